Context: an optimization exercise on an open-source flow, tuned for small area. The choices shown serve that exercise and are no tape-out recipe.
Only simulation tests tie the RTL to the original design; equivalence was not proved.
The runs stand in the order in which they began. Some may have run side by side, so a run need not build on the results above it, and the first need not be the original design.
Some runs may be left out. An edit can pass the tests and still lose a function that they never use.

==> flow/design.v <==
package sprite_pkg;
    typedef logic [5:0] addr_t;
    typedef logic [7:0] byte_t;
    typedef logic [9:0] coord_t;
    typedef logic [7:0] lcoord_t;
    typedef logic [5:0] bmp_addr_t;
    typedef struct packed {
        logic [1:0]  write_n;
        logic [1:0]  read_n;
        addr_t       address;
        logic [31:0] wdata;
    } bus_req_t;
    typedef struct packed {
        coord_t pix_x;
        coord_t pix_y;
        logic   visible;
        logic   hsync;
        logic   vsync;
    } raster_t;
    typedef logic [(4 * 2)*8-1:0] obj_table_t;
    typedef enum logic [1:0] {
        IDLE,
        COPY,
        DONE
    } commit_state_t;
endpackage
`timescale 1ns/1ps
module video_timing (
    input  logic                clk,
    input  logic                rst_n,
    output sprite_pkg::raster_t raster
);
    localparam int H_TOTAL = 64 + 4 + 8 + 4;
    localparam int V_TOTAL = 32 + 1 + 2 + 1;
    localparam sprite_pkg::coord_t H_LAST    = sprite_pkg::coord_t'(H_TOTAL - 1);
    localparam sprite_pkg::coord_t V_LAST    = sprite_pkg::coord_t'(V_TOTAL - 1);
    localparam sprite_pkg::coord_t H_VIS_END = sprite_pkg::coord_t'(64);
    localparam sprite_pkg::coord_t V_VIS_END = sprite_pkg::coord_t'(32);
    localparam sprite_pkg::coord_t HS_START  = sprite_pkg::coord_t'(64 + 4);
    localparam sprite_pkg::coord_t HS_END    = sprite_pkg::coord_t'(64 + 4 + 8);
    localparam sprite_pkg::coord_t VS_START  = sprite_pkg::coord_t'(32 + 1);
    localparam sprite_pkg::coord_t VS_END    = sprite_pkg::coord_t'(32 + 1 + 2);
    localparam logic SYNC_ON = 1'(1);
    sprite_pkg::coord_t h_cnt;
    sprite_pkg::coord_t v_cnt;
    logic               h_in_sync;
    logic               v_in_sync;
    always_ff @(posedge clk) begin
        if (!rst_n) begin
            h_cnt <= '0;
            v_cnt <= '0;
        end else if (h_cnt == H_LAST) begin
            h_cnt <= '0;
            v_cnt <= (v_cnt == V_LAST) ? '0 : v_cnt + 1'b1;
        end else begin
            h_cnt <= h_cnt + 1'b1;
        end
    end
    assign h_in_sync = (h_cnt >= HS_START) && (h_cnt < HS_END);
    assign v_in_sync = (v_cnt >= VS_START) && (v_cnt < VS_END);
    assign raster.pix_x   = h_cnt;
    assign raster.pix_y   = v_cnt;
    assign raster.visible = (h_cnt < H_VIS_END) && (v_cnt < V_VIS_END);
    assign raster.hsync   = h_in_sync ? SYNC_ON : ~SYNC_ON;
    assign raster.vsync   = v_in_sync ? SYNC_ON : ~SYNC_ON;
endmodule
`timescale 1ns/1ps
module frame_commit_fsm (
    input  logic                clk,
    input  logic                rst_n,
    input  sprite_pkg::raster_t raster,
    input  logic                staging_ready,
    output logic                copy_en,
    output sprite_pkg::addr_t   copy_idx,
    output logic                commit_done,
    output logic                user_interrupt
);
    localparam sprite_pkg::addr_t LAST_IDX = sprite_pkg::addr_t'((4 * 2) - 1);
    localparam logic SYNC_ON = 1'(1);
    sprite_pkg::commit_state_t state;
    sprite_pkg::commit_state_t state_nxt;
    logic                      vsync_q;
    logic                      vsync_qq;
    logic                      frame_start;
    always_ff @(posedge clk) begin
        if (!rst_n) begin
            vsync_q  <= ~SYNC_ON;
            vsync_qq <= ~SYNC_ON;
        end else begin
            vsync_q  <= raster.vsync;
            vsync_qq <= vsync_q;
        end
    end
    assign frame_start = (vsync_q == SYNC_ON) && (vsync_qq != SYNC_ON);
    always_comb begin
        state_nxt = state;
        case (state)
            sprite_pkg::IDLE: begin
                if (frame_start && staging_ready) begin
                    state_nxt = sprite_pkg::COPY;
                end
            end
            sprite_pkg::COPY: begin
                if (copy_idx == LAST_IDX) begin
                    state_nxt = sprite_pkg::DONE;
                end
            end
            default: state_nxt = sprite_pkg::IDLE;
        endcase
    end
    always_ff @(posedge clk) begin
        if (!rst_n) begin
            state          <= sprite_pkg::IDLE;
            copy_idx       <= '0;
            user_interrupt <= 1'b0;
        end else begin
            state          <= state_nxt;
            copy_idx       <= (state == sprite_pkg::COPY) ? copy_idx + 1'b1 : '0;
            user_interrupt <= (state == sprite_pkg::IDLE) && frame_start && !staging_ready;
        end
    end
    assign copy_en     = (state == sprite_pkg::COPY);
    assign commit_done = (state == sprite_pkg::DONE);
endmodule
`timescale 1ns/1ps
module object_table (
    input  logic                   clk,
    input  logic                   rst_n,
    input  logic                   stage_we,
    input  sprite_pkg::addr_t      stage_idx,
    input  sprite_pkg::byte_t      stage_data,
    input  logic                   copy_en,
    input  sprite_pkg::addr_t      copy_idx,
    input  sprite_pkg::addr_t      rd_idx,
    output sprite_pkg::byte_t      rd_data,
    output sprite_pkg::obj_table_t active
);
    localparam int IDX_W = $clog2((4 * 2));
    sprite_pkg::obj_table_t staging;
    always_ff @(posedge clk) begin
        if (!rst_n) begin
            staging <= '0;
            active  <= '0;
        end else begin
            if (stage_we) begin
                staging[8*stage_idx[IDX_W-1:0] +: 8] <= stage_data;
            end
            if (copy_en) begin
                active[8*copy_idx[IDX_W-1:0] +: 8] <= staging[8*copy_idx[IDX_W-1:0] +: 8];
            end
        end
    end
    assign rd_data = active[8*rd_idx[IDX_W-1:0] +: 8];
endmodule
`timescale 1ns/1ps
module host_regs (
    input  logic                 clk,
    input  logic                 rst_n,
    input  sprite_pkg::bus_req_t req,
    input  logic                 commit_done,
    input  logic [2*6-1:0] bmp_addr,
    output logic [2*8-1:0] bmp_data,
    output logic                 stage_we,
    output sprite_pkg::addr_t    stage_idx,
    output sprite_pkg::byte_t    stage_data,
    output sprite_pkg::addr_t    obj_rd_idx,
    input  sprite_pkg::byte_t    obj_rd_data,
    output logic                 staging_ready,
    output logic [31:0]          data_out,
    output logic                 data_ready
);
    localparam sprite_pkg::addr_t OBJ_END  = sprite_pkg::addr_t'((4 * 2));
    localparam sprite_pkg::addr_t BMP_BASE = sprite_pkg::addr_t'(8);
    localparam sprite_pkg::addr_t BMP_END  = sprite_pkg::addr_t'(8 + 55);
    localparam sprite_pkg::addr_t CTRL     = sprite_pkg::addr_t'(63);
    localparam sprite_pkg::bmp_addr_t BMP_SIZE = sprite_pkg::bmp_addr_t'(55);
    sprite_pkg::byte_t     bitmap_mem [55];
    sprite_pkg::byte_t     control_reg;
    sprite_pkg::byte_t     rd_byte;
    sprite_pkg::bmp_addr_t bmp_idx;
    logic                  wr_byte;
    logic                  rd_req;
    logic                  in_obj;
    logic                  in_bmp;
    logic                  in_ctrl;
    assign wr_byte = (req.write_n == 2'b00);
    assign rd_req  = (req.read_n != 2'b11);
    assign in_obj  = (req.address < OBJ_END);
    assign in_bmp  = (req.address >= BMP_BASE) && (req.address < BMP_END);
    assign in_ctrl = (req.address == CTRL);
    assign bmp_idx = req.address - BMP_BASE;
    assign stage_we   = wr_byte && in_obj;
    assign stage_idx  = req.address;
    assign stage_data = req.wdata[7:0];
    assign obj_rd_idx = req.address;
    always_ff @(posedge clk) begin
        if (!rst_n) begin
            control_reg <= '0;
            for (int i = 0; i < 55; i++) begin
                bitmap_mem[i] <= '0;
            end
        end else begin
            if (wr_byte && in_bmp && control_reg[0]) begin
                bitmap_mem[bmp_idx] <= req.wdata[7:0];
            end
            if (wr_byte && in_ctrl) begin
                control_reg <= req.wdata[7:0];
            end else if (commit_done) begin
                control_reg[1] <= 1'b0;
            end
        end
    end
    assign staging_ready = control_reg[1];
    for (genvar s = 0; s < 2; s++) begin : g_fetch
        assign bmp_data[8*s +: 8] = (bmp_addr[6*s +: 6] < BMP_SIZE) ? bitmap_mem[bmp_addr[6*s +: 6]] : '0;
    end
    always_comb begin
        rd_byte = '0;
        if (in_obj) begin
            rd_byte = obj_rd_data;
        end else if (in_bmp) begin
            rd_byte = bitmap_mem[bmp_idx];
        end else if (in_ctrl) begin
            rd_byte = control_reg;
        end
    end
    always_ff @(posedge clk) begin
        if (!rst_n) begin
            data_ready <= 1'b0;
            data_out   <= '0;
        end else begin
            data_ready <= rd_req;
            data_out   <= (req.read_n == 2'b00) ? {24'b0, rd_byte} : '0;
        end
    end
endmodule
`timescale 1ns/1ps
module sprite_renderer (
    input  logic                   clk,
    input  logic                   rst_n,
    input  sprite_pkg::raster_t    raster,
    input  sprite_pkg::obj_table_t active,
    output logic [2*6-1:0] bmp_addr,
    input  logic [2*8-1:0] bmp_data,
    output logic                   pixel_on,
    output logic                   hsync,
    output logic                   vsync
);
    localparam logic [8:0] BMP_LIMIT = 9'(55);
    sprite_pkg::lcoord_t    lx;
    sprite_pkg::lcoord_t    ly;
    logic [2-1:0] bit_set;
    logic                   hsync_q;
    logic                   vsync_q;
    assign lx = sprite_pkg::lcoord_t'(raster.pix_x >> 2);
    assign ly = sprite_pkg::lcoord_t'(raster.pix_y >> 2);
    for (genvar s = 0; s < 2; s++) begin : g_spr
        localparam int BASE = s * 4;
        sprite_pkg::byte_t     spr_x;
        sprite_pkg::byte_t     spr_y;
        sprite_pkg::byte_t     spr_off;
        sprite_pkg::byte_t     spr_size;
        logic [4:0]            spr_w;
        logic [4:0]            spr_h;
        logic                  in_box;
        logic [3:0]            dx;
        logic [3:0]            dy;
        logic [8:0]            bit_off;
        logic [8:0]            byte_addr;
        logic                  hit_q;
        sprite_pkg::bmp_addr_t addr_q;
        logic [2:0]            bit_q;
        assign spr_x    = active[8*(BASE + 0) +: 8];
        assign spr_y    = active[8*(BASE + 1) +: 8];
        assign spr_off  = active[8*(BASE + 2) +: 8];
        assign spr_size = active[8*(BASE + 3) +: 8];
        assign spr_w    = {1'b0, spr_size[7:4]} + 5'd1;
        assign spr_h    = {1'b0, spr_size[3:0]} + 5'd1;
        assign in_box = raster.visible
            && (lx >= spr_x) && ({1'b0, lx} < {1'b0, spr_x} + {4'b0, spr_w})
            && (ly >= spr_y) && ({1'b0, ly} < {1'b0, spr_y} + {4'b0, spr_h});
        assign dx = 4'(lx - spr_x);
        assign dy = 4'(ly - spr_y);
        assign bit_off   = {5'b0, dy} * {4'b0, spr_w} + {5'b0, dx};
        assign byte_addr = {1'b0, spr_off} + {3'b0, bit_off[8:3]};
        always_ff @(posedge clk) begin
            if (!rst_n) begin
                hit_q <= 1'b0;
            end else begin
                hit_q <= in_box && (byte_addr < BMP_LIMIT);
            end
        end
        always_ff @(posedge clk) begin
            addr_q <= sprite_pkg::bmp_addr_t'(byte_addr);
            bit_q  <= bit_off[2:0];
        end
        assign bmp_addr[6*s +: 6] = addr_q;
        assign bit_set[s]  = hit_q && bmp_data[8*s + bit_q];
    end
    always_ff @(posedge clk) begin
        if (!rst_n) begin
            hsync_q  <= 1'b0;
            vsync_q  <= 1'b0;
            pixel_on <= 1'b0;
            hsync    <= 1'b0;
            vsync    <= 1'b0;
        end else begin
            hsync_q  <= raster.hsync;
            vsync_q  <= raster.vsync;
            pixel_on <= |bit_set;
            hsync    <= hsync_q;
            vsync    <= vsync_q;
        end
    end
endmodule
`timescale 1ns/1ps
module sprite_engine_top (
    input  logic              clk,
    input  logic              rst_n,
    input  sprite_pkg::addr_t address,
    input  logic [31:0]       data_in,
    input  logic [1:0]        data_write_n,
    input  logic [1:0]        data_read_n,
    output logic [31:0]       data_out,
    output logic              data_ready,
    output logic [7:0]        uo_out,
    output logic              user_interrupt
);
    sprite_pkg::bus_req_t   req;
    sprite_pkg::raster_t    raster;
    sprite_pkg::obj_table_t active;
    logic [2*6-1:0] bmp_addr;
    logic [2*8-1:0] bmp_data;
    sprite_pkg::addr_t      stage_idx;
    sprite_pkg::byte_t      stage_data;
    sprite_pkg::addr_t      obj_rd_idx;
    sprite_pkg::byte_t      obj_rd_data;
    sprite_pkg::addr_t      copy_idx;
    logic                   stage_we;
    logic                   staging_ready;
    logic                   copy_en;
    logic                   commit_done;
    logic                   pixel_on;
    logic                   hsync;
    logic                   vsync;
    assign req = {data_write_n, data_read_n, address, data_in};
    video_timing u_timing (.clk(clk), .rst_n(rst_n), .raster(raster));
    frame_commit_fsm u_commit (
        .clk(clk), .rst_n(rst_n), .raster(raster), .staging_ready(staging_ready),
        .copy_en(copy_en), .copy_idx(copy_idx), .commit_done(commit_done),
        .user_interrupt(user_interrupt)
    );
    object_table u_tables (
        .clk(clk), .rst_n(rst_n), .stage_we(stage_we), .stage_idx(stage_idx),
        .stage_data(stage_data), .copy_en(copy_en), .copy_idx(copy_idx),
        .rd_idx(obj_rd_idx), .rd_data(obj_rd_data), .active(active)
    );
    host_regs u_regs (
        .clk(clk), .rst_n(rst_n), .req(req), .commit_done(commit_done),
        .bmp_addr(bmp_addr), .bmp_data(bmp_data), .stage_we(stage_we),
        .stage_idx(stage_idx), .stage_data(stage_data), .obj_rd_idx(obj_rd_idx),
        .obj_rd_data(obj_rd_data), .staging_ready(staging_ready),
        .data_out(data_out), .data_ready(data_ready)
    );
    sprite_renderer u_render (
        .clk(clk), .rst_n(rst_n), .raster(raster), .active(active),
        .bmp_addr(bmp_addr), .bmp_data(bmp_data), .pixel_on(pixel_on),
        .hsync(hsync), .vsync(vsync)
    );
    assign uo_out = {vsync, hsync, {6{pixel_on}}};
endmodule
==> flow/run.sh <==
#!/bin/bash
# synth_recipe.tcl (not shown) runs the flow's synth.tcl, then flattens the netlist and writes it again
# the make line also repeats each setting of config.mk as NAME=value (left out here)
make -C /OpenROAD-flow-scripts/flow DESIGN_CONFIG=/design/flow/config.mk WORK_HOME=/design/flow/orfs CLKGATE_MAP_FILE= SYNTH_SCRIPT=/design/flow/synth_recipe.tcl finish
==> flow/config.mk <==
export PLATFORM = sky130hd
export DESIGN_NAME = sprite_engine_top
export DESIGN_NICKNAME = sprite_engine_top
export VERILOG_FILES = /design/flow/design.v
export SDC_FILE = /design/flow/constraint.sdc
export NUM_CORES = 4
export LEC_CHECK = 0
export CAP_MARGIN = 20
export CORE_MARGIN = 2
export CORE_UTILIZATION = 30
export SLEW_MARGIN = 20
==> flow/constraint.sdc <==
create_clock -name core_clock -period 10.0 [get_ports {clk}]
set_input_delay 2.0000 -clock core_clock [delete_from_list [all_inputs] [get_ports {clk}]]
set_output_delay 2.0000 -clock core_clock [all_outputs]
set_load 0.01 [all_outputs]
==> results.txt, run 1 <==
run status=timing/DRC/antenna clean; WL/cell=28.7 um; Cells after Synth=3731; initial antenna violation count=10; Reg area=between 15000 and 20000 um^2; Post-CTS Setup Bufs=0; ranking of synthesized cells by area=edfxtp_1, mux4_2, dfxtp_1; clk sinks=711; startpoint type of the worst setup path=input port; number of synthesized flops with an enable pin=approximately 510; Via density=~6; vias in the first global route=~33000; Final TNS setup=0 ps; Layout area overhead=11.0%; top flop regs=u_regs.bitmap_mem (512), u_tables.active (64), u_tables.staging (64); Setup-failing EPs final=0; number of routed nets with antenna violations=0; Max Fclk=150 MHz; Cell Rows=roughly 140; Primary FF master, synth=edfxtp_1; Synth Register Bits=711; Slew Viols, Final=0; Worst Path Max Fanout=28; Netlist cell types=just over 70; Routed WL=161000 um; top-count cell post-synth=edfxtp_1; RSZ-0062 raised after global routing=false; asr flop ratio synth=0%; GR Overflow Total=0; Die Ht=around 380 um; Ys Warns=5; die area=147000 um^2; GR peak layer=met2; GRT Total Usage=21.3%; Placeable Area=roughly 140000 um^2; initial cell density of the core=a little under a third; Worst-Margin Slew=1230 ps; area of the multi-input gates=22000 um^2; clock latency (worst-skew pair)=690 ps; H-Tree Depth=3; HP Class=flip-flop to flip-flop; share of cells above drive strength 1=around 14%; CTS root buf=clkbuf_16; CTS tree=built; post-cts gate resize count=0; largest net degree at the start of global routing=105; # hold bufs at CTS=0; number of flip-flops under the largest register name=512; met1 Usage GRT=28.1%; Die Width=about 380 um; GPL Wtd Cong=0.985; first-pass GRT wire length=231000 um; Slew HR=17.2%; layout filler cell count=approximately 14000; Final Critical Period=6680 ps; Crit. End Element=flip-flop; period utilisation layout=66.8%; drt initial violations=5403; Reg clk slew, reported paths=around 70 ps; Max-Cap Viols=0; Mapped Area=43300 um^2; CP Class=input port to flip-flop; DR DRC count=0; DRT Pass-1 Iters=6; global routing usage on met2=31.4%; TritonCTS buffer count=80; Max Root-Sink Buffers=3; top post-synthesis cells by count=edfxtp_1, and2_1, a22oi_1; average size of a mapped cell=around 12 um^2; worst path required time=10550 ps; io pins=86; HPWL Detailed=roughly 110000 um; register area share after synthesis=between 40% and 50%; largest register by flop count=u_regs.bitmap_mem; Via Count=34300; Fin. Hold Viols=0; Worst Skew=between 40 and 50 ps; Critical Path AT=7230 ps; Synth area leader=edfxtp_1; post-synth top area share=35.5%; number of buffers added on ports=37; grt met3 use=6.02%; nets=3863
-- cells in the final DEF (no fill, tap or decap), drive strengths merged, types with 106 or more instances in the layout --
cell type / Yosys / routed
and2: 403 / 403
nor2: 296 / 296
edfxtp: 512 / 512
mux4: 259 / 259
inv: 119 / 122
nand2: 113 / 113
mux2i: 120 / 120
dfxtp: 199 / 199
ha: 151 / 151
a22oi: 355 / 355
a21oi: 106 / 106
-- layer usage --
layer  wire, um  part of all wire (%)  vias to the layer above
met5         40                 0.025                        -
met4       9760                   6.1                        8
met3      21100                    13                      617
met2      68800                    43                     2633
met1      61600                    38                    16900
li1           -                     -                    14100
-- final timing paths --
kind                                                      from                                 end  slack, ps  cells after the start
worst min-delay path               u_render.hsync_q$_SDFF_PN0_           u_render.hsync$_SDFF_PN0_        460                      1
worst min register to register     u_render.hsync_q$_SDFF_PN0_           u_render.hsync$_SDFF_PN0_        460                      1
worst max register to register  u_timing.v_cnt[3]$_SDFFE_PN0P_  u_render.g_spr[1].hit_q$_SDFF_PN0_       3610                     24
worst max-delay path                                address[3]       u_regs.data_out[4]$_SDFF_PN0_       3320                     11
-- metrics by stage --
| stage | instances | hold slack (ps) | worst slack [ps] | utilization, % | area (um^2) |
|---|---|---|---|---|---|
| floorplan | 3754 | 412 | 4740 | - | 43400 |
| global placement | 5458 | 431 | 3080 | 31.6 | 45200 |
| detailed placement | 5458 | 448 | 3010 | 31.6 | 45300 |
| CTS | 5605 | 464 | 3580 | 33.5 | 48000 |
| global route | 5609 | 479 | 3170 | 33.5 | 48000 |
| finish | 5612 | 459 | 3320 | 33.5 | 48000 |
-- layout make-up --
class	count	share of cell area, %
Multi-Input combinational cell	2595	45.9
Sequential cell	711	40.3
Tap cell	1903	4.96
Clock buffer	99	4.49
Timing Repair Buffer	132	2.18
Clock inverter	48	1.21
Inverter	120	0.943
Antenna cell	4	0.0208
-- kinds of logic (layout without fill, tap and decap cells) --
kind of cell             after synthesis  in the layout  share of synthesized area (%)
AO/OA/AOI/OAI                        846            846                           13.8
XOR/XNOR                              79             79                           1.60
adder cells (fa/ha/maj)              179            179                           5.66
buffers and inverters                448            399                           4.69
flip-flops                           711            711                           44.7
multiplexers                         387            387                           16.5
other                                  1             28                        0.00867
AND/OR/NAND/NOR                     1080           1080                           13.0
-- worst max-delay path: stages --
cell and delay [ps]:
clkdlybuf4s50_1 450, buf_4 310, inv_1 360, ha_1 680, nor2b_1 410, nand2_1 760
a31oi_1 310, nor4_1 990, o221ai_1 550, mux2i_1 280, a21oi_1 100
Power of run 1 is not shown: the default activity estimate is doubtful for this run.
==> inputs of run 2 (changes only) <==
==> flow/design.v (replaced) <==
package sprite_pkg;
    typedef logic [5:0] addr_t;
    typedef logic [7:0] byte_t;
    typedef logic [9:0] coord_t;
    typedef logic [7:0] lcoord_t;
    typedef logic [5:0] bmp_addr_t;
    typedef struct packed {
        logic [1:0]  write_n;
        logic [1:0]  read_n;
        addr_t       address;
        logic [31:0] wdata;
    } bus_req_t;
    typedef struct packed {
        coord_t pix_x;
        coord_t pix_y;
        logic   visible;
        logic   hsync;
        logic   vsync;
    } raster_t;
    typedef logic [(4 * 2)*8-1:0] obj_table_t;
    typedef enum logic [1:0] {
        IDLE,
        COPY,
        DONE
    } commit_state_t;
endpackage
`timescale 1ns/1ps
module sprite_hit (
    input  logic [6:0]  hx,      
    input  logic [5:0]  vy,      
    input  logic [31:0] obj,     
    output logic        hit,
    output logic [5:0]  byte_a,  
    output logic [2:0]  bit_a
);
    logic [7:0] x, y, off;
    logic [3:0] wm1, hm1;
    logic [3:0] lx, dx;
    logic [2:0] ly, dy;
    logic       in_x, in_y;
    logic [6:0] bo;
    logic [8:0] bt;
    assign x   = obj[7:0];
    assign y   = obj[15:8];
    assign off = obj[23:16];
    assign wm1 = obj[31:28];
    assign hm1 = obj[27:24];
    assign lx = hx[5:2];
    assign ly = vy[4:2];
    assign dx = lx - x[3:0];
    assign dy = ly - y[2:0];
    assign in_x = (x[7:4] == 4'd0) && (lx >= x[3:0]) && (dx <= wm1);
    assign in_y = (y[7:3] == 5'd0) && (ly >= y[2:0]) && ({1'b0, dy} <= hm1);
    assign bo = 7'(dy * wm1) + 7'(dy) + 7'(dx);
    assign bt = {1'b0, off} + {5'b0, bo[6:3]};
    assign hit    = !hx[6] && !vy[5] && in_x && in_y && (bt < 9'd55);
    assign byte_a = bt[5:0];
    assign bit_a  = bo[2:0];
endmodule
`timescale 1ns/1ps
module sprite_engine_top (
    input  logic        clk,
    input  logic        rst_n,
    input  logic [5:0]  address,
    input  logic [31:0] data_in,
    input  logic [1:0]  data_write_n,
    input  logic [1:0]  data_read_n,
    output logic [31:0] data_out,
    output logic        data_ready,
    output logic [7:0]  uo_out,
    output logic        user_interrupt
);
    logic [6:0] hc, hn;
    logic [5:0] vc, vn;
    logic       h_last, v_last;
    assign h_last = hc[6] & (&hc[3:0]);           
    assign v_last = vc[5] & vc[1] & vc[0];        
    assign hn = h_last ? 7'd0 : hc + 7'd1;
    assign vn = h_last ? (v_last ? 6'd0 : vc + 6'd1) : vc;
    always_ff @(posedge clk) begin
        if (!rst_n) begin
            hc <= 7'd79;
            vc <= 6'd35;
        end else begin
            hc <= hn;
            vc <= vn;
        end
    end
    logic v33;
    assign v33 = (vc == 6'd33);
    logic       wr;
    logic [7:0] wd;
    logic [7:0] ctrl;
    logic [63:0] stg, act;
    logic [439:0] bm;
    logic [63:0] dec;
    assign wr  = (data_write_n == 2'b00);
    assign wd  = data_in[7:0];
    assign dec = 64'd1 << address;
    logic cm;
    logic commit_done;
    always_ff @(posedge clk) begin
        if (hc == 7'd0 && v33) cm <= ctrl[1];
    end
    assign commit_done    = cm & v33 & (hc == 7'd9);
    assign user_interrupt = ~cm & v33 & (hc == 7'd1);
    for (genvar i = 0; i < 55; i++) begin : g_bm
        logic en, set, hold;
        assign en   = wr & dec[i + 8] & ctrl[0];
        assign set  = rst_n & en;
        assign hold = rst_n & ~en;
        always_ff @(posedge clk) begin
            bm[8*i +: 8] <= ({8{set}} & wd) | ({8{hold}} & bm[8*i +: 8]);
        end
    end
    for (genvar i = 0; i < 8; i++) begin : g_tab
        logic sen, sset, shold, cen, cset, chold;
        assign sen   = wr & dec[i];
        assign sset  = rst_n & sen;
        assign shold = rst_n & ~sen;
        assign cen   = cm & v33 & (hc == 7'(i + 1));
        assign cset  = rst_n & cen;
        assign chold = rst_n & ~cen;
        always_ff @(posedge clk) begin
            stg[8*i +: 8] <= ({8{sset}} & wd) | ({8{shold}} & stg[8*i +: 8]);
            act[8*i +: 8] <= ({8{cset}} & stg[8*i +: 8]) | ({8{chold}} & act[8*i +: 8]);
        end
    end
    always_ff @(posedge clk) begin
        if (!rst_n) begin
            ctrl <= 8'd0;
        end else if (wr & dec[63]) begin
            ctrl <= wd;
        end else if (commit_done) begin
            ctrl[1] <= 1'b0;
        end
    end
    logic [511:0] space;
    logic [7:0]   rd_byte;
    assign space   = {ctrl, bm, act};
    assign rd_byte = space[8*address +: 8];
    logic [7:0] dout;
    always_ff @(posedge clk) begin
        if (!rst_n) begin
            data_ready <= 1'b0;
            dout       <= 8'd0;
        end else begin
            data_ready <= (data_read_n != 2'b11);
            dout       <= (data_read_n == 2'b00) ? rd_byte : 8'd0;
        end
    end
    assign data_out = {24'd0, dout};
    logic       hit0, hit1;
    logic [5:0] a0, a1, pa;
    logic [2:0] b0, b1, pb;
    logic       fetch1, port;
    logic [5:0] wa;
    logic       bw, snoop0, snoop1;
    logic       cache0, cache1, pixel_on;
    logic [511:0] bm_ext;
    sprite_hit u_s0 (.hx(hc), .vy(vc), .obj(act[31:0]),  .hit(hit0), .byte_a(a0), .bit_a(b0));
    sprite_hit u_s1 (.hx(hn), .vy(vn), .obj(act[63:32]), .hit(hit1), .byte_a(a1), .bit_a(b1));
    assign fetch1 = (hc[1:0] == 2'b11);
    assign pa     = fetch1 ? a1 : a0;
    assign pb     = fetch1 ? b1 : b0;
    assign bm_ext = {72'd0, bm};
    assign port   = bm_ext[{pa, pb}];
    assign wa     = address - 6'd8;
    assign bw     = wr & ctrl[0] & (address >= 6'd8) & (address != 6'd63);
    assign snoop0 = bw & (wa == a0);
    assign snoop1 = bw & (wa == a1);
    always_ff @(posedge clk) begin
        cache0 <= snoop0 ? wd[b0] : port;
    end
    always_ff @(posedge clk) begin
        if (!rst_n) begin
            cache1   <= 1'b0;
            pixel_on <= 1'b0;
        end else begin
            if (snoop1) begin
                cache1 <= hit1 & wd[b1];
            end else if (fetch1) begin
                cache1 <= hit1 & port;
            end
            pixel_on <= (hit0 & (fetch1 ? cache0 : port)) | cache1;
        end
    end
    logic hs_o, vs_o;
    assign hs_o = (hc >= 7'd69) && (hc < 7'd77);
    assign vs_o = (hc != 7'd0) ? (vc == 6'd33 || vc == 6'd34) : (vc == 6'd34 || v_last);
    assign uo_out = {vs_o, hs_o, {6{pixel_on}}};
endmodule
==> results.txt, run 2 <==
WL/cell=around 27 um; Worst Path Max Fanout=11; top flop regs=bm (440), act (64), stg (64); CP Class=flip-flop to flip-flop; GPL Wtd Cong=about 0.96; Placeable Area=100000 um^2; Slew HR=10.8%; clock latency (worst-skew pair)=between 600 and 700 ps; Reg clk slew, reported paths=~60 ps; HPWL Detailed=72600 um; drt initial violations=about 2800; first-pass GRT wire length=159000 um; TritonCTS buffer count=70; Netlist cell types=79; Max-Cap Viols=0; Ys Warns=1; R2R Setup Slk=approximately 1100 ps; DRT Pass-1 Iters=6; Primary FF master, synth=dfxtp_1; Cells after Synth=2673; Mapped Area=approximately 30000 um^2; diode count=0; Slew Viols, Final=0; hold path cells=1; GRT Total Usage=around a fifth; Cell Rows=116; CTS root buf=clkbuf_16; Die Ht=approximately 320 um; Worst path slowest cell=fa_1; HP Class=flip-flop to flip-flop; Reg area=between 10000 and 15000 um^2; reg2reg start=hc[3]$_SDFF_PN1_; io pins=86; Final TNS setup=0 ps; Critical Path AT=roughly 9400 ps; Worst Path Buf+Inv=4; Fin. Hold Viols=0; post-synth top area share=39.6%; area of the multi-input gates=17100 um^2; asr flop ratio synth=0%; nets=2769; vias in the first global route=23000; Via Count=about 24000; crit-path leading delay family=adder cells; share of cells above drive strength 1=14.9%; Layout area overhead=12.3%; initial cell density of the core=between 30% and 40%; pre-CTS setup slack=1350 ps; Synth Register Bits=about 600; period utilisation layout=89.0%; crit-path max cell delay=670 ps; commonest non-fill, non-tap cell in the layout=dfxtp_1; register area share after synthesis=39.7%; Worst-Margin Slew=1330 ps; Routed WL=107000 um; die area=roughly 100000 um^2; Synth area leader=dfxtp_1; number of routed nets with antenna violations=0; GR Overflow Total=0; CTS tree=built; largest net degree at the start of global routing=about 120; clk sinks=602; Setup-failing EPs final=0; Die Width=around 320 um; Final Critical Period=roughly 8900 ps; H-Tree Depth=3; ranking of synthesized cells by area=dfxtp_1, a22o_1, mux4_2; R2R Path End=cache1$_SDFFE_PN0P_; worst path required time=10500 ps; origin of the worst setup path=hc[3]$_SDFF_PN1_; Post-CTS Setup Bufs=0; Max Root-Sink Buffers=3; startpoint type of the worst setup path=flip-flop; most frequent cells in the layout=dfxtp_1, a22o_1, mux4_2; most used cell, CP=fa_1; Worst Skew=approximately 33 ps; top-count cell post-synth=dfxtp_1; top post-synthesis cells by count=dfxtp_1, a22o_1, mux4_2; average size of a mapped cell=11.4 um^2; Crit. End Element=flip-flop; PnR worst setup slack=between 1000 and 1500 ps; number of buffers added on ports=37; run status=timing/DRC/antenna clean; Via density=~6.1; largest register by flop count=bm; number of flip-flops under the largest register name=440; # hold bufs at CTS=0; path length in cells of the critical path=28; post-cts gate resize count=0; Max Fclk=112 MHz; RSZ-0062 raised after global routing=false; Worst Reg-to-Reg Cells=28; number of synthesized flops with an enable pin=1; layout filler cell count=9935; crit path to=cache1$_SDFFE_PN0P_; initial antenna violation count=3; DR DRC count=0
==> run 2: kinds of logic (layout without fill, tap and decap cells) <==
logic type / count (synthesis) / after routing / synth area share [%]
compound gates: 848 / 848 / 22.9
flops: 602 / 602 / 39.7
simple gates: 482 / 482 / 7.33
mux: 327 / 327 / 20.1
buf+inv: 282 / 274 / 4.45
fa+ha+maj: 92 / 92 / 4.33
xor+xnor: 39 / 39 / 1.12
other cells: 1 / 24 / 0.0124
==> run 2: stage by stage <==
step                instances  hold slack (ps)  util (%)  area [um^2]
finish                   3986              445      34.1        34100
global route             3986              481      34.1        34100
CTS                      3985              452      34.1        34100
detailed placement       3859              453      31.6        31700
global placement         3859              451      31.6        31700
floorplan                2696              419         -        30500
==> run 2: layout make-up <==
cell class / count / area share [%]
multi-input combinational: 1812 / 50.0
sequential: 602 / 35.4
clock buffer: 107 / 6.38
tap: 1298 / 4.76
timing repair buffer: 79 / 2.01
inverter: 69 / 0.759
clock inverter: 19 / 0.737
==> run 2: worst register-to-register path, delay by kind of cell, from the launching register on <==
kind | cells | cell delay (ps)
fa+ha+maj | 7 | 3340
xor+xnor | 1 | 180
simple gates | 7 | 1760
compound gates | 9 | 2190
buf+inv | 4 | 720
flops | 1 | 590
==> run 2: routing by layer <==
layer	wire length (um)	global-route usage (%)
met1	44600	28.0
met2	46400	30.3
met3	11700	5.00
met4	4390	8.09
met5	18	0
==> run 2: worst min path at each step <==
stage / start / to / slack [ps]
after floorplan: ctrl[1]$_SDFFE_PN0P_ / cm$_DFFE_PP_ / 420
after global placement: stg[20]$_DFF_P_ / act[20]$_DFF_P_ / 450
after detailed placement: stg[20]$_DFF_P_ / act[20]$_DFF_P_ / 450
after CTS: stg[43]$_DFF_P_ / act[43]$_DFF_P_ / 450
after global routing: stg[43]$_DFF_P_ / act[43]$_DFF_P_ / 480
final: stg[43]$_DFF_P_ / act[43]$_DFF_P_ / 440
Power of run 2 is not shown: the default activity estimate is doubtful for this run.
==> inputs of run 3 (changes only) <==
--- a/flow/design.v
+++ b/flow/design.v
@@ -25,35 +25,65 @@
     } commit_state_t;
 endpackage
 `timescale 1ns/1ps
+module rca #(
+    parameter int W = 4
+) (
+    input  logic [W-1:0] a,
+    input  logic [W-1:0] b,
+    input  logic         ci,
+    output logic [W-1:0] s,
+    output logic         co
+);
+    logic [W:0] c;
+    assign c[0] = ci;
+    for (genvar i = 0; i < W; i++) begin : g_bit
+        assign s[i]   = a[i] ^ b[i] ^ c[i];
+        assign c[i+1] = (a[i] & b[i]) | (c[i] & (a[i] ^ b[i]));
+    end
+    assign co = c[W];
+endmodule
 module sprite_hit (
-    input  logic [6:0]  hx,      
-    input  logic [5:0]  vy,      
-    input  logic [31:0] obj,     
+    input  logic        vis,     
+    input  logic [3:0]  lx,      
+    input  logic [2:0]  ly,      
+    input  logic        x_on,    
+    input  logic        y_on,    
+    input  logic [22:0] obj,     
     output logic        hit,
     output logic [5:0]  byte_a,  
     output logic [2:0]  bit_a
 );
-    logic [7:0] x, y, off;
+    logic [3:0] x;
+    logic [2:0] y;
+    logic [7:0] off;
     logic [3:0] wm1, hm1;
-    logic [3:0] lx, dx;
-    logic [2:0] ly, dy;
-    logic       in_x, in_y;
-    logic [6:0] bo;
-    logic [8:0] bt;
-    assign x   = obj[7:0];
-    assign y   = obj[15:8];
-    assign off = obj[23:16];
-    assign wm1 = obj[31:28];
-    assign hm1 = obj[27:24];
-    assign lx = hx[5:2];
-    assign ly = vy[4:2];
-    assign dx = lx - x[3:0];
-    assign dy = ly - y[2:0];
-    assign in_x = (x[7:4] == 4'd0) && (lx >= x[3:0]) && (dx <= wm1);
-    assign in_y = (y[7:3] == 5'd0) && (ly >= y[2:0]) && ({1'b0, dy} <= hm1);
-    assign bo = 7'(dy * wm1) + 7'(dy) + 7'(dx);
-    assign bt = {1'b0, off} + {5'b0, bo[6:3]};
-    assign hit    = !hx[6] && !vy[5] && in_x && in_y && (bt < 9'd55);
+    logic [3:0] dx;
+    logic [2:0] dy;
+    logic       x_ge, y_ge, x_le, y_le;
+    logic [3:0] unused_x;
+    logic [3:0] unused_y;
+    assign x   = obj[3:0];
+    assign y   = obj[6:4];
+    assign off = obj[14:7];
+    assign wm1 = obj[22:19];
+    assign hm1 = obj[18:15];
+    rca #(4) u_dx (.a(lx), .b(~x[3:0]), .ci(1'b1), .s(dx), .co(x_ge));
+    rca #(3) u_dy (.a(ly), .b(~y[2:0]), .ci(1'b1), .s(dy), .co(y_ge));
+    rca #(4) u_xl (.a(wm1), .b(~dx), .ci(1'b1), .s(unused_x), .co(x_le));
+    rca #(4) u_yl (.a(hm1), .b(~{1'b0, dy}), .ci(1'b1), .s(unused_y), .co(y_le));
+    logic [6:0] p0, p1, p2, s1, s2, bo;
+    logic       c1, c2, c3;
+    assign p0 = {3'b0, dy[0] ? wm1 : 4'd0};
+    assign p1 = {2'b0, dy[1] ? wm1 : 4'd0, 1'b0};
+    assign p2 = {1'b0, dy[2] ? wm1 : 4'd0, 2'b0};
+    rca #(7) u_m1 (.a(p0), .b(p1), .ci(1'b0), .s(s1), .co(c1));
+    rca #(7) u_m2 (.a(s1), .b(p2), .ci(1'b0), .s(s2), .co(c2));
+    rca #(7) u_m3 (.a(s2), .b({4'b0, dy} + {3'b0, dx}), .ci(1'b0), .s(bo), .co(c3));
+    logic [7:0] bt;
+    logic       bc;
+    rca #(8) u_bt (.a(off), .b({4'b0, bo[6:3]}), .ci(1'b0), .s(bt), .co(bc));
+    assign hit    = vis && x_on && y_on && x_ge && y_ge && x_le && y_le
+                    && !bc && (bt < 8'd55);
     assign byte_a = bt[5:0];
     assign bit_a  = bo[2:0];
 endmodule
@@ -138,51 +168,104 @@
     logic [511:0] space;
     logic [7:0]   rd_byte;
     assign space   = {ctrl, bm, act};
-    assign rd_byte = space[8*address +: 8];
+    logic [63:0] rdec;
+    assign rdec = {64{rst_n && data_read_n == 2'b00}} & (64'd1 << address);
+    always_comb begin
+        rd_byte = 8'd0;
+        for (int i = 0; i < 64; i++) begin
+            rd_byte = rd_byte | ({8{rdec[i]}} & space[8*i +: 8]);
+        end
+    end
     logic [7:0] dout;
     always_ff @(posedge clk) begin
-        if (!rst_n) begin
-            data_ready <= 1'b0;
-            dout       <= 8'd0;
-        end else begin
-            data_ready <= (data_read_n != 2'b11);
-            dout       <= (data_read_n == 2'b00) ? rd_byte : 8'd0;
-        end
+        data_ready <= rst_n && (data_read_n != 2'b11);
+        dout       <= rd_byte;
     end
     assign data_out = {24'd0, dout};
-    logic       hit0, hit1;
-    logic [5:0] a0, a1, pa;
-    logic [2:0] b0, b1, pb;
-    logic       fetch1, port;
+    logic       slot2, slot3;
+    logic [4:0] gx;                  
+    logic [5:0] gy;                  
+    logic       u_vis;
+    logic       hit;
+    logic [5:0] a, a0r, a1r, pa;
+    logic [2:0] b, b0r, b1r, pb;
+    logic       h0r, h1r;
+    logic       port;
     logic [5:0] wa;
     logic       bw, snoop0, snoop1;
-    logic       cache0, cache1, pixel_on;
-    logic [511:0] bm_ext;
-    sprite_hit u_s0 (.hx(hc), .vy(vc), .obj(act[31:0]),  .hit(hit0), .byte_a(a0), .bit_a(b0));
-    sprite_hit u_s1 (.hx(hn), .vy(vn), .obj(act[63:32]), .hit(hit1), .byte_a(a1), .bit_a(b1));
-    assign fetch1 = (hc[1:0] == 2'b11);
-    assign pa     = fetch1 ? a1 : a0;
-    assign pb     = fetch1 ? b1 : b0;
-    assign bm_ext = {72'd0, bm};
-    assign port   = bm_ext[{pa, pb}];
+    logic       out0, cache0, cache1, pixel_on;
+    assign slot2 = (hc[1:0] == 2'b10);
+    assign slot3 = (hc[1:0] == 2'b11);
+    always_comb begin
+        gx = hc[6:2];
+        gy = vc;
+        if (hc[1]) begin
+            if (hc[6:2] == 5'd19) begin
+                gx = 5'd0;
+                gy = v_last ? 6'd0 : vc + 6'd1;
+            end else begin
+                gx = hc[6:2] + 5'd1;
+            end
+        end
+    end
+    assign u_vis = !gx[4] && !gy[5];
+    logic [22:0] o0, o1, u_obj;
+    logic        u_xon, u_yon;
+    assign o0 = {act[31:16], act[10:8], act[3:0]};
+    assign o1 = {act[63:48], act[42:40], act[35:32]};
+    assign u_obj = slot2 ? o1 : o0;
+    assign u_xon = slot2 ? (act[39:36] == 4'd0) : (act[7:4] == 4'd0);
+    assign u_yon = slot2 ? (act[47:43] == 5'd0) : (act[15:11] == 5'd0);
+    sprite_hit u_hit (.vis(u_vis), .lx(gx[3:0]), .ly(gy[4:2]), .x_on(u_xon), .y_on(u_yon), .obj(u_obj),
+                      .hit(hit), .byte_a(a), .bit_a(b));
+    always_ff @(posedge clk) begin
+        a0r <= a;
+        b0r <= b;
+        h0r <= hit;
+    end
+    always_ff @(posedge clk) begin
+        if (!rst_n) begin
+            a1r <= 6'd0;
+            b1r <= 3'd0;
+            h1r <= 1'b1;
+        end else if (slot2) begin
+            a1r <= a;
+            b1r <= b;
+            h1r <= hit;
+        end
+    end
+    assign pa = slot3 ? a1r : a0r;
+    assign pb = slot3 ? b1r : b0r;
+    logic [63:0] pdec;
+    logic [7:0]  pbyte;
+    assign pdec = 64'd1 << pa;
+    always_comb begin
+        pbyte = 8'd0;
+        for (int i = 0; i < 55; i++) begin
+            pbyte = pbyte | ({8{pdec[i]}} & bm[8*i +: 8]);
+        end
+    end
+    logic [7:0] pbd;
+    assign pbd  = 8'd1 << pb;
+    assign port = |(pbyte & pbd);
     assign wa     = address - 6'd8;
     assign bw     = wr & ctrl[0] & (address >= 6'd8) & (address != 6'd63);
-    assign snoop0 = bw & (wa == a0);
-    assign snoop1 = bw & (wa == a1);
-    always_ff @(posedge clk) begin
-        cache0 <= snoop0 ? wd[b0] : port;
-    end
-    always_ff @(posedge clk) begin
-        if (!rst_n) begin
+    assign snoop0 = bw & (wa == a0r);
+    assign snoop1 = bw & (wa == a1r);
+    assign out0 = slot3 ? cache0 : (h0r & port);
+    always_ff @(posedge clk) begin
+        if (!rst_n) begin
+            cache0   <= 1'b0;
             cache1   <= 1'b0;
             pixel_on <= 1'b0;
         end else begin
+            cache0 <= h0r & (snoop0 ? wd[b0r] : port);
             if (snoop1) begin
-                cache1 <= hit1 & wd[b1];
-            end else if (fetch1) begin
-                cache1 <= hit1 & port;
+                cache1 <= h1r & wd[b1r];
+            end else if (slot3) begin
+                cache1 <= h1r & port;
             end
-            pixel_on <= (hit0 & (fetch1 ? cache0 : port)) | cache1;
+            pixel_on <= out0 | cache1;
         end
     end
     logic hs_o, vs_o;
==> flow/flow/run.sh (new file) <==
#!/bin/bash
# Standard layout with two changes: the buffers ABC inserted during synthesis are
# removed at floorplan (repair then rebuffers only where needed), and the clock tree
# uses smaller buffers in smaller clusters, without dummy loads. Synthesis,
# floorplan, power grid, placement and routing are the standard flow's.
set -euo pipefail
export REMOVE_ABC_BUFFERS=1
export CTS_ARGS="-sink_clustering_enable -repair_clock_nets -dont_use_dummy_load -buf_list sky130_fd_sc_hd__clkbuf_8 -sink_clustering_size 12 -sink_clustering_max_diameter 60"
bash standard.sh > standard_flow.log 2>&1
==> flow/standard.sh (new file) <==
#!/bin/bash
# synth_recipe.tcl (not shown) runs the flow's synth.tcl, then flattens the netlist and writes it again
# the make line also repeats each setting of config.mk as NAME=value (left out here)
make -C /OpenROAD-flow-scripts/flow DESIGN_CONFIG=/design/flow/config.mk WORK_HOME=/design/flow/orfs CLKGATE_MAP_FILE= SYNTH_SCRIPT=/design/flow/synth_recipe.tcl "${@:-finish}"
--- a/flow/config.mk
+++ b/flow/config.mk
@@ -8,4 +8,6 @@
 export CAP_MARGIN = 20
 export CORE_MARGIN = 2
 export CORE_UTILIZATION = 30
+export GPL_ROUTABILITY_DRIVEN = 1
+export GPL_TIMING_DRIVEN = 0
 export SLEW_MARGIN = 20
removed: flow/run.sh
==> results.txt, run 3 <==
run status=timing/DRC/antenna clean; top post-synthesis cells by count=a22o_1, dfxtp_1, nor2_1; Worst-Margin Slew=1330 ps; Max Root-Sink Buffers=3; post-synth top area share=42.9%; largest register by flop count=bm; ranking of synthesized cells by area=dfxtp_1, a22o_1, a22oi_1; period utilisation layout=90.5%; CP Class=flip-flop to flip-flop; pre-CTS setup slack=926 ps; hold path cells=1; clock latency (worst-skew pair)=~800 ps; Via density=~7.2; H-Tree Depth=3; Die Ht=around 310 um; startpoint type of the worst setup path=flip-flop; Via Count=30000; Critical Path AT=9760 ps; asr flop ratio synth=0%; Primary FF master, synth=dfxtp_1; CTS tree=built; most used cell, CP=fa_1; largest net degree at the start of global routing=115; average size of a mapped cell=between 9 and 10 um^2; commonest non-fill, non-tap cell in the layout=a22o_1; clk sinks=622; Setup-failing EPs final=0; nets=2998; Ys Warns=1; GPL Wtd Cong=roughly 1.1; worst path required time=between 10000 and 15000 ps; GR Overflow Total=0; Final Critical Period=9050 ps; Worst path slowest cell=ha_2; CTS root buf=clkbuf_8; # hold bufs at CTS=0; DR DRC count=0; HP Class=flip-flop to flip-flop; number of routed nets with antenna violations=0; final instance area=32100 um^2; Cells after Synth=2928; top flop regs=bm (440), act (64), stg (64); post-cts gate resize count=0; placed cells=4089; initial antenna violation count=24; Worst Reg-to-Reg Cells=29; WL/cell=48.6 um; number of flip-flops under the largest register name=440; number of synthesized flops with an enable pin=1; DRT Pass-1 Iters=10; Placement Cell Area=31000 um^2; Crit. End Element=flip-flop; RSZ-0062 raised after global routing=false; first-pass GRT wire length=264000 um; Placeable Area=95300 um^2; layout filler cell count=just under 10000; Post-CTS Setup Bufs=0; Synth Register Bits=622; fin cells=4181; number of buffers added on ports=37; Reg clk slew, reported paths=around 80 ps; Fin. Hold Viols=0; initial cell density of the core=a little over 30%; crit-path max cell delay=610 ps; Cell Rows=about 110; Synth area leader=dfxtp_1; vias in the first global route=26800; Mapped Area=~29000 um^2; drt initial violations=5275; Slew Viols, Final=0; register area share after synthesis=between 40% and 50%; GRT Total Usage=roughly two fifths; HPWL Detailed=157000 um; top-count cell post-synth=a22o_1; Layout area overhead=10.9%; Worst Path Max Fanout=18; Die Width=between 300 and 400 um; most frequent cells in the layout=a22o_1, dfxtp_1, nor2_1; Netlist cell types=86; die area=99000 um^2; Slew HR=8.74%; PnR worst setup slack=952 ps; Worst Skew=97.1 ps; share of cells above drive strength 1=approximately 8%; Final Util=33.7%; TritonCTS buffer count=76; io pins=86; Max-Cap Viols=0; Routed WL=between 200000 and 250000 um; Max Fclk=about 110 MHz
run 3: cell types whose count changed after synthesis, sizes merged, moves of 37 or more:
cell,before,now
mux4,220,4
a22oi,4,169
nand4,9,98
nor2,117,199
a221oi,3,69
a22o,568,634
nand2,173,109
o21ai,20,66
mux2i,100,58
ha,69,32
run 3: cell type report:
cell class	instances	area (um^2)	area share, %
clock buffers	76	1050	3.26
multi-input cells	2066	15600	48.7
well taps	1265	1580	4.93
inverters	49	184	0.573
flip-flops and latches	622	12500	38.8
repair buffers	89	1180	3.69
diodes	14	35.0	0.109
run 3: cells by family (layout without fill, tap and decap cells):
logic type / after synthesis / after routing / synth area share [%]
flops: 622 / 622 / 43.0
fa+ha+maj: 50 / 50 / 2.63
xor+xnor: 22 / 22 / 0.665
simple gates: 685 / 685 / 12.3
mux: 76 / 76 / 2.86
buf+inv: 263 / 214 / 4.19
compound gates: 1209 / 1209 / 34.3
other cells: 1 / 38 / 0.0130
run 3: routing by layer:
| metal | global-route usage [%] | up-vias | wire length, um |
|---|---|---|---|
| met5 | 0 | - | 50 |
| li1 | - | 11600 | - |
| met3 | 13.3 | 633 | 23100 |
| met2 | 55.8 | 2406 | 81000 |
| met1 | 51.7 | 15300 | 82300 |
| met4 | 26.4 | 8 | 16800 |
run 3: metrics by stage:
| step | TNS [ps] | hold WS, ps |
|---|---|---|
| floorplan | 0 | 431 |
| global placement | -500000 | 448 |
| detailed placement | 0 | 453 |
| CTS | 0 | 459 |
| global route | 0 | 478 |
| finish | 0 | 454 |
run 3: worst max-delay path: cells and delay by family (launching register included):
family / cells / cell delay [ps]
multiplexers: 2 / 560
flip-flops: 1 / 580
adder cells (fa/ha/maj): 16 / 5940
AO/OA/AOI/OAI: 2 / 720
buffers and inverters: 4 / 250
AND/OR/NAND/NOR: 5 / 910
run 3: final timing paths:
path	startpoint	to	slack [ps]
worst max-delay path	hc[1]$_SDFF_PN1_	h1r$_SDFFE_PN1P_	950
worst min-delay path	stg[25]$_DFF_P_	act[25]$_DFF_P_	450
worst max register to register	hc[1]$_SDFF_PN1_	h1r$_SDFFE_PN1P_	950
worst min register to register	stg[25]$_DFF_P_	act[25]$_DFF_P_	450
Power of run 3 is not shown: the default activity estimate is doubtful for this run.
==> inputs of run 4 (changes only) <==
--- a/flow/design.v
+++ b/flow/design.v
@@ -109,8 +109,8 @@
     assign vn = h_last ? (v_last ? 6'd0 : vc + 6'd1) : vc;
     always_ff @(posedge clk) begin
         if (!rst_n) begin
-            hc <= 7'd79;
-            vc <= 6'd35;
+            hc <= 7'd1;
+            vc <= 6'd0;
         end else begin
             hc <= hn;
             vc <= vn;
@@ -130,10 +130,10 @@
     logic cm;
     logic commit_done;
     always_ff @(posedge clk) begin
-        if (hc == 7'd0 && v33) cm <= ctrl[1];
-    end
-    assign commit_done    = cm & v33 & (hc == 7'd9);
-    assign user_interrupt = ~cm & v33 & (hc == 7'd1);
+        if (hc == 7'd2 && v33) cm <= ctrl[1];
+    end
+    assign commit_done    = cm & v33 & (hc == 7'd11);
+    assign user_interrupt = ~cm & v33 & (hc == 7'd3);
     for (genvar i = 0; i < 55; i++) begin : g_bm
         logic en, set, hold;
         assign en   = wr & dec[i + 8] & ctrl[0];
@@ -148,7 +148,7 @@
         assign sen   = wr & dec[i];
         assign sset  = rst_n & sen;
         assign shold = rst_n & ~sen;
-        assign cen   = cm & v33 & (hc == 7'(i + 1));
+        assign cen   = cm & v33 & (hc == 7'(i + 3));
         assign cset  = rst_n & cen;
         assign chold = rst_n & ~cen;
         always_ff @(posedge clk) begin
@@ -194,20 +194,10 @@
     logic [5:0] wa;
     logic       bw, snoop0, snoop1;
     logic       out0, cache0, cache1, pixel_on;
-    assign slot2 = (hc[1:0] == 2'b10);
-    assign slot3 = (hc[1:0] == 2'b11);
-    always_comb begin
-        gx = hc[6:2];
-        gy = vc;
-        if (hc[1]) begin
-            if (hc[6:2] == 5'd19) begin
-                gx = 5'd0;
-                gy = v_last ? 6'd0 : vc + 6'd1;
-            end else begin
-                gx = hc[6:2] + 5'd1;
-            end
-        end
-    end
+    assign slot2 = (hc[1:0] == 2'b00);
+    assign slot3 = (hc[1:0] == 2'b01);
+    assign gx = hc[6:2];
+    assign gy = vc;
     assign u_vis = !gx[4] && !gy[5];
     logic [22:0] o0, o1, u_obj;
     logic        u_xon, u_yon;
@@ -219,23 +209,25 @@
     sprite_hit u_hit (.vis(u_vis), .lx(gx[3:0]), .ly(gy[4:2]), .x_on(u_xon), .y_on(u_yon), .obj(u_obj),
                       .hit(hit), .byte_a(a), .bit_a(b));
     always_ff @(posedge clk) begin
-        a0r <= a;
-        b0r <= b;
-        h0r <= hit;
-    end
-    always_ff @(posedge clk) begin
-        if (!rst_n) begin
-            a1r <= 6'd0;
-            b1r <= 3'd0;
-            h1r <= 1'b1;
-        end else if (slot2) begin
-            a1r <= a;
-            b1r <= b;
-            h1r <= hit;
-        end
-    end
-    assign pa = slot3 ? a1r : a0r;
-    assign pb = slot3 ? b1r : b0r;
+        if (!rst_n) begin
+            a0r <= 6'd0;
+            b0r <= 3'd0;
+            h0r <= 1'b1;
+        end else begin
+            a0r <= a;
+            b0r <= b;
+            h0r <= hit;
+        end
+    end
+    always_ff @(posedge clk) begin
+        if (slot3) begin
+            a1r <= a0r;
+            b1r <= b0r;
+            h1r <= h0r;
+        end
+    end
+    assign pa = a0r;
+    assign pb = b0r;
     logic [63:0] pdec;
     logic [7:0]  pbyte;
     assign pdec = 64'd1 << pa;
@@ -252,6 +244,8 @@
     assign bw     = wr & ctrl[0] & (address >= 6'd8) & (address != 6'd63);
     assign snoop0 = bw & (wa == a0r);
     assign snoop1 = bw & (wa == a1r);
+    logic sd0;
+    assign sd0  = snoop0 ? wd[b0r] : port;
     assign out0 = slot3 ? cache0 : (h0r & port);
     always_ff @(posedge clk) begin
         if (!rst_n) begin
@@ -259,17 +253,17 @@
             cache1   <= 1'b0;
             pixel_on <= 1'b0;
         end else begin
-            cache0 <= h0r & (snoop0 ? wd[b0r] : port);
-            if (snoop1) begin
+            cache0 <= h0r & sd0;
+            if (slot3) begin
+                cache1 <= h0r & sd0;
+            end else if (snoop1) begin
                 cache1 <= h1r & wd[b1r];
-            end else if (slot3) begin
-                cache1 <= h1r & port;
             end
             pixel_on <= out0 | cache1;
         end
     end
     logic hs_o, vs_o;
-    assign hs_o = (hc >= 7'd69) && (hc < 7'd77);
-    assign vs_o = (hc != 7'd0) ? (vc == 6'd33 || vc == 6'd34) : (vc == 6'd34 || v_last);
+    assign hs_o = (hc >= 7'd71) && (hc < 7'd79);
+    assign vs_o = (hc >= 7'd3) ? (vc == 6'd33 || vc == 6'd34) : (vc == 6'd34 || v_last);
     assign uo_out = {vs_o, hs_o, {6{pixel_on}}};
 endmodule
==> results.txt, run 4 <==
number of flip-flops under the largest register name=440; average size of a mapped cell=slightly below 10 um^2; Cell Rows=113; Worst path slowest cell=fa_1; first-pass GRT wire length=about 250000 um; Netlist cell types=80; die area=98500 um^2; top post-synthesis cells by count=a22o_1, dfxtp_1, nand3_1; worst hold slack=422 ps; Max-Cap Viols=0; DR DRC count=0; Slew HR=7.64%; number of routed nets with antenna violations=0; HP Class=flip-flop to flip-flop; Mapped Area=28800 um^2; period utilisation layout=80.4%; TritonCTS buffer count=about 70; post-synthesis simple-gate area fraction=15.3%; adder-cell share of the synthesized area=about 2.5%; startpoint type of the worst setup path=flip-flop; crit-path leading delay family=adder cells; top-count cell post-synth=a22o_1; Via density=6.97; Crit. End Element=flip-flop; Max Root-Sink Buffers=3; multiplexer share of the synthesized area=3.83%; largest family of logic cells by synthesized area=compound AO/OA/AOI/OAI gates; most used cell, CP=fa_1; # hold bufs at CTS=0; Worst-Margin Slew=1370 ps; Setup-failing EPs final=0; Ys Warns=1; number of synthesized flops with an enable pin=11; CTS root buf=clkbuf_8; top flop regs=bm (440), act (64), stg (64); Worst Path Buf+Inv=8; io pins=86; initial antenna violation count=20; H-Tree Depth=3; Critical Path AT=8730 ps; R2R Setup Slk=a little under 2000 ps; WL/cell=roughly 45 um; largest net degree at the start of global routing=101; Final Util=33.5%; Synth area leader=dfxtp_1; ranking of synthesized cells by area=dfxtp_1, a22o_1, nand3_1; GPL Wtd Cong=1.08; final instance area=31900 um^2; Compound-Gate Fraction of Synth Area=29.8%; DRT Pass-1 Iters=6; Layout area overhead=10.7%; RSZ-0062 raised after global routing=false; CTS tree=built; commonest non-fill, non-tap cell in the layout=a22o_1; Max Fclk=around 120 MHz; Fin. Hold Viols=0; post-synth top area share=42.5%; Die Ht=314 um; asr flop ratio synth=0%; Synth Register Bits=622; most frequent cells in the layout=a22o_1, dfxtp_1, nand3_1; Cells after Synth=2933; clock latency (worst-skew pair)=810 ps; drt initial violations=4940; Worst Path Max Fanout=28; clk sinks=622; Slew Viols, Final=0; vias in the first global route=between 20000 and 30000; largest register by flop count=bm; crit-path max cell delay=650 ps; number of buffers added on ports=37; CP Class=flip-flop to flip-flop; Via Count=29000; Placeable Area=around 95000 um^2; Placement Cell Area=30900 um^2; Reg clk slew, reported paths=80 ps; Routed WL=189000 um; Worst Skew=about 140 ps; nets=~3000; Die Width=~310 um; Post-CTS Setup Bufs=0; share of cells above drive strength 1=8.33%; HPWL Detailed=144000 um; worst path required time=10690 ps; initial cell density of the core=30.3%; layout filler cell count=9762; Final Critical Period=between 8000 and 9000 ps; GR Overflow Total=0; post-cts gate resize count=0; register area share after synthesis=43.6%; xor and xnor area share after synthesis=0.669%; Final TNS setup=0 ps; Primary FF master, synth=dfxtp_1; run status=timing/DRC/antenna clean; GRT Total Usage=37.4%
-- run 4: cell count changes in the layout (fill, tap and decap cells not counted), sizes merged, moves of 19 or more --
| cell | delta |
|---|---|
| nor2 | -31 |
| a22o | -19 |
| nand2 | -25 |
| o21ai | -42 |
| nand3 | +184 |
| a222oi | -22 |
| mux2 | +27 |
| a22oi | -36 |
-- run 4: final timing paths --
kind	from	endpoint	depth (start not counted)
setup / recovery	hc[0]$_SDFF_PN1_	h0r$_SDFF_PN1_	31
hold / removal	stg[21]$_DFF_P_	act[21]$_DFF_P_	1
setup reg to reg	hc[0]$_SDFF_PN1_	h0r$_SDFF_PN1_	31
hold reg to reg	stg[21]$_DFF_P_	act[21]$_DFF_P_	1
-- run 4: per-layer routing --
layer,vias up,track usage [%],share of wire (%)
li1,11400,-,-
met4,16,27.2,9.3
met3,727,12.8,11
met5,-,0.0484,0.054
met1,14500,46.2,38
met2,2259,54.1,41
-- run 4: layout make-up --
class | count | area [um^2] | share of cell area (%)
Inverter | 45 | 169 | 0.530
Tap cell | 1265 | 1580 | 4.96
Multi-Input combinational cell | 2056 | 15300 | 48.0
Antenna cell | 11 | 27.5 | 0.0863
Clock buffer | 71 | 977 | 3.06
Sequential cell | 622 | 12600 | 39.5
Timing Repair Buffer | 86 | 1250 | 3.91
-- run 4: logic make-up after synthesis --
| family | Yosys count |
|---|---|
| buf+inv | 278 |
| simple gates | 829 |
| compound gates | 1036 |
| fa+ha+maj | 46 |
| mux | 99 |
| flops | 622 |
| xor+xnor | 22 |
| other cells | 1 |
-- run 4: worst register-to-register path: cells and delay by family (launching register included) --
family	cells	cell delay, ps
adders and majority gates	16	5550
buffers and inverters	8	720
and+or+nand+nor	5	650
DFF	1	420
AOI/OAI and AO/OA	1	380
muxes	1	290
-- run 4: metrics by stage --
step | std cells | worst slack, ps
2_1_floorplan | 2723 | 2390
3_3_place_gp | 4025 | -2530
3_5_place_dp | 4074 | 1850
4_1_cts | 4145 | 1880
5_1_grt | 4149 | 1470
6_report | 4156 | 1960
Power of run 4 is not shown: the default activity estimate is doubtful for this run.
==> inputs of run 5 (changes only) <==
--- a/flow/design.v
+++ b/flow/design.v
@@ -189,7 +189,7 @@
     logic       hit;
     logic [5:0] a, a0r, a1r, pa;
     logic [2:0] b, b0r, b1r, pb;
-    logic       h0r, h1r;
+    logic       h0r;
     logic       port;
     logic [5:0] wa;
     logic       bw, snoop0, snoop1;
@@ -221,9 +221,8 @@
     end
     always_ff @(posedge clk) begin
         if (slot3) begin
-            a1r <= a0r;
+            a1r <= h0r ? a0r : 6'd63;
             b1r <= b0r;
-            h1r <= h0r;
         end
     end
     assign pa = a0r;
@@ -257,7 +256,7 @@
             if (slot3) begin
                 cache1 <= h0r & sd0;
             end else if (snoop1) begin
-                cache1 <= h1r & wd[b1r];
+                cache1 <= wd[b1r];
             end
             pixel_on <= out0 | cache1;
         end
==> results.txt, run 5 <==
nets=2934; period utilisation layout=80.4%; crit-path max cell delay=630 ps; Cells after Synth=just under 3000; WL met3=23100 um; top flop regs=bm (440), act (64), stg (64); asr flop ratio synth=0%; Routed WL=185000 um; most frequent cells in the layout=a22o_1, dfxtp_1, nand3_1; CTS root buf=clkbuf_8; number of flip-flops under the largest register name=440; io pins=86; most used cell, CP=fa_1; Cell Rows=112; Layout area overhead=10.7%; register area share after synthesis=44.4%; Max Root-Sink Buffers=3; Crit. End Element=flip-flop; layout filler cell count=between 9000 and 10000; largest register by flop count=bm; number of routed nets with antenna violations=0; vias in the first global route=26400; Die Ht=between 300 and 400 um; Via Count=28800; DR DRC count=0; number of synthesized flops with an enable pin=10; ranking of synthesized cells by area=dfxtp_1, a22o_1, nand3_1; Worst-Margin Slew=1320 ps; met2 WL post-DR=72700 um; Die Width=311 um; top post-synthesis cells by count=a22o_1, dfxtp_1, nand3_1; Netlist cell types=76; H-Tree Depth=3; largest net degree at the start of global routing=54; drt initial violations=5340; Primary FF master, synth=dfxtp_1; GRT Total Usage=36.9%; average size of a mapped cell=9.79 um^2; Slew Viols, Final=0; commonest non-fill, non-tap cell in the layout=a22o_1; Placeable Area=93300 um^2; Synth area leader=dfxtp_1; Slew HR=a little under an eighth; clock latency (worst-skew pair)=750 ps; Worst Path Max Fanout=24; RSZ-0062 raised after global routing=false; worst path required time=10640 ps; CP Class=flip-flop to flip-flop; Critical Path AT=8680 ps; # hold bufs at CTS=0; first-pass GRT wire length=245000 um; clk sinks=about 620; worst hold slack=468 ps; Via density=7.02; HP Class=flip-flop to flip-flop; Max Fclk=124 MHz; post-cts gate resize count=0; WL/cell=45.1 um; number of buffers added on ports=37; Reg clk slew, reported paths=about 80 ps; Setup-failing EPs final=0; share of cells above drive strength 1=under 10%; Max-Cap Viols=0; startpoint type of the worst setup path=flip-flop; DRT Pass-1 Iters=8; Reg area=12500 um^2; Worst path slowest cell=fa_1; run status=timing/DRC/antenna clean; met1 WL=around 73000 um; GPL Wtd Cong=1.09; Ys Warns=1; Worst Skew=70.5 ps; Post-CTS Setup Bufs=0; Synth Register Bits=621; initial antenna violation count=17; top-count cell post-synth=a22o_1; post-synth top area share=43.3%; TritonCTS buffer count=68; Mapped Area=28300 um^2; CTS tree=built; uppermost layer routed=met5; initial cell density of the core=a little under a third; die area=96700 um^2; GR Overflow Total=0; area of the multi-input gates=14700 um^2; HPWL Detailed=140000 um; Fin. Hold Viols=0; Final Critical Period=8040 ps
==> run 5: changes by cell type after synthesis, sizes merged, moves of 19 or more <==
cell and delta:
a31oi +38, a32oi +22, o21a -41, mux2i -20
a21boi -36, nor2b -31, nor2 +66, nand3 -22
nand2 -19
==> run 5: final timing paths <==
path	start	to	slack, ps	cells past startpoint
setup / recovery	hc[0]$_SDFF_PN1_	h0r$_SDFF_PN1_	1960	31
hold / removal	stg[12]$_DFF_P_	act[12]$_DFF_P_	470	1
setup reg to reg	hc[0]$_SDFF_PN1_	h0r$_SDFF_PN1_	1960	31
hold reg to reg	stg[12]$_DFF_P_	act[12]$_DFF_P_	470	1
==> run 5: per-layer routing <==
layer	vias up	GRT usage, %
met3	692	12.4
li1	11300	-
met5	-	1.48
met2	2481	51.3
met1	14300	47.6
met4	18	25.6
==> run 5: worst max-delay path: cells and delay by family (launching register included) <==
kind / cells / cell delay [ps]
adder cells (fa/ha/maj): 16 / 5600
buffers and inverters: 8 / 680
AO/OA/AOI/OAI: 2 / 520
AND/OR/NAND/NOR: 4 / 440
flip-flops: 1 / 400
multiplexers: 1 / 270
==> run 5: layout make-up <==
cell class / count / share of cell area [%]
Antenna cell: 9 / 0.0720
Clock buffer: 68 / 2.99
Inverter: 50 / 0.616
Multi-Input combinational cell: 2014 / 47.1
Sequential cell: 621 / 40.1
Tap cell: 1254 / 5.02
Timing Repair Buffer: 89 / 4.06
==> run 5: cells by family after synthesis <==
family,after synthesis,share of synthesized area [%]
compound gates,1015,29.8
xor+xnor,23,0.713
fa+ha+maj,46,2.52
buf+inv,275,4.44
flops,621,44.4
mux,70,2.80
other cells,1,0.0133
simple gates,836,15.4
==> run 5: per-stage QoR <==
stage / TNS (ps) / instance area (um^2) / setup WS (ps) / utilization (%) / cells
2_1_floorplan: 0 / 27300 / 2400 / - / 2685
3_3_place_gp: -3350 / 29200 / -1210 / 31.3 / 3976
3_5_place_dp: 0 / 30300 / 1950 / 32.5 / 4025
4_1_cts: 0 / 31200 / 1910 / 33.5 / 4093
5_1_grt: 0 / 31300 / 1530 / 33.5 / 4099
6_report: 0 / 31300 / 1960 / 33.5 / 4105
Power of run 5 is not shown: the default activity estimate is doubtful for this run.
==> inputs of run 6 (changes only) <==
--- a/flow/flow/run.sh
+++ b/flow/flow/run.sh
@@ -5,5 +5,5 @@
 # floorplan, power grid, placement and routing are the standard flow's.
 set -euo pipefail
 export REMOVE_ABC_BUFFERS=1
-export CTS_ARGS="-sink_clustering_enable -repair_clock_nets -dont_use_dummy_load -buf_list sky130_fd_sc_hd__clkbuf_8 -sink_clustering_size 12 -sink_clustering_max_diameter 60"
+export CTS_ARGS="-sink_clustering_enable -repair_clock_nets -dont_use_dummy_load -buf_list sky130_fd_sc_hd__clkbuf_8 -sink_clustering_size 16 -sink_clustering_max_diameter 60"
 bash standard.sh > standard_flow.log 2>&1
==> results.txt, run 6 <==
run status=timing/DRC/antenna clean; initial cell density of the core=30.3%; vias in the first global route=26400; HPWL Detailed=140000 um; Critical Path AT=8750 ps; Worst Skew=91.8 ps; Cell Rows=112; H-Tree Depth=2; ranking of synthesized cells by area=dfxtp_1, a22o_1, nand3_1; first-pass GRT wire length=245000 um; WL/cell=45.2 um; clock latency (worst-skew pair)=about 780 ps; largest register by flop count=bm; die area=96700 um^2; Layout area overhead=10.3%; asr flop ratio synth=0%; Fin. Hold Viols=0; Die Ht=311 um; Synth Register Bits=a little over 600; Worst Path Buf+Inv=8; GPL Wtd Cong=1.09; # hold bufs at CTS=0; Slew Viols, Final=0; Worst path slowest cell=fa_1; most used cell, CP=fa_1; reg2reg start=hc[0]$_SDFF_PN1_; top-count cell post-synth=a22o_1; RSZ-0062 raised after global routing=false; final instance area=between 30000 and 40000 um^2; Via density=7.09; DRT Pass-1 Iters=10; period utilisation layout=about 81%; Setup-failing EPs final=0; top post-synthesis cells by count=a22o_1, dfxtp_1, nand3_1; register area share after synthesis=between 40% and 50%; startpoint type of the worst setup path=flip-flop; share of cells above drive strength 1=8.22%; Post-CTS Setup Bufs=0; io pins=86; crit-path leading delay family=adder cells; largest net degree at the start of global routing=54; worst path required time=10690 ps; number of flip-flops under the largest register name=440; initial antenna violation count=13; Placement Cell Area=30300 um^2; most frequent cells in the layout=a22o_1, dfxtp_1, nand3_1; Max Fclk=about 120 MHz; R2R Setup Slk=1930 ps; average size of a mapped cell=between 9 and 10 um^2; hold worst-path end=act[58]$_DFF_P_; Worst Reg-to-Reg Cells=31; TritonCTS buffer count=~60; Via Count=around 29000; Netlist cell types=76; commonest non-fill, non-tap cell in the layout=a22o_1; Reg clk slew, reported paths=approximately 100 ps; Mapped Area=28300 um^2; number of routed nets with antenna violations=0; CTS tree=built; hold path cells=1; drt initial violations=5382; Routed WL=185000 um; number of synthesized flops with an enable pin=10; number of buffers added on ports=37; post-synth top area share=43.3%; Primary FF master, synth=dfxtp_1; Worst-Margin Slew=1410 ps; Final Util=33.4%; Synth area leader=dfxtp_1; Hold Startpoint=stg[58]$_DFF_P_; GRT Total Usage=36.8%; Placeable Area=93300 um^2; Slew HR=6.15%; GR Overflow Total=0; Max-Cap Viols=0; R2R Path End=h0r$_SDFF_PN1_; nets=slightly below 3000; Die Width=between 300 and 400 um; CP Class=flip-flop to flip-flop; path length in cells of the critical path=31; Ys Warns=1; Final Critical Period=8070 ps; Cells after Synth=a little under 3000; Crit. End Element=flip-flop; DR DRC count=0; Worst Path Max Fanout=24; CTS root buf=clkbuf_8; clk sinks=621; post-cts gate resize count=0; Max Root-Sink Buffers=3; HP Class=flip-flop to flip-flop; top flop regs=bm (440), act (64), stg (64); crit-path max cell delay=630 ps
## run 6: area by class of cell
| class | count | area [um^2] |
|---|---|---|
| timing repair buffer | 89 | 1280 |
| clock buffer | 59 | 812 |
| fill | 9668 | 62200 |
| inverter | 50 | 193 |
| multi-input combinational | 2014 | 14700 |
| tap | 1254 | 1570 |
| antenna | 11 | 27.5 |
| sequential | 621 | 12500 |
## run 6: how the worst max path moves through the flow
stage                            startpoint                   to  slack [ps]
after floorplan            hc[0]$_SDFF_PN1_       h0r$_SDFF_PN1_        2400
after global placement    a0r[1]$_SDFF_PN0_  pixel_on$_SDFF_PN0_       -1210
after detailed placement   hc[0]$_SDFF_PN1_       h0r$_SDFF_PN1_        1950
after CTS                  hc[0]$_SDFF_PN1_       h0r$_SDFF_PN1_        1930
after global routing       hc[0]$_SDFF_PN1_       h0r$_SDFF_PN1_        1550
final                      hc[0]$_SDFF_PN1_       h0r$_SDFF_PN1_        1930
## run 6: metal layers
layer	routed length (um)	GRT usage [%]	vias up
li1	-	-	11300
met1	73200	47.6	14600
met2	72100	50.9	2438
met3	23200	12.5	710
met4	16700	25.8	6
met5	37	0	-
## run 6: cell families after synthesis
| family | count (synthesis) | synth area share [%] |
|---|---|---|
| compound gates | 1015 | 29.8 |
| simple gates | 836 | 15.4 |
| flops | 621 | 44.4 |
| buf+inv | 275 | 4.44 |
| mux | 70 | 2.80 |
| fa+ha+maj | 46 | 2.52 |
| xor+xnor | 23 | 0.713 |
| other cells | 1 | 0.0133 |
## run 6: worst reg2reg max path: cells and delay by family, from the launching register on
family	cells	cell delay [ps]
mux	1	290
compound gates	2	540
fa+ha+maj	16	5600
flops	1	400
simple gates	4	450
buf+inv	8	690
## run 6: metrics by stage
step	setup slack, ps	TNS, ps	instances	hold WS (ps)
2_1_floorplan	2400	0	2685	430
3_3_place_gp	-1210	-3350	3976	449
3_5_place_dp	1950	0	4025	452
4_1_cts	1930	0	4084	454
5_1_grt	1550	0	4090	472
6_report	1930	0	4098	451
Power of run 6 is not shown: the default activity estimate is doubtful for this run.

what the ideal ports hide:
No port has a modelled driver above. Below, the same layouts with a new extraction and two added sets of constraints. Step 1 (the two cells are an assumption about what drives the block):
set clk [get_ports {clk}]
set_driving_cell -lib_cell sky130_fd_sc_hd__clkbuf_16 $clk
set_driving_cell -lib_cell sky130_fd_sc_hd__buf_2 [delete_from_list [all_inputs] $clk]
Step 2 times the ports against the registers' clock, not the clock port: input delays grow and output delays shrink by t, the midpoint of the rising clock arrivals with the driver on. a / b / c = ideal / step 1 / step 2; a / b = the first two.
run | t (ns) | setup slack, ns | hold WS [ns] | worst data-port slew with drivers (ns)
run 1 | 0.746 | 3.316 / 3.368 / 2.622 | 0.459 / 0.459 / 0.459 | 0.04
run 2 | 0.687 | 1.099 / 1.099 / 1.099 | 0.445 / 0.445 / 0.445 | 0.11
run 3 | 0.815 | 0.952 / 0.952 / 0.952 | 0.454 / 0.454 / 0.454 | 0.05
run 4 | 0.807 | 1.962 / 1.962 / 1.962 | 0.422 / 0.422 / 0.422 | 0.05
run 5 | 0.789 | 1.956 / 1.956 / 1.956 | 0.468 / 0.468 / 0.468 | 0.04
run 6 | 0.810 | 1.931 / 1.931 / 1.931 | 0.451 / 0.451 / 0.451 | 0.04
After both steps every run listed still meets setup and hold. The setup slack of run 1, which loses most, moves by +0.052 ns with the drivers and by -0.694 ns with both steps.
